Background: an optimization exercise with open tools, aiming at small area. Do not read the settings as production practice.
Function was checked by simulation only, so behaviour that the tests miss may differ from the original.
The runs stand in the order in which they began. Some may have run side by side, so a run need not build on the results above it, and the first need not be the original design.
Not every run is shown, and edits may drop behaviour that the tests do not exercise.
The flow treats the clock pin as an ideal source, which a real chip does not have.
Power figures rest on the tool's default switching activity, not on a simulated workload.

### design.v
package coinc_pkg;
	localparam int NUM_CH  = 8;   
	localparam int NUM_GRP = 5;   
	localparam int CH_ACD_TOP = 7;
	localparam int CH_ACD_SEC = 6;
	localparam int CH_ACD_SID = 5;
	localparam int CH_CSI     = 4;
	localparam int CH_CAL1    = 3;
	localparam int CH_CAL2    = 2;
	localparam int CH_CAL3    = 1;
	localparam int CH_CAL4    = 0;
	localparam int GRP_MIP1 = 0;
	localparam int GRP_MIP2 = 1;
	localparam int GRP_GM1  = 2;
	localparam int GRP_GM2  = 3;
	localparam int GRP_UBS  = 4;   
	typedef logic [NUM_CH-1:0]  hit_vec_t;   
	typedef logic [NUM_GRP-1:0] grp_vec_t;
	typedef struct packed {
		logic [NUM_CH-1:0] hit_a_n;    
		logic [NUM_CH-1:0] hit_b_n;
		logic [1:0]        busy_a_n;   
		logic [1:0]        busy_b_n;
	} hit_pins_t;
	typedef struct packed {
		logic [3:0]               pad;
		logic [NUM_CH-1:0]        hit_ab_sel;     
		logic [NUM_CH-1:0]        hit_mask;       
		logic [1:0]               busy_ab_sel;
		logic [1:0]               busy_mask;
		logic [7:0]               acd_csi_diff;   
		logic [NUM_CH-1:0][7:0]   ch_align;       
		logic [7:0]               seed_win;
		logic [7:0]               hold_win;
		logic [NUM_GRP-1:0][1:0]  grp_sel;
		grp_vec_t                 grp_oe;
		logic [2:0]               mip1_div;
		logic [2:0]               mip2_div;
		logic [2:0]               ubs_div;
	} coinc_cfg_t;
	localparam logic [31:0] MIP_DIV_BITS = {4'd9, 4'd8, 4'd7, 4'd6, 4'd5, 4'd2, 4'd1, 4'd0};
	localparam logic [31:0] UBS_DIV_BITS = {4'd11, 4'd10, 4'd9, 4'd8, 4'd7, 4'd6, 4'd5, 4'd0};
	typedef enum logic [2:0] {IDLE, SEED, EVAL, FIRE, HOLD, RELEASE} seq_state_t;
endpackage
`timescale 1ns/100ps
module hit_frontend (
	input  logic                               clk_in,
	input  logic                               rst_in,
	input  coinc_pkg::hit_pins_t               pins,
	input  coinc_pkg::coinc_cfg_t              cfg,
	output coinc_pkg::hit_vec_t                hit_sync,
	output logic                               busy,
	output logic [coinc_pkg::NUM_CH-1:0][7:0]  ch_dly
);
	coinc_pkg::hit_vec_t   hit_sel;      
	coinc_pkg::hit_vec_t   hit_s1;       
	logic [1:0] busy_sel;
	logic [1:0] busy_s1;
	logic [1:0] busy_s2;
	assign hit_sel = ~cfg.hit_mask &
		((~cfg.hit_ab_sel & ~pins.hit_a_n) | (cfg.hit_ab_sel & ~pins.hit_b_n));
	assign busy_sel = ~cfg.busy_mask &
		((~cfg.busy_ab_sel & ~pins.busy_a_n) | (cfg.busy_ab_sel & ~pins.busy_b_n));
	always_ff @(posedge clk_in) begin
		if (rst_in) begin
			hit_s1   <= '0;
			hit_sync <= '0;
			busy_s1  <= '0;
			busy_s2  <= '0;
		end else begin
			hit_s1   <= hit_sel;    
			hit_sync <= hit_s1;
			busy_s1  <= busy_sel;
			busy_s2  <= busy_s1;
		end
	end
	assign busy = |busy_s2;   
	always_comb begin
		for (int i = 0; i < coinc_pkg::NUM_CH; i++) begin
			if (i == coinc_pkg::CH_ACD_TOP || i == coinc_pkg::CH_ACD_SEC || i == coinc_pkg::CH_ACD_SID)
				ch_dly[i] = cfg.ch_align[i] + cfg.acd_csi_diff - 8'd1;
			else
				ch_dly[i] = cfg.ch_align[i] - 8'd1;
		end
	end
endmodule
`timescale 1ns/100ps
module hit_aligner (
	input  logic       clk_in,
	input  logic       rst_in,
	input  logic       hit,
	input  logic [7:0] dly,
	input  logic       ok,
	output logic       hit_aln
);
	logic [8:0] st;   
	logic       pre;
	assign st[8] = hit;
	for (genvar k = 7; k >= 0; k--) begin : g_st
		logic [(1<<k)-1:0] sr;
		if (k == 0) begin : g_one
			always_ff @(posedge clk_in)
				sr <= st[k+1];
		end else begin : g_many
			always_ff @(posedge clk_in)
				sr <= {sr[(1<<k)-2:0], st[k+1]};
		end
		assign st[k] = dly[k] ? sr[(1<<k)-1] : st[k+1];
	end
	always_ff @(posedge clk_in) begin
		if (rst_in) begin
			pre     <= 1'b0;
			hit_aln <= 1'b0;
		end else begin
			pre     <= st[0] & ok;
			hit_aln <= pre;
		end
	end
endmodule
`timescale 1ns/100ps
module window_timer (
	input  logic       clk_in,
	input  logic       rst_in,
	input  logic       timer_load,
	input  logic [7:0] timer_len,
	output logic       timer_done
);
	logic [7:0] cnt;       
	logic       running;
	always_ff @(posedge clk_in) begin
		if (rst_in) begin
			cnt     <= '0;
			running <= 1'b0;
		end else if (timer_load) begin
			cnt     <= timer_len;   
			running <= 1'b1;
		end else if (running) begin
			if (cnt == 8'd0)
				running <= 1'b0;
			else
				cnt <= cnt - 1'b1;
		end
	end
	assign timer_done = running && (cnt == 8'd0);
endmodule
`timescale 1ns/100ps
module coinc_sequencer (
	input  logic                  clk_in,
	input  logic                  rst_in,
	input  logic                  hit_start,
	input  logic                  timer_done,
	input  coinc_pkg::coinc_cfg_t cfg,
	output logic                  timer_load,
	output logic                  seed_clr,
	output logic                  seed_en,
	output logic                  eval_en,
	output logic                  fire,
	output logic [7:0]            timer_len
);
	coinc_pkg::seq_state_t state;
	coinc_pkg::seq_state_t state_nxt;
	always_ff @(posedge clk_in) begin
		if (rst_in)
			state <= coinc_pkg::IDLE;
		else
			state <= state_nxt;
	end
	always_comb begin
		state_nxt = state;
		case (state)
			coinc_pkg::IDLE: begin
				if (hit_start)
					state_nxt = coinc_pkg::SEED;   
			end
			coinc_pkg::SEED: begin
				if (timer_done)
					state_nxt = coinc_pkg::EVAL;
			end
			coinc_pkg::EVAL:
				state_nxt = coinc_pkg::FIRE;
			coinc_pkg::FIRE:
				state_nxt = coinc_pkg::HOLD;
			coinc_pkg::HOLD: begin
				if (timer_done)
					state_nxt = coinc_pkg::RELEASE;
			end
			coinc_pkg::RELEASE: begin
				if (!hit_start)
					state_nxt = coinc_pkg::IDLE;
			end
			default:
				state_nxt = coinc_pkg::IDLE;
		endcase
	end
	assign timer_load = (state == coinc_pkg::IDLE && hit_start) || (state == coinc_pkg::FIRE);
	assign timer_len  = (state == coinc_pkg::FIRE) ? cfg.hold_win : cfg.seed_win;
	assign seed_en  = (state == coinc_pkg::SEED) || (state == coinc_pkg::IDLE && hit_start);
	assign eval_en  = (state == coinc_pkg::EVAL);
	assign fire     = (state == coinc_pkg::FIRE);
	assign seed_clr = (state == coinc_pkg::RELEASE);
endmodule
`timescale 1ns/100ps
module seed_logic (
	input  logic                  clk_in,
	input  logic                  rst_in,
	input  logic                  seed_clr,
	input  logic                  seed_en,
	input  logic                  eval_en,
	input  coinc_pkg::hit_vec_t   hit_aln,
	input  coinc_pkg::coinc_cfg_t cfg,
	output coinc_pkg::grp_vec_t   grp_res,
	output logic                  logic_match
);
	coinc_pkg::hit_vec_t seed;       
	coinc_pkg::grp_vec_t grp_live;   
	logic     top, sec, csi, cal1, cal2, cal3, cal4;
	always_ff @(posedge clk_in) begin
		if (rst_in || seed_clr)
			seed <= '0;
		else if (seed_en)
			seed <= seed | hit_aln;
	end
	assign top  = seed[coinc_pkg::CH_ACD_TOP];
	assign sec  = seed[coinc_pkg::CH_ACD_SEC];
	assign csi  = seed[coinc_pkg::CH_CSI];
	assign cal1 = seed[coinc_pkg::CH_CAL1];
	assign cal2 = seed[coinc_pkg::CH_CAL2];
	assign cal3 = seed[coinc_pkg::CH_CAL3];
	assign cal4 = seed[coinc_pkg::CH_CAL4];
	always_comb begin
		grp_live = '0;   
		case (cfg.grp_sel[coinc_pkg::GRP_MIP1])
			2'b00: grp_live[coinc_pkg::GRP_MIP1] = top & csi;
			2'b01: grp_live[coinc_pkg::GRP_MIP1] = top & sec & csi & (cal2 | cal4);
			2'b10: grp_live[coinc_pkg::GRP_MIP1] = top;
			2'b11: grp_live[coinc_pkg::GRP_MIP1] = top | sec | csi | cal2;   
			default: grp_live[coinc_pkg::GRP_MIP1] = 1'b0;
		endcase
		case (cfg.grp_sel[coinc_pkg::GRP_MIP2])
			2'b01: grp_live[coinc_pkg::GRP_MIP2] = cal2 & cal4;
			2'b10: grp_live[coinc_pkg::GRP_MIP2] = top & csi;
			default: grp_live[coinc_pkg::GRP_MIP2] = 1'b0;
		endcase
		case (cfg.grp_sel[coinc_pkg::GRP_GM1])
			2'b01: grp_live[coinc_pkg::GRP_GM1] = ~top & ~sec & csi & (cal1 | cal3);   
			2'b10: grp_live[coinc_pkg::GRP_GM1] = top & csi & cal2;
			default: grp_live[coinc_pkg::GRP_GM1] = 1'b0;
		endcase
		if (cfg.grp_sel[coinc_pkg::GRP_GM2] == 2'b01)
			grp_live[coinc_pkg::GRP_GM2] = (~top | ~sec) & csi & (cal1 | cal3);
		if (cfg.grp_sel[coinc_pkg::GRP_UBS] == 2'b01)
			grp_live[coinc_pkg::GRP_UBS] = cal1 | cal3;
	end
	always_ff @(posedge clk_in) begin
		if (rst_in) begin
			grp_res     <= '0;
			logic_match <= 1'b0;
		end else begin
			if (eval_en)
				grp_res <= grp_live;   
			logic_match <= |(grp_live & cfg.grp_oe);   
		end
	end
endmodule
`timescale 1ns/100ps
module trigger_prescaler
#(
	parameter int CNT_W = 16
) (
	input  logic                                   clk_in,
	input  logic                                   rst_in,
	input  logic                                   fire,
	input  logic                                   busy,
	input  coinc_pkg::grp_vec_t                    grp_res,
	input  coinc_pkg::coinc_cfg_t                  cfg,
	output logic                                   trig,
	output coinc_pkg::grp_vec_t                    tag,
	output logic [coinc_pkg::NUM_GRP-1:0][CNT_W-1:0] cnt
);
	logic [coinc_pkg::NUM_GRP-1:0][3:0]       div_bits;   
	logic [coinc_pkg::NUM_GRP-1:0][CNT_W-1:0] low_mask;
	coinc_pkg::grp_vec_t                      presc_en;
	assign div_bits[coinc_pkg::GRP_MIP1] = coinc_pkg::MIP_DIV_BITS[4*cfg.mip1_div +: 4];
	assign div_bits[coinc_pkg::GRP_MIP2] = coinc_pkg::MIP_DIV_BITS[4*cfg.mip2_div +: 4];
	assign div_bits[coinc_pkg::GRP_GM1]  = 4'd0;
	assign div_bits[coinc_pkg::GRP_GM2]  = 4'd0;
	assign div_bits[coinc_pkg::GRP_UBS]  = coinc_pkg::UBS_DIV_BITS[4*cfg.ubs_div +: 4];
	always_comb begin
		for (int g = 0; g < coinc_pkg::NUM_GRP; g++) begin
			low_mask[g] = (CNT_W'(1) << div_bits[g]) - CNT_W'(1);
			presc_en[g] = (cnt[g] & low_mask[g]) == '0;   
		end
	end
	always_ff @(posedge clk_in) begin
		if (rst_in) begin
			trig <= 1'b0;
			tag  <= '0;
			cnt  <= '0;
		end else begin
			trig <= fire && !busy && |(presc_en & grp_res & cfg.grp_oe);
			if (fire) begin
				tag <= presc_en & grp_res;   
				for (int g = 0; g < coinc_pkg::NUM_GRP; g++) begin
					if (grp_res[g])
						cnt[g] <= cnt[g] + 1'b1;   
				end
			end
		end
	end
endmodule
`timescale 1ns/100ps
module coinc_top #(
	parameter int CNT_W       = 16
) (
	input  logic                                     clk_in,
	input  logic                                     rst_in,
	input  logic [19:0]                              pins,      
	input  logic [135:0]                             cfg,       
	output logic                                     trig,
	output logic [coinc_pkg::NUM_GRP-1:0]            tag,
	output logic                                     logic_match,
	output logic [coinc_pkg::NUM_GRP*CNT_W-1:0]      cnt        
);
	coinc_pkg::hit_pins_t              pins_s;
	coinc_pkg::coinc_cfg_t             cfg_s;
	coinc_pkg::grp_vec_t               tag_s;
	logic [coinc_pkg::NUM_GRP-1:0][CNT_W-1:0] cnt_s;
	assign pins_s = pins;
	assign cfg_s  = cfg;
	assign tag    = tag_s;
	assign cnt    = cnt_s;
	coinc_pkg::hit_vec_t               hit_sync;
	coinc_pkg::hit_vec_t               hit_aln;
	logic                   busy;
	logic [coinc_pkg::NUM_CH-1:0][7:0] ch_dly;
	logic                   timer_load, timer_done;
	logic [7:0]             timer_len;
	logic                   seed_clr, seed_en, eval_en, fire;
	coinc_pkg::grp_vec_t               grp_res;
	logic [7:0]             age;   
	hit_frontend u_front (.clk_in, .rst_in, .pins(pins_s), .cfg(cfg_s), .hit_sync, .busy, .ch_dly);
	always_ff @(posedge clk_in) begin
		if (rst_in)
			age <= '0;
		else if (age != 8'hff)
			age <= age + 8'd1;
	end
	for (genvar i = 0; i < coinc_pkg::NUM_CH; i++) begin : g_aln
		hit_aligner u_aln (
			.clk_in,
			.rst_in,
			.hit     (hit_sync[i]),
			.dly     (ch_dly[i]),
			.ok      (age >= ch_dly[i]),
			.hit_aln (hit_aln[i])
		);
	end
	window_timer u_timer (.clk_in, .rst_in, .timer_load, .timer_len, .timer_done);
	coinc_sequencer u_seq (
		.clk_in, .rst_in,
		.hit_start (|hit_aln),   
		.timer_done, .cfg(cfg_s),
		.timer_load, .seed_clr, .seed_en, .eval_en, .fire, .timer_len
	);
	seed_logic u_seed (
		.clk_in, .rst_in, .seed_clr, .seed_en, .eval_en,
		.hit_aln, .cfg(cfg_s), .grp_res, .logic_match
	);
	trigger_prescaler #(.CNT_W(CNT_W)) u_presc (
		.clk_in, .rst_in, .fire, .busy, .grp_res, .cfg(cfg_s), .trig, .tag(tag_s), .cnt(cnt_s)
	);
endmodule
### run.sh
#!/bin/bash
# synth_recipe.tcl (not shown) runs the flow's synth.tcl, then flattens the netlist and writes it again
# the make line also repeats each setting of config.mk as NAME=value (left out here)
make -C /OpenROAD-flow-scripts/flow DESIGN_CONFIG=/design/flow/config.mk WORK_HOME=/design/flow/orfs CLKGATE_MAP_FILE= SYNTH_SCRIPT=/design/flow/synth_recipe.tcl finish
### config.mk
export PLATFORM = sky130hd
export DESIGN_NAME = coinc_top
export DESIGN_NICKNAME = coinc_top
export VERILOG_FILES = /design/flow/design.v
export SDC_FILE = /design/flow/constraint.sdc
export NUM_CORES = 4
export LEC_CHECK = 0
export CAP_MARGIN = 20
export CORE_MARGIN = 2
export CORE_UTILIZATION = 40
export SLEW_MARGIN = 20
### constraint.sdc
create_clock -name core_clock -period 6.0 [get_ports {clk_in}]
set_input_delay 1.2000 -clock core_clock [delete_from_list [all_inputs] [get_ports {clk_in}]]
set_output_delay 1.2000 -clock core_clock [all_outputs]
set_load 0.01 [all_outputs]
==> results of run 1 <==
-- path summary, 6_finish.rpt --
| path | end | depth (start not counted) | slack, ns | startpoint |
|---|---|---|---|---|
| setup / recovery | g_aln[7].u_aln.pre | 14 | 1.86 | cfg[106] |
| hold / removal | g_aln[4].u_aln.g_st[3].sr[7] | 0 | 0.31 | g_aln[4].u_aln.g_st[3].sr[6] |
| setup reg to reg | g_aln[0].u_aln.pre | 10 | 3.21 | age[0] |
| hold reg to reg | g_aln[4].u_aln.g_st[3].sr[7] | 0 | 0.31 | g_aln[4].u_aln.g_st[3].sr[6] |
-- power groups by stage --
stage	logic, W	registers [W]	clock network [W]
finish	0.000652	0.0155	0.0125
global route	0.000744	0.0155	0.0135
CTS	0.000657	0.0155	0.0129
detailed placement	0.000651	0.0158	0
global placement	0.000639	0.0158	0
floorplan	0.000413	0.0157	0
-- metal layers --
metal  up-vias  global-route usage, %  part of all wire, %
li1      11900                      -                    -
met3       142                   3.63                  6.3
met4         4                   4.91                  2.4
met2       481                   16.1                   39
met5         -                      0                0.019
met1     10900                   16.7                   53
-- per-stage QoR --
stage	hold WS [ns]	util [%]	power, W	area [um^2]
4_1_cts	0.309	49.1	0.0290	62800
5_1_grt	0.323	49.1	0.0297	62800
2_1_floorplan	0.310	-	0.0161	51700
3_5_place_dp	0.312	43.9	0.0164	56100
3_3_place_gp	0.310	43.9	0.0164	56100
6_report	0.312	49.1	0.0286	62800
-- layout make-up --
| type | count | area share (%) |
|---|---|---|
| sequential | 2195 | 70.0 |
| multi-input combinational | 1042 | 11.4 |
| clock buffer | 272 | 8.90 |
| timing repair buffer | 249 | 3.94 |
| tap | 1662 | 3.31 |
| clock inverter | 75 | 1.71 |
| inverter | 130 | 0.777 |
| antenna | 1 | 0.00399 |
-- placed cells by master (no fill, tap or decap), drive strengths merged, types with 9 or more instances in the layout --
cell type         n
nand2           117
nand2b           18
a21o             30
xor2             53
a311oi           13
xnor2            48
and3             11
a31oi            10
nor2            148
a21oi            89
clkdlybuf4s50   239
o21ai            54
buf              10
dfxtp          2195
nand3            43
clkbuf          272
nand4            28
or3              34
nor4              9
clkinv           46
inv             134
mux2             22
ha              120
bufinv           19
a2111oi          13
nor3             25
nor2b            44
mux2i            10
-- state kept, by name, summed over array words and instances, names as in the netlist, 5 cells and up --
signal / count
age: 8
g_aln.u_aln.g_st.sr: 2040
g_aln.u_aln.hit_aln: 8
g_aln.u_aln.pre: 8
u_front.hit_s1: 8
u_front.hit_sync: 8
u_presc.cnt: 80
u_presc.tag: 5
u_seed.grp_res: 5
u_seed.seed: 7
u_timer.cnt: 8
-- cell families (layout without fill, tap and decap cells) --
logic type | after synthesis | in the layout | share of synthesized area (%)
compound gates | 281 | 281 | 3.63
xor+xnor | 101 | 101 | 1.71
fa+ha+maj | 123 | 123 | 3.02
buf+inv | 161 | 726 | 1.17
flops | 2195 | 2195 | 85.0
mux | 32 | 32 | 0.687
other cells | 1 | 2 | 0.00725
simple gates | 504 | 504 | 4.77
-- critical path: cells and delay by family --
| kind | cells | cell delay (ns) |
|---|---|---|
| AOI/OAI and AO/OA | 5 | 1.06 |
| adders and majority gates | 3 | 1.00 |
| and+or+nand+nor | 3 | 0.83 |
| buffers and inverters | 3 | 0.70 |
==> flow_summary.ini, run 1 <==
[synth]
synth_edf_count = 0
avgSynthCellArea_um2 = 15.2
yosysTopAreaCell = dfxtp_1
synth_async_sr_flop_share_pct = 0
synthMostInstantiatedCell = dfxtp_1
dominantRegCellSynth = dfxtp_1
netlist_area_mm2 = 0.0517
syn-num-nets = 3679
synth_seq_area_share_pct = 85.0
syn_inst = 3398
yosys_warnings = 7
yosys.area.top_type_share_pct = 85.0
ys_top_cells_by_area = dfxtp_1, ha_1, nor2_1, inv_1, xor2_1
ys_ff_latch = 2195
netlist-cell-type-count = 65
synth_common_cells = dfxtp_1, nor2_1, inv_1, ha_1, nand2_1

[sta]
post-route-period-util_pct = 69.1
tightest_slew_ns = 1.04
hold_violations = 0
setup_violations = 0
drv_slew = 0
fmax_mhz = 241
finalClockSkew_ns = 0.0222
relSlewSlack_pct = 30.5
fin_crit_ns = 4.14
rsz0062_at_grt = no
fin_tns_setup_ns = 0
finalWorstSetupSlack_ns = 1.86

[placement]
dpl.cell_count = 5278
dp_hpwl_um = 45200
place_congestion = 0.810
place_ws_ns = 1.12
io_buffer_count = 240

[route]
drt-total-wl_um = 75600
antenna_left = 0
avgRoutedWirePerCell_um = 13.4
drtPass1Iterations = 5
first_iter_violations = 1080
post-route-drc-count = 0
dr_total_vias = 23500
via_per_inst = 4.17

[clock_network]
clock_sinks = 2195
cts_setup_buffers = 0
clock_latency_ns = 0.79
cts_root_buf = clkbuf_16
tritoncts = done
cts_inserted_buffers = 190
cts_max_level = 4
cts-resized-gates = 0
hold_buffers = 0
clockBufferDepth = 3
clk_pin_slew_worst_paths_ns = 0.06

[layout]
fill_cells = 10800
multi_input_area_mm2 = 0.00715
fin_cells = 5626
area_growth_pct = 21.5
area.sequential_mm2 = 0.0439
drive_gt1_share_pct = 9.18
final_nets = 4089

[grt]
grt_pass1_wl_um = 122000
grt_max_degree = 92
antenna_found_initial = 8
grt_util_all_layers_pct = 11.6
grt_pass1_vias = 23200
gr-total-overflow = 0

[power_and_ir_drop]
p_int_w = 0.0229
clock_power_share_pct = 43.6
p_leak_nw = 25.4
seqPwrFrac_pct = 54.1
combPwrFrac_pct = 2.3
powerDensity_mw_per_mm2 = 455
power.switching_w = 0.00565
irDropWorstVdd_mv = 0.303
switching_share_pct = 19.8

[setup_path]
worstSetupEndpointType = register
start_kind = input pin
crit_required_ns = 6.66
cp_common_cell = ha_1
cp_cell_sequence = clkdlybuf4s50_1 -> inv_1 -> ha_1 -> inv_1 -> ha_1 -> a211oi_1 -> nor4b_1 -> nor4_1 -> ha_1 -> a21oi_1 -> o21ai_0 -> a21oi_1 -> nor2_1 -> a41o_1
crit_fanout = 3
critPathKind = input pin to register
cpPeakStageDelay_ns = 0.65
crit_path_top_delay_cell = nor4_1
arrival_ns = 4.81

[floorplanning]
io_pins = 245
die-width_um = 363
core_region_area_mm2 = 0.128
die-area_mm2 = 0.132
die_y_um = 363
rows = 131
initial_utilization_pct = 40.4

[worst_hold_path]
hp-class = register to register

[run_status]
outcome = finished clean

[job]
cap_violations = 0
==> run 2: changes to the inputs <==
--- a/design.v
+++ b/design.v
@@ -57,4 +57,4 @@
 	logic [1:0] busy_sel;
-	logic [1:0] busy_s1;
-	logic [1:0] busy_s2;
+	logic       busy_s1;                 
+	logic [7:0] diff_m1;
 	assign hit_sel = ~cfg.hit_mask &
@@ -67,4 +67,4 @@
 			hit_sync <= '0;
-			busy_s1  <= '0;
-			busy_s2  <= '0;
+			busy_s1  <= 1'b0;
+			busy     <= 1'b0;
 		end else begin
@@ -72,13 +72,26 @@
 			hit_sync <= hit_s1;
-			busy_s1  <= busy_sel;
-			busy_s2  <= busy_s1;
+			busy_s1  <= |busy_sel;  
+			busy     <= busy_s1;
 		end
 	end
-	assign busy = |busy_s2;   
-	always_comb begin
-		for (int i = 0; i < coinc_pkg::NUM_CH; i++) begin
-			if (i == coinc_pkg::CH_ACD_TOP || i == coinc_pkg::CH_ACD_SEC || i == coinc_pkg::CH_ACD_SID)
-				ch_dly[i] = cfg.ch_align[i] + cfg.acd_csi_diff - 8'd1;
-			else
-				ch_dly[i] = cfg.ch_align[i] - 8'd1;
+	logic [8:0] bw;       
+	assign bw[0] = 1'b1;
+	for (genvar k = 0; k < 8; k++) begin : g_dm
+		assign diff_m1[k] = cfg.acd_csi_diff[k] ^ bw[k];
+		assign bw[k+1]    = bw[k] & ~cfg.acd_csi_diff[k];
+	end
+	for (genvar i = 0; i < coinc_pkg::NUM_CH; i++) begin : g_dly
+		logic [8:0] c;
+		if (i == coinc_pkg::CH_ACD_TOP || i == coinc_pkg::CH_ACD_SEC || i == coinc_pkg::CH_ACD_SID) begin : g_acd
+			assign c[0] = 1'b0;
+			for (genvar k = 0; k < 8; k++) begin : g_b
+				assign ch_dly[i][k] = cfg.ch_align[i][k] ^ diff_m1[k] ^ c[k];
+				assign c[k+1] = (cfg.ch_align[i][k] & diff_m1[k]) | (cfg.ch_align[i][k] & c[k]) | (diff_m1[k] & c[k]);
+			end
+		end else begin : g_cal
+			assign c[0] = 1'b1;
+			for (genvar k = 0; k < 8; k++) begin : g_b
+				assign ch_dly[i][k] = cfg.ch_align[i][k] ^ c[k];
+				assign c[k+1] = c[k] & ~cfg.ch_align[i][k];
+			end
 		end
@@ -128,18 +141,11 @@
 	logic [7:0] cnt;       
-	logic       running;
 	always_ff @(posedge clk_in) begin
-		if (rst_in) begin
-			cnt     <= '0;
-			running <= 1'b0;
-		end else if (timer_load) begin
-			cnt     <= timer_len;   
-			running <= 1'b1;
-		end else if (running) begin
-			if (cnt == 8'd0)
-				running <= 1'b0;
-			else
-				cnt <= cnt - 1'b1;
-		end
+		if (rst_in)
+			cnt <= '0;
+		else if (timer_load)
+			cnt <= timer_len;
+		else if (cnt != 8'd0)
+			cnt <= cnt - 1'b1;
 	end
-	assign timer_done = running && (cnt == 8'd0);
+	assign timer_done = (cnt == 8'd0);
 endmodule
@@ -253,9 +259,7 @@
 	end
+	assign grp_res = grp_live;
 	always_ff @(posedge clk_in) begin
 		if (rst_in) begin
-			grp_res     <= '0;
 			logic_match <= 1'b0;
 		end else begin
-			if (eval_en)
-				grp_res <= grp_live;   
 			logic_match <= |(grp_live & cfg.grp_oe);   
@@ -279,16 +283,51 @@
 );
-	logic [coinc_pkg::NUM_GRP-1:0][3:0]       div_bits;   
-	logic [coinc_pkg::NUM_GRP-1:0][CNT_W-1:0] low_mask;
-	coinc_pkg::grp_vec_t                      presc_en;
-	assign div_bits[coinc_pkg::GRP_MIP1] = coinc_pkg::MIP_DIV_BITS[4*cfg.mip1_div +: 4];
-	assign div_bits[coinc_pkg::GRP_MIP2] = coinc_pkg::MIP_DIV_BITS[4*cfg.mip2_div +: 4];
-	assign div_bits[coinc_pkg::GRP_GM1]  = 4'd0;
-	assign div_bits[coinc_pkg::GRP_GM2]  = 4'd0;
-	assign div_bits[coinc_pkg::GRP_UBS]  = coinc_pkg::UBS_DIV_BITS[4*cfg.ubs_div +: 4];
-	always_comb begin
-		for (int g = 0; g < coinc_pkg::NUM_GRP; g++) begin
-			low_mask[g] = (CNT_W'(1) << div_bits[g]) - CNT_W'(1);
-			presc_en[g] = (cnt[g] & low_mask[g]) == '0;   
+	coinc_pkg::grp_vec_t presc_en;
+	logic [11:0]         lo_or [coinc_pkg::NUM_GRP];   
+	logic [CNT_W:0]      carry [coinc_pkg::NUM_GRP];
+	for (genvar g = 0; g < coinc_pkg::NUM_GRP; g++) begin : g_grp
+		assign lo_or[g][0] = 1'b0;
+		for (genvar j = 1; j < 12; j++) begin : g_or
+			assign lo_or[g][j] = lo_or[g][j-1] | cnt[g][j-1];
+		end
+		assign carry[g][0] = fire & grp_res[g];
+		for (genvar j = 0; j < CNT_W; j++) begin : g_bit
+			assign carry[g][j+1] = carry[g][j] & cnt[g][j];
+			always_ff @(posedge clk_in)
+				cnt[g][j] <= ~rst_in & (cnt[g][j] ^ carry[g][j]);
 		end
 	end
+	always_comb begin
+		case (cfg.mip1_div)
+			3'd0: presc_en[coinc_pkg::GRP_MIP1] = ~lo_or[coinc_pkg::GRP_MIP1][0];
+			3'd1: presc_en[coinc_pkg::GRP_MIP1] = ~lo_or[coinc_pkg::GRP_MIP1][1];
+			3'd2: presc_en[coinc_pkg::GRP_MIP1] = ~lo_or[coinc_pkg::GRP_MIP1][2];
+			3'd3: presc_en[coinc_pkg::GRP_MIP1] = ~lo_or[coinc_pkg::GRP_MIP1][5];
+			3'd4: presc_en[coinc_pkg::GRP_MIP1] = ~lo_or[coinc_pkg::GRP_MIP1][6];
+			3'd5: presc_en[coinc_pkg::GRP_MIP1] = ~lo_or[coinc_pkg::GRP_MIP1][7];
+			3'd6: presc_en[coinc_pkg::GRP_MIP1] = ~lo_or[coinc_pkg::GRP_MIP1][8];
+			default: presc_en[coinc_pkg::GRP_MIP1] = ~lo_or[coinc_pkg::GRP_MIP1][9];
+		endcase
+		case (cfg.mip2_div)
+			3'd0: presc_en[coinc_pkg::GRP_MIP2] = ~lo_or[coinc_pkg::GRP_MIP2][0];
+			3'd1: presc_en[coinc_pkg::GRP_MIP2] = ~lo_or[coinc_pkg::GRP_MIP2][1];
+			3'd2: presc_en[coinc_pkg::GRP_MIP2] = ~lo_or[coinc_pkg::GRP_MIP2][2];
+			3'd3: presc_en[coinc_pkg::GRP_MIP2] = ~lo_or[coinc_pkg::GRP_MIP2][5];
+			3'd4: presc_en[coinc_pkg::GRP_MIP2] = ~lo_or[coinc_pkg::GRP_MIP2][6];
+			3'd5: presc_en[coinc_pkg::GRP_MIP2] = ~lo_or[coinc_pkg::GRP_MIP2][7];
+			3'd6: presc_en[coinc_pkg::GRP_MIP2] = ~lo_or[coinc_pkg::GRP_MIP2][8];
+			default: presc_en[coinc_pkg::GRP_MIP2] = ~lo_or[coinc_pkg::GRP_MIP2][9];
+		endcase
+		presc_en[coinc_pkg::GRP_GM1] = 1'b1;
+		presc_en[coinc_pkg::GRP_GM2] = 1'b1;
+		case (cfg.ubs_div)
+			3'd0: presc_en[coinc_pkg::GRP_UBS] = ~lo_or[coinc_pkg::GRP_UBS][0];
+			3'd1: presc_en[coinc_pkg::GRP_UBS] = ~lo_or[coinc_pkg::GRP_UBS][5];
+			3'd2: presc_en[coinc_pkg::GRP_UBS] = ~lo_or[coinc_pkg::GRP_UBS][6];
+			3'd3: presc_en[coinc_pkg::GRP_UBS] = ~lo_or[coinc_pkg::GRP_UBS][7];
+			3'd4: presc_en[coinc_pkg::GRP_UBS] = ~lo_or[coinc_pkg::GRP_UBS][8];
+			3'd5: presc_en[coinc_pkg::GRP_UBS] = ~lo_or[coinc_pkg::GRP_UBS][9];
+			3'd6: presc_en[coinc_pkg::GRP_UBS] = ~lo_or[coinc_pkg::GRP_UBS][10];
+			default: presc_en[coinc_pkg::GRP_UBS] = ~lo_or[coinc_pkg::GRP_UBS][11];
+		endcase
+	end
 	always_ff @(posedge clk_in) begin
@@ -297,12 +336,6 @@
 			tag  <= '0;
-			cnt  <= '0;
 		end else begin
 			trig <= fire && !busy && |(presc_en & grp_res & cfg.grp_oe);
-			if (fire) begin
+			if (fire)
 				tag <= presc_en & grp_res;   
-				for (int g = 0; g < coinc_pkg::NUM_GRP; g++) begin
-					if (grp_res[g])
-						cnt[g] <= cnt[g] + 1'b1;   
-				end
-			end
 		end
@@ -348,2 +381,7 @@
 	for (genvar i = 0; i < coinc_pkg::NUM_CH; i++) begin : g_aln
+		logic [8:0] ge;
+		assign ge[0] = 1'b1;
+		for (genvar k = 0; k < 8; k++) begin : g_ge
+			assign ge[k+1] = (age[k] & ~ch_dly[i][k]) | (age[k] & ge[k]) | (~ch_dly[i][k] & ge[k]);
+		end
 		hit_aligner u_aln (
@@ -353,3 +391,3 @@
 			.dly     (ch_dly[i]),
-			.ok      (age >= ch_dly[i]),
+			.ok      (ge[8]),
 			.hit_aln (hit_aln[i])
==> flow/run.sh (new file) <==
#!/bin/bash
# Standard ORFS layout (standard.sh, standard synthesis unchanged) with
# two changes: the port buffers are the smallest buffer cell, and the clock
# tree uses larger sink clusters and no dummy loads.
set -euo pipefail
CTS="-sink_clustering_enable -repair_clock_nets -dont_use_dummy_load"
CTS="$CTS -sink_clustering_size 40 -sink_clustering_max_diameter 50"
bash standard.sh \
	"BUFFER_PORTS_ARGS=-buffer_cell sky130_fd_sc_hd__buf_1" \
	"CTS_ARGS=$CTS" \
	finish > flow_make.log 2>&1
==> standard.sh (new file) <==
#!/bin/bash
# synth_recipe.tcl (not shown) runs the flow's synth.tcl, then flattens the netlist and writes it again
# the make line also repeats each setting of config.mk as NAME=value (left out here)
make -C /OpenROAD-flow-scripts/flow DESIGN_CONFIG=/design/flow/config.mk WORK_HOME=/design/flow/orfs CLKGATE_MAP_FILE= SYNTH_SCRIPT=/design/flow/synth_recipe.tcl "${@:-finish}"
--- a/config.mk
+++ b/config.mk
@@ -9,3 +9,3 @@
 export CORE_MARGIN = 2
-export CORE_UTILIZATION = 40
+export CORE_UTILIZATION = 60
 export SLEW_MARGIN = 20
removed: run.sh
==> flow_summary.ini, run 2 <==
[run_status]
outcome = finished clean

[layout]
final_area_mm2 = 0.0552
final_nets = 3660
post-route-util_pct = 67.3
final_common_cell = dfxtp_1
drive_gt1_share_pct = 5.27
multi_input_area_mm2 = 0.00558
largest_registers = g_aln.u_aln.g_st.sr (2040), u_presc.cnt (80)
area.sequential_mm2 = 0.0438
largest_reg_flops = 2040
regMostFlops = g_aln.u_aln.g_st.sr
area_growth_pct = 10.8
fill_cells = 5724
layout_common_cells = dfxtp_1, buf_1, clkbuf_16, ha_1, nor2b_1

[setup_path]
cp_common_cell = fa_1
crit_fanout = 4
start_kind = input pin
crit_path_top_delay_cell = fa_1
crit_required_ns = 6.60
worstSetupEndpointType = register
cpPeakStageDelay_ns = 0.50
arrival_ns = 5.72
critPathKind = input pin to register
cp_cell_sequence = buf_1 -> inv_1 -> ha_1 -> inv_1 -> fa_1 -> fa_1 -> fa_1 -> fa_1 -> fa_1 -> inv_1 -> fa_1 -> xnor2_1 -> xnor2_1 -> mux2i_1 -> a21o_1 -> o311a_1 -> o31ai_1 -> o2111a_1

[floorplanning]
io_pins = 245
die-width_um = 292
die_y_um = 292
rows = 105
initial_utilization_pct = 60.7
core_region_area_mm2 = 0.0821
die-area_mm2 = 0.0854

[clock_network]
cts_setup_buffers = 0
cts_inserted_buffers = 130
clk_pin_slew_worst_paths_ns = 0.10
hold_buffers = 0
clockBufferDepth = 3
tritoncts = done
clock_sinks = 2187
clock_latency_ns = 0.72
cts_max_level = 4
cts_root_buf = clkbuf_16
cts-resized-gates = 0

[sta]
fmax_mhz = 195
fin_crit_ns = 5.12
rsz0062_at_grt = no
finalClockSkew_ns = 0.0687
tightest_slew_ns = 0.984
fin_tns_setup_ns = 0
hold_slack_ns = 0.264
relSlewSlack_pct = 34.3
drv_slew = 0
post-route-period-util_pct = 85.3
setup_violations = 0
hold_violations = 0

[synth]
netlist_area_mm2 = 0.0498
ys_top_cells_by_area = dfxtp_1, ha_1, nor2b_1, fa_1, nor2_1
netlist-cell-type-count = 63
yosysTopAreaCell = dfxtp_1
syn_inst = 3019
yosys.area.top_type_share_pct = 87.9
dominantRegCellSynth = dfxtp_1
syn-num-nets = 3316
synth_common_cells = dfxtp_1, ha_1, nor2b_1, nor2_1, inv_1
avgSynthCellArea_um2 = 16.5
synth_seq_area_share_pct = 87.9
synthMostInstantiatedCell = dfxtp_1
ys_ff_latch = 2187
synth_edf_count = 0
yosys_warnings = 9
synth_async_sr_flop_share_pct = 0

[placement]
placed_cell_area_mm2 = 0.0520
io_buffer_count = 240
place_congestion = 0.888
dp_hpwl_um = 43000

[power_and_ir_drop]
powerDensity_mw_per_mm2 = 437
irDropWorstVdd_mv = 0.307
p_leak_nw = 22.9
power_w = 0.0241

[grt]
grt_util_all_layers_pct = 16.5
grt_pass1_vias = 21000
grt_pass1_wl_um = 110000
gr-total-overflow = 0
antenna_found_initial = 6
grt_max_degree = 78

[route]
drt-met1-wl_um = 33300
wl_met3_um = 4170
drtPass1Iterations = 8
routed.top_layer = met5
post-route-drc-count = 0
first_iter_violations = 882
avgRoutedWirePerCell_um = 15.3
drt-total-wl_um = 68000
antenna_left = 0
dr_total_vias = 20400
met2_length_um = 28500
via_per_inst = 4.60

[worst_hold_path]
hp-class = register to register

[job]
cap_violations = 0
[run 2: cell type report]
cell class              count  area share, %
inverters                  89          0.605
diodes                      2        0.00906
well taps                1070           2.42
clock buffers             130           5.89
multi-input cells         710           10.1
repair buffers            245           1.71
flip-flops and latches   2187           79.3
[run 2: metrics by stage]
stage / instances / worst slack (ns)
floorplan: 3019 / 0.779
finish: 4433 / 0.883
global route: 4431 / 0.753
global placement: 4301 / 0.326
CTS: 4431 / 0.947
detailed placement: 4301 / 0.212
[run 2: layer usage]
layer | up-vias | GRT usage, %
met5 | - | 0
met4 | 12 | 6.75
met3 | 138 | 4.79
met2 | 395 | 24.2
met1 | 9595 | 23.0
li1 | 10300 | -
[run 2: power breakdown]
part	total, W	internal, W	leakage, nW	switching, W
Combinational	0.000699	0.000298	3.53	0.000401
Sequential	0.0155	0.0153	17.8	0.000234
Clock	0.00790	0.00384	1.60	0.00406
[run 2: cell families after synthesis]
logic type               synth area share [%]
buffers and inverters                   0.962
AND/OR/NAND/NOR                          3.26
flip-flops                               87.9
adder cells (fa/ha/maj)                  4.14
XOR/XNOR                                0.457
AO/OA/AOI/OAI                            2.52
multiplexers                            0.783
[run 2: critical path, delay by kind of cell]
| family | cells | cell delay (ns) |
|---|---|---|
| AOI/OAI and AO/OA | 4 | 1.12 |
| xor gates and xnor gates | 2 | 0.32 |
| adders and majority gates | 7 | 2.61 |
| buffers and inverters | 4 | 0.33 |
| muxes | 1 | 0.14 |
[run 2: worst paths after layout]
| check | start | to | slack [ns] | cells past startpoint |
|---|---|---|---|---|
| min reg2reg | g_aln[6].u_aln.g_st[4].sr[14] | g_aln[6].u_aln.g_st[4].sr[15] | 0.26 | 0 |
| max | cfg[104] | g_aln[6].u_aln.pre | 0.88 | 18 |
| max reg2reg | u_seed.seed[7] | u_presc.cnt[14] | 1.50 | 21 |
| min | g_aln[6].u_aln.g_st[4].sr[14] | g_aln[6].u_aln.g_st[4].sr[15] | 0.26 | 0 |
==> run 3: changes to the inputs <==
--- a/design.v
+++ b/design.v
@@ -105,3 +105,3 @@
 	input  logic [7:0] dly,
-	input  logic       ok,
+	input  logic [7:0] full,      
 	output logic       hit_aln
@@ -120,3 +120,3 @@
 		end
-		assign st[k] = dly[k] ? sr[(1<<k)-1] : st[k+1];
+		assign st[k] = dly[k] ? (sr[(1<<k)-1] & full[k]) : st[k+1];
 	end
@@ -127,3 +127,3 @@
 		end else begin
-			pre     <= st[0] & ok;
+			pre     <= st[0];
 			hit_aln <= pre;
@@ -372,3 +372,3 @@
 	coinc_pkg::grp_vec_t               grp_res;
-	logic [7:0]             age;   
+	logic [7:0]             age;
 	hit_frontend u_front (.clk_in, .rst_in, .pins(pins_s), .cfg(cfg_s), .hit_sync, .busy, .ch_dly);
@@ -377,11 +377,11 @@
 			age <= '0;
-		else if (age != 8'hff)
+		else if (!age[7])
 			age <= age + 8'd1;
 	end
+	logic [7:0] full;   
+	assign full[7] = age[7];
+	for (genvar k = 6; k >= 0; k--) begin : g_full
+		assign full[k] = full[k+1] | age[k];
+	end
 	for (genvar i = 0; i < coinc_pkg::NUM_CH; i++) begin : g_aln
-		logic [8:0] ge;
-		assign ge[0] = 1'b1;
-		for (genvar k = 0; k < 8; k++) begin : g_ge
-			assign ge[k+1] = (age[k] & ~ch_dly[i][k]) | (age[k] & ge[k]) | (~ch_dly[i][k] & ge[k]);
-		end
 		hit_aligner u_aln (
@@ -391,3 +391,3 @@
 			.dly     (ch_dly[i]),
-			.ok      (ge[8]),
+			.full,
 			.hit_aln (hit_aln[i])
==> flow/run.sh (replaced) <==
#!/bin/bash
# Standard ORFS layout (standard.sh, standard synthesis unchanged) with
# three changes: the port buffers are the smallest buffer cell, the clock tree
# uses larger sink clusters and no dummy loads, and after CTS flow/post_cts.tcl
# splits any clock net whose sinks see a slew over CLK_SPLIT_SLEW_PS.
set -euo pipefail
export CLK_SPLIT_SLEW_PS=115
CTS="-sink_clustering_enable -repair_clock_nets -dont_use_dummy_load"
CTS="$CTS -sink_clustering_size 32 -sink_clustering_max_diameter 60"
bash standard.sh \
	"BUFFER_PORTS_ARGS=-buffer_cell sky130_fd_sc_hd__buf_1" \
	"CTS_ARGS=$CTS" \
	"POST_CTS_TCL=$PWD/flow/post_cts.tcl" \
	finish > flow_make.log 2>&1
==> flow/post_cts.tcl (new file) <==
# Split clock buffer nets whose sinks see too slow a slew: half of the loads
# (cut along the longer side of the net's box) move to a new buffer of the
# same type, driven from the same net as the original, so every sink keeps
# the same number of buffers to the root.
set clk_split_limit [expr {[info exists ::env(CLK_SPLIT_SLEW_PS)] ? $::env(CLK_SPLIT_SLEW_PS) : 100}]
set clk_split_n 0

proc clk_split_net_slew {net} {
  set worst 0.0
  foreach it [$net getITerms] {
    if {[$it isOutputSignal]} { continue }
    set pin [get_pins [[$it getInst] getName]/[[$it getMTerm] getName]]
    foreach e {rise fall} {
      set s [expr {[sta::time_ui_sta [get_property $pin slew_max_$e]] * 1e12}]
      if {$s > $worst} { set worst $s }
    }
  }
  return $worst
}

proc clk_split_one {net} {
  global clk_split_n
  set block [ord::get_db_block]
  set drv ""
  set loads {}
  foreach it [$net getITerms] {
    if {[$it isOutputSignal]} { set drv $it } else { lappend loads $it }
  }
  if {$drv eq "" || [llength $loads] < 2} { return 0 }
  set binst [$drv getInst]
  set master [$binst getMaster]
  set a [$binst findITerm A]
  if {$a eq "NULL" || $a eq ""} { return 0 }
  set parent [$a getNet]
  set xs {}; set ys {}
  set pts {}
  foreach it $loads {
    set bb [[$it getInst] getBBox]
    set x [expr {([$bb xMin] + [$bb xMax]) / 2}]
    set y [expr {([$bb yMin] + [$bb yMax]) / 2}]
    lappend pts [list $x $y $it]
    lappend xs $x; lappend ys $y
  }
  set xs [lsort -integer $xs]; set ys [lsort -integer $ys]
  set axis [expr {([lindex $xs end] - [lindex $xs 0]) >= ([lindex $ys end] - [lindex $ys 0]) ? 0 : 1}]
  set pts [lsort -integer -index $axis $pts]
  set half [expr {[llength $pts] / 2}]
  set moved [lrange $pts $half end]
  set sx 0; set sy 0
  foreach p $moved { incr sx [lindex $p 0]; incr sy [lindex $p 1] }
  set cx [expr {$sx / [llength $moved]}]
  set cy [expr {$sy / [llength $moved]}]
  incr clk_split_n
  set name "clksplit_${clk_split_n}_[$binst getName]"
  set nb [odb::dbInst_create $block $master $name]
  $nb setLocation $cx $cy
  $nb setPlacementStatus PLACED
  set nn [odb::dbNet_create $block "net_$name"]
  $nn setSigType CLOCK
  [$nb findITerm A] connect $parent
  [$nb findITerm X] connect $nn
  foreach p $moved {
    set it [lindex $p 2]
    $it disconnect
    $it connect $nn
  }
  return 1
}

for {set pass 0} {$pass < 12} {incr pass} {
  estimate_parasitics -placement
  set todo {}
  foreach net [[ord::get_db_block] getNets] {
    if {[$net getSigType] ne "CLOCK"} { continue }
    set drv ""
    foreach it [$net getITerms] { if {[$it isOutputSignal]} { set drv $it } }
    if {$drv eq ""} { continue }
    if {![string match "*clkbuf*" [[[$drv getInst] getMaster] getName]]} { continue }
    set s [clk_split_net_slew $net]
    if {$s <= $clk_split_limit} { continue }
    # a net whose own driver sees too slow a slew is left until its parent is fixed
    set a [[$drv getInst] findITerm A]
    set ain [get_pins [[$drv getInst] getName]/A]
    set sin 0.0
    foreach e {rise fall} {
      set v [expr {[sta::time_ui_sta [get_property $ain slew_max_$e]] * 1e12}]
      if {$v > $sin} { set sin $v }
    }
    if {$sin > $clk_split_limit} { continue }
    lappend todo $net
  }
  puts "clock split pass $pass: [llength $todo] net(s) over $clk_split_limit ps"
  if {[llength $todo] == 0} { break }
  foreach net $todo { clk_split_one $net }
  detailed_placement
}
estimate_parasitics -placement

--- a/config.mk
+++ b/config.mk
@@ -9,3 +9,3 @@
 export CORE_MARGIN = 2
-export CORE_UTILIZATION = 60
+export CORE_UTILIZATION = 70
 export SLEW_MARGIN = 20
==> flow_summary.ini, run 3 <==
[route]
first_iter_violations = 1090
drtPass1Iterations = 5
antenna_left = 0
via_per_inst = 4.79
avgRoutedWirePerCell_um = 17.9
drt-total-wl_um = 76600
dr_total_vias = 20400
post-route-drc-count = 0

[layout]
final_nets = 3624
largest_registers = g_aln.u_aln.g_st.sr (2040), u_presc.cnt (80)
final_common_cell = dfxtp_1
largest_reg_flops = 2040
drive_gt1_share_pct = 4.00
area_growth_pct = 9.15
regMostFlops = g_aln.u_aln.g_st.sr
layout_common_cells = dfxtp_1, buf_1, ha_1, nor2b_1, clkbuf_16
post-route-util_pct = 77.2

[setup_path]
worstSetupEndpointType = register
timing.rr.start = u_seq.state[2]
crit_fanout = 4
regToRegSetupSlack_ns = 1.61
rr_endpoint = u_presc.cnt[79]
reg2regPathDepth = 19
cp_cell_sequence = buf_1 -> inv_1 -> ha_1 -> ha_1 -> fa_1 -> inv_1 -> fa_1 -> fa_1 -> fa_1 -> fa_1 -> xnor2_1 -> xnor2_1 -> mux2i_1 -> a31o_2 -> o21ai_0 -> a21o_1
crit_path_top_delay_cell = fa_1
arrival_ns = 5.13
crit_required_ns = 6.39
critPathTopFamily = adder cells
critPathKind = input pin to register
crit_buf_inv = 3
cpPeakStageDelay_ns = 0.40
start_kind = input pin
cp_common_cell = fa_1

[synth]
synth_compound_area_share_pct = 2.54
netlist-cell-type-count = 56
yosysTopAreaCell = dfxtp_1
syn_inst = 3013
netlist_area_mm2 = 0.0495
synth_edf_count = 0
syn-num-nets = 3310
ys_ff_latch = 2187
dominantRegCellSynth = dfxtp_1
synth_common_cells = dfxtp_1, ha_1, nor2b_1, inv_1, nand2_1
synthMostInstantiatedCell = dfxtp_1
muxShareOfSynthArea_pct = 0.359
yosys.area.top_type_share_pct = 88.4
synth_comb_area_leader = adder cells
ys_top_cells_by_area = dfxtp_1, ha_1, nor2b_1, fa_1, inv_1
synth-simple-area-share_pct = 3.54
avgSynthCellArea_um2 = 16.4
synth_async_sr_flop_share_pct = 0
synth_xor_area_share_pct = 0.513
yosys_warnings = 9
synth_seq_area_share_pct = 88.4
synth_fa_ha_area_share_pct = 3.78

[worst_hold_path]
hold_depth = 0
min_to = g_aln[0].u_aln.g_st[7].sr[70]
hp-start = g_aln[0].u_aln.g_st[7].sr[69]
hp-class = register to register

[job]
cap_violations = 0

[grt]
met3_usage_pct = 3.36
gr-total-overflow = 0
grt_pass1_vias = 21500
grt_max_degree = 116
grt_pass1_wl_um = 121000
busiest_layer = met2
antenna_found_initial = 3
gr-usage-met2_pct = 36.1
grt_util_all_layers_pct = 21.3
use_met1_pct = 29.0

[run_status]
outcome = finished clean

[clock_network]
tritoncts = done
clock_latency_ns = 0.51
clk_pin_slew_worst_paths_ns = 0.11
clock_sinks = 2187

[placement]
place_congestion = 0.844
io_buffer_count = 240
dp_hpwl_um = 41500

[floorplanning]
die-area_mm2 = 0.0729
die-width_um = 270
core_region_area_mm2 = 0.0700
initial_utilization_pct = 70.8
die_y_um = 270
io_pins = 245
rows = 97

[sta]
fin_crit_ns = 4.74
relSlewSlack_pct = 30.9
fmax_mhz = 211
hold_violations = 0
fin_tns_setup_ns = 0
setup_violations = 0
tightest_slew_ns = 1.03
finalClockSkew_ns = 0.0686
drv_slew = 0
post-route-period-util_pct = 79.1
rsz0062_at_grt = no

[power_and_ir_drop]
irDropWorstVdd_mv = 0.368
powerDensity_mw_per_mm2 = 421
p_leak_nw = 22.3
==> run 3: metal layers <==
metal / vias to the layer above / wire, um
met4: 4 / 1600
li1: 10100 / -
met5: - / 24
met2: 328 / 37300
met3: 129 / 2550
met1: 9831 / 35000
==> run 3: through the flow <==
step                instances  total power [W]  hold WS (ns)  setup slack [ns]  area [um^2]
detailed placement       4164           0.0159         0.312             0.780        51500
global route             4265           0.0235         0.278             0.969        54100
finish                   4266           0.0228         0.276              1.26        54100
global placement         4164           0.0159         0.310             0.862        51500
floorplan                3013           0.0157         0.310              1.27        49500
==> run 3: logic make-up after synthesis <==
family	count (synthesis)
buffers and inverters	118
xor gates and xnor gates	29
DFF	2187
AOI/OAI and AO/OA	193
muxes	17
adders and majority gates	139
and+or+nand+nor	330
==> run 3: final cells by class, without the clock buffers <==
cell class,count,area [um^2]
Fill cell,3839,15900
Buffer,14,350
Sequential cell,2187,43800
Inverter,86,323
Timing Repair Buffer,243,940
Antenna cell,1,2.50
Tap cell,940,1180
Multi-Input combinational cell,708,5330
==> run 3: how the worst max path moves through the flow <==
stage,start,endpoint,slack [ns],depth (start not counted)
finish,cfg[104],g_aln[7].u_aln.pre,1.26,16
detailed placement,cfg[104],g_aln[7].u_aln.g_st[0].sr,0.78,16
floorplan,cfg[104],g_aln[5].u_aln.g_st[0].sr,1.27,15
global route,cfg[104],g_aln[7].u_aln.pre,0.97,16
global placement,cfg[104],g_aln[7].u_aln.g_st[0].sr,0.86,16
==> run 3: power by group <==
group	total, W	internal, W	switching (W)
sequential	0.0151	0.0149	0.000155
combinational	0.000567	0.000253	0.000314
clock	0.00712	0.00305	0.00407
total	0.0228	0.0182	0.00454
==> run 4: changes to the inputs <==
--- a/design.v
+++ b/design.v
@@ -42,3 +42,3 @@
 	localparam logic [31:0] UBS_DIV_BITS = {4'd11, 4'd10, 4'd9, 4'd8, 4'd7, 4'd6, 4'd5, 4'd0};
-	typedef enum logic [2:0] {IDLE, SEED, EVAL, FIRE, HOLD, RELEASE} seq_state_t;
+	typedef enum logic [2:0] {IDLE = 3'b000, SEED = 3'b001, EVAL = 3'b011, FIRE = 3'b010, HOLD = 3'b110, RELEASE = 3'b100} seq_state_t;   
 endpackage
==> flow/run.sh (replaced) <==
#!/bin/bash
# Standard ORFS layout (standard.sh and its synthesis script) with
# these changes: Yosys leaves adders to ABC (no adder cell mapping; ABC_AREA
# is set in config.mk), the port buffers are the smallest buffer cell, the
# clock tree uses larger sink clusters and no dummy loads, and after CTS
# flow/post_cts.tcl splits any clock net whose sinks see a slew over
# CLK_SPLIT_SLEW_PS.
set -euo pipefail
export CLK_SPLIT_SLEW_PS=115
CTS="-sink_clustering_enable -repair_clock_nets -dont_use_dummy_load"
CTS="$CTS -sink_clustering_size 32 -sink_clustering_max_diameter 60"
bash standard.sh \
	"ADDER_MAP_FILE=" \
	"BUFFER_PORTS_ARGS=-buffer_cell sky130_fd_sc_hd__buf_1" \
	"CTS_ARGS=$CTS" \
	"POST_CTS_TCL=$PWD/flow/post_cts.tcl" \
	finish > flow_make.log 2>&1
--- a/config.mk
+++ b/config.mk
@@ -7,2 +7,3 @@
 export LEC_CHECK = 0
+export ABC_AREA = 1
 export CAP_MARGIN = 20
==> flow_summary.ini, run 4 <==
[worst_hold_path]
hp-start = g_aln[6].u_aln.g_st[6].sr[18]
hp-class = register to register
hold_depth = 0
min_to = g_aln[6].u_aln.g_st[6].sr[19]

[floorplanning]
core_region_area_mm2 = 0.0698
io_pins = 245
die_y_um = 269
die-area_mm2 = 0.0725
die-width_um = 269
initial_utilization_pct = 70.6
rows = 97

[layout]
final_nets = 3787
post-route-util_pct = 76.9
multi_input_area_mm2 = 0.00463
largest_reg_flops = 2040
area_growth_pct = 9.01
largest_registers = g_aln.u_aln.g_st.sr (2040), u_presc.cnt (80)
layout_common_cells = dfxtp_1, nand2_1, buf_1, inv_1, nor2_1
regMostFlops = g_aln.u_aln.g_st.sr
final_common_cell = dfxtp_1
area.sequential_mm2 = 0.0438
final_area_mm2 = 0.0537
fill_cells = 4004
drive_gt1_share_pct = 5.51

[placement]
place_congestion = 0.866
placed_cell_area_mm2 = 0.0513
dp_hpwl_um = 43600
io_buffer_count = 240

[setup_path]
start_kind = register
reg2regPathDepth = 16
arrival_ns = 5.17
crit_fanout = 11
worstSetupEndpointType = register
crit_path_start = age[7]
regToRegSetupSlack_ns = 1.24
rr_endpoint = g_aln[3].u_aln.pre
timing.rr.start = age[7]
crit_required_ns = 6.42
critPathKind = register to register

[synth]
syn-num-nets = 3466
netlist-cell-type-count = 56
netlist_area_mm2 = 0.0492
synth_async_sr_flop_share_pct = 0
yosys_warnings = 9
ys_ff_latch = 2187
synth_seq_area_share_pct = 88.9
yosys.area.top_type_share_pct = 88.9
synth_common_cells = dfxtp_1, nand2_1, inv_1, nor2_1, a21oi_1
dominantRegCellSynth = dfxtp_1
syn_inst = 3308
avgSynthCellArea_um2 = 14.9
synthMostInstantiatedCell = dfxtp_1
yosysTopAreaCell = dfxtp_1
ys_top_cells_by_area = dfxtp_1, nand2_1, inv_1, a21oi_1, nor2_1
synth_edf_count = 0

[route]
avgRoutedWirePerCell_um = 16.5
routed.top_layer = met5
post-route-drc-count = 0
wl_met3_um = 3760
drt-total-wl_um = 75400
dr_total_vias = 21600
drt-met1-wl_um = 34100
via_per_inst = 4.72
drtPass1Iterations = 5
met2_length_um = 35500
first_iter_violations = 1031
antenna_left = 0

[sta]
rsz0062_at_grt = no
post-route-period-util_pct = 79.3
finalClockSkew_ns = 0.0563
tightest_slew_ns = 0.790
fin_tns_setup_ns = 0
hold_violations = 0
relSlewSlack_pct = 47.3
drv_slew = 0
setup_violations = 0
hold_slack_ns = 0.266
fin_crit_ns = 4.76
fmax_mhz = 210

[power_and_ir_drop]
p_leak_nw = 22.0
irDropWorstVdd_mv = 0.354
powerDensity_mw_per_mm2 = 427
power_w = 0.0229

[grt]
antenna_found_initial = 7
grt_pass1_vias = 22400
grt_max_degree = 63
grt_util_all_layers_pct = 21.0
gr-total-overflow = 0
grt_pass1_wl_um = 121000

[clock_network]
tritoncts = done
clock_latency_ns = 0.51
clk_pin_slew_worst_paths_ns = 0.11
clock_sinks = 2187

[run_status]
outcome = finished clean

[job]
cap_violations = 0
[run 4: changes by cell type in the layout (fill, tap and decap cells not counted), sizes merged, moves of 43 or more]
cell / delta
nor2: +91
inv: +110
ha: -121
nor2b: -120
a21oi: +43
nand2: +273
nand3: +54
[run 4: report_power, final]
part	total [W]	switching [W]	internal [W]
combinational	0.000598	0.000401	0.000197
sequential	0.0154	0.000218	0.0152
clock	0.00689	0.00397	0.00293
[run 4: worst max-delay path: stages (launching register included)]
cell and delay, ns:
dfxtp_1 0.51, nor2_1 0.26, inv_1 0.25, nor2_1 0.21
inv_1 0.28, nor2_1 0.21, inv_1 0.28, nor2_1 0.20
clkinv_1 0.52, nor2_1 0.26, clkinv_1 0.45, nor2_1 0.32
nand2_1 0.40, a21oi_1 0.29, nor2_1 0.06, nand2_1 0.11
inv_1 0.04
[run 4: cell type report, without the clock buffers]
type,count,area share (%)
buffer,11,0.513
tap,940,2.19
multi-input combinational,903,8.63
timing repair buffer,242,1.71
inverter,198,1.38
sequential,2187,81.6
antenna,2,0.00932
[run 4: routing by layer]
| metal | vias up | track usage, % |
|---|---|---|
| met3 | 147 | 4.52 |
| met2 | 420 | 34.4 |
| met1 | 10200 | 28.4 |
| met4 | 10 | 6.51 |
| li1 | 10800 | - |
| met5 | - | 0 |
[run 4: per-stage QoR]
stage / instances / worst slack [ns]
floorplan: 3308 / 2.67
global route: 4568 / 0.886
global placement: 4470 / 1.42
detailed placement: 4470 / 1.22
finish: 4569 / 1.24
[run 4: cells by family (layout without fill, tap and decap cells)]
group,after synthesis,after routing,share of synthesized area [%]
buf+inv,218,537,1.69
compound gates,221,221,2.58
other cells,0,2,0
simple gates,626,626,5.82
xor+xnor,55,55,0.993
flops,2187,2187,88.9
mux,1,1,0.0203
[run 4: worst max path at each step]
stage                    endpoint  depth (start not counted)
2_1_floorplan     u_presc.cnt[31]                         19
3_3_place_gp   g_aln[4].u_aln.pre                         16
3_5_place_dp   g_aln[4].u_aln.pre                         16
5_1_grt        g_aln[3].u_aln.pre                         16
6_report       g_aln[3].u_aln.pre                         16
==> run 5: changes to the inputs <==
--- a/design.v
+++ b/design.v
@@ -91,7 +91,4 @@
 		end else begin : g_cal
-			assign c[0] = 1'b1;
-			for (genvar k = 0; k < 8; k++) begin : g_b
-				assign ch_dly[i][k] = cfg.ch_align[i][k] ^ c[k];
-				assign c[k+1] = c[k] & ~cfg.ch_align[i][k];
-			end
+			assign c = '0;
+			assign ch_dly[i] = cfg.ch_align[i];
 		end
@@ -100,3 +97,5 @@
 `timescale 1ns/100ps
-module hit_aligner (
+module hit_aligner #(
+	parameter bit ZERO_IS_256 = 1'b0   
+) (
 	input  logic       clk_in,
@@ -109,3 +108,7 @@
 	logic [8:0] st;   
+	logic [7:0] sel;  
+	logic       zero;
 	logic       pre;
+	assign zero = ZERO_IS_256 && (dly == 8'd0);
+	assign sel  = dly | {8{zero}};
 	assign st[8] = hit;
@@ -120,3 +123,3 @@
 		end
-		assign st[k] = dly[k] ? (sr[(1<<k)-1] & full[k]) : st[k+1];
+		assign st[k] = sel[k] ? (sr[(1<<k)-1] & full[k]) : st[k+1];
 	end
@@ -128,3 +131,3 @@
 			pre     <= st[0];
-			hit_aln <= pre;
+			hit_aln <= (ZERO_IS_256 && !zero) ? st[0] : pre;
 		end
@@ -386,3 +389,5 @@
 	for (genvar i = 0; i < coinc_pkg::NUM_CH; i++) begin : g_aln
-		hit_aligner u_aln (
+		hit_aligner #(
+			.ZERO_IS_256(!(i == coinc_pkg::CH_ACD_TOP || i == coinc_pkg::CH_ACD_SEC || i == coinc_pkg::CH_ACD_SID))
+		) u_aln (
 			.clk_in,
==> flow/run.sh (replaced) <==
#!/bin/bash
# Standard ORFS layout (standard.sh) with these changes:
# - synthesis is the standard flow's own script (synth_recipe.tcl) with an area-oriented
#   ABC script (flow/synth.tcl, flow/abc_area_nf.script) and no adder cells;
# - the port buffers are the smallest buffer cell;
# - the clock tree uses larger sink clusters and no dummy loads, and after
#   CTS flow/post_cts.tcl splits any clock net whose sinks see a slew over
#   CLK_SPLIT_SLEW_PS.
set -euo pipefail
export FLOW_WORK="$PWD"
export FLOW_ABC_SCRIPT="$PWD/flow/abc_area_nf.script"
export CLK_SPLIT_SLEW_PS=115
CTS="-sink_clustering_enable -repair_clock_nets -dont_use_dummy_load"
CTS="$CTS -sink_clustering_size 32 -sink_clustering_max_diameter 60"
bash standard.sh \
	"SYNTH_SCRIPT=$PWD/flow/synth.tcl" \
	"ADDER_MAP_FILE=" \
	"BUFFER_PORTS_ARGS=-buffer_cell sky130_fd_sc_hd__buf_1" \
	"CTS_ARGS=$CTS" \
	"POST_CTS_TCL=$PWD/flow/post_cts.tcl" \
	finish > flow_make.log 2>&1
==> flow/abc_area_nf.script (new file) <==
strash
&get -n
&fraig -x
&put
scorr
dc2
strash
&get -n
&dch -f
&nf -R 1000 -p
&put
==> flow/synth.tcl (new file) <==
# The standard flow's synthesis script (synth_recipe.tcl in the work folder) run as it is,
# except that its ABC step uses flow/abc_area_nf.script, an area-oriented
# mapping, in place of ORFS's script.
proc abc {args} {
  set i [lsearch -exact $args -script]
  if {$i >= 0} { lset args [expr {$i + 1}] $::env(FLOW_ABC_SCRIPT) }
  yosys abc {*}$args
}
source $::env(FLOW_WORK)/synth_recipe.tcl
==> flow_summary.ini, run 5 <==
[synth]
dominantRegCellSynth = dfxtp_1
yosys_warnings = 10
ys_top_cells_by_area = dfxtp_1, a21oi_1, nor2_1, nor3_1, xnor2_1
ys_ff_latch = 2187
syn-num-nets = 3142
netlist-cell-type-count = 45
avgSynthCellArea_um2 = 16.1
synth_common_cells = dfxtp_1, a21oi_1, nor2_1, nand2_1, nor3_1
yosys.area.top_type_share_pct = 91.0
synthMostInstantiatedCell = dfxtp_1
syn_inst = 2984
synth_async_sr_flop_share_pct = 0
yosysTopAreaCell = dfxtp_1
netlist_area_mm2 = 0.0481
synth_seq_area_share_pct = 91.0
synth_edf_count = 0

[power_and_ir_drop]
switching_share_pct = 19.9
combPwrFrac_pct = 2.3
p_leak_nw = 20.9
clock_power_share_pct = 30.0
irDropWorstVdd_mv = 0.332
powerDensity_mw_per_mm2 = 434
p_int_w = 0.0183
power.switching_w = 0.00453
seqPwrFrac_pct = 67.7

[setup_path]
crit_required_ns = 6.37
timing.rr.start = age[7]
reg2regPathDepth = 9
crit_fanout = 7
rr_endpoint = g_aln[3].u_aln.hit_aln
arrival_ns = 5.75
regToRegSetupSlack_ns = 1.50
worstSetupEndpointType = register
critPathKind = input pin to register
start_kind = input pin

[layout]
final_area_mm2 = 0.0526
final_common_cell = dfxtp_1
area_growth_pct = 9.30
largest_reg_flops = 2040
fin_cells = 4213
fill_cells = 3880
final_nets = 3490
largest_registers = g_aln.u_aln.g_st.sr (2040), u_presc.cnt (80)
drive_gt1_share_pct = 3.27
layout_common_cells = dfxtp_1, buf_1, a21oi_1, nor2_1, clkbuf_16
regMostFlops = g_aln.u_aln.g_st.sr

[placement]
place_congestion = 0.874
dpl.cell_count = 4117
placed_cell_area_mm2 = 0.0502
dp_hpwl_um = 40500
io_buffer_count = 240

[sta]
fin_crit_ns = 5.38
fin_tns_setup_ns = 0
hold_violations = 0
drv_slew = 0
finalClockSkew_ns = 0.0766
fmax_mhz = 186
setup_violations = 0
tightest_slew_ns = 0.983
post-route-period-util_pct = 89.6
relSlewSlack_pct = 34.5
rsz0062_at_grt = no

[clock_network]
clock_latency_ns = 0.54
tritoncts = done
clock_sinks = 2187
clk_pin_slew_worst_paths_ns = 0.11

[grt]
grt_util_all_layers_pct = 20.2
grt_pass1_vias = 20800
antenna_found_initial = 4
grt_pass1_wl_um = 112000
grt_max_degree = 93
gr-total-overflow = 0

[route]
post-route-drc-count = 0
avgRoutedWirePerCell_um = 16.9
via_per_inst = 4.86
drtPass1Iterations = 5
dr_total_vias = 20500
first_iter_violations = 1120
drt-total-wl_um = 71400
antenna_left = 0

[worst_hold_path]
min_to = g_aln[4].u_aln.g_st[7].sr[51]
hp-class = register to register
hp-start = g_aln[4].u_aln.g_st[7].sr[50]
hold_depth = 0

[floorplanning]
die-width_um = 266
die-area_mm2 = 0.0709
io_pins = 245
core_region_area_mm2 = 0.0683
initial_utilization_pct = 70.4
die_y_um = 266
rows = 96

[job]
cap_violations = 0

[run_status]
outcome = finished clean
[run 5: stage by stage]
stage | setup WS, ns | power (W) | hold WS (ns) | utilization (%)
6_report | 0.622 | 0.0228 | 0.266 | 77.0
5_1_grt | 0.121 | 0.0236 | 0.258 | 77.0
3_5_place_dp | 0.0787 | 0.0163 | 0.312 | 73.5
3_3_place_gp | 0.202 | 0.0162 | 0.310 | 73.5
2_1_floorplan | 1.01 | 0.0160 | 0.310 | -
[run 5: power groups by stage]
stage	logic (W)	registers [W]	clock network, W
5_1_grt	0.000571	0.0155	0.00749
6_report	0.000516	0.0155	0.00685
3_5_place_dp	0.000503	0.0158	0
3_3_place_gp	0.000476	0.0157	0
2_1_floorplan	0.000332	0.0157	0
[run 5: kinds of logic (layout without fill, tap and decap cells)]
logic type | after synthesis | in the layout | synth area share (%)
AND/OR/NAND/NOR | 432 | 432 | 4.32
multiplexers | 2 | 2 | 0.0468
other | 0 | 1 | 0
adder cells (fa/ha/maj) | 9 | 9 | 0.187
XOR/XNOR | 45 | 45 | 0.819
buffers and inverters | 37 | 383 | 0.289
AO/OA/AOI/OAI | 272 | 272 | 3.38
flip-flops | 2187 | 2187 | 91.0
[run 5: worst max path at each step]
| stage | cells after the start | endpoint | start |
|---|---|---|---|
| 2_1_floorplan | 24 | g_aln[6].u_aln.pre | cfg[105] |
| 3_3_place_gp | 25 | g_aln[5].u_aln.pre | cfg[104] |
| 3_5_place_dp | 24 | g_aln[7].u_aln.pre | cfg[104] |
| 5_1_grt | 24 | g_aln[7].u_aln.pre | cfg[104] |
| 6_report | 24 | g_aln[7].u_aln.pre | cfg[104] |
[run 5: layout make-up, without the clock buffers]
type | count | area, um^2 | share of cell area, %
flip-flops and latches | 2187 | 43800 | 83.2
multi-input cells | 760 | 4220 | 8.02
well taps | 882 | 1100 | 2.10
repair buffers | 251 | 987 | 1.88
plain buffers | 11 | 275 | 0.523
inverters | 37 | 139 | 0.264
diodes | 1 | 2.50 | 0.00476
[run 5: metal layers]
layer	global-route usage [%]	vias to the layer above	part of all wire, %
li1	-	10200	-
met1	28.0	9645	47
met2	32.3	479	45
met3	4.03	148	4.8
met4	6.67	0	2.9
met5	0	-	0
[run 5: worst max-delay path: stages]
cell	delay, ns
buf_1	0.42
xor2_1	0.19
nand2_1	0.12
o21ai_0	0.13
a21oi_1	0.30
clkinv_1	0.13
maj3_1	0.40
o21ai_1	0.25
maj3_1	0.28
maj3_1	0.20
xnor2_1	0.09
o21ai_0	0.25
o21ai_0	0.20
nor2b_1	0.17
a31oi_1	0.21
nor2_1	0.08
a31oi_1	0.20
nor2_1	0.08
a31oi_1	0.21
nor2_1	0.08
a31oi_1	0.22
a21oi_1	0.13
nor2_1	0.13
a211oi_1	0.06
==> run 6: changes to the inputs <==
--- a/design.v
+++ b/design.v
@@ -125,10 +125,9 @@
 	end
+	always_ff @(posedge clk_in)
+		pre <= st[0];
 	always_ff @(posedge clk_in) begin
-		if (rst_in) begin
-			pre     <= 1'b0;
+		if (rst_in)
 			hit_aln <= 1'b0;
-		end else begin
-			pre     <= st[0];
-			hit_aln <= (ZERO_IS_256 && !zero) ? st[0] : pre;
-		end
+		else
+			hit_aln <= (ZERO_IS_256 && !zero) ? st[0] : (pre & full[0]);
 	end
--- a/flow/run.sh
+++ b/flow/run.sh
@@ -11,5 +11,5 @@
 export FLOW_ABC_SCRIPT="$PWD/flow/abc_area_nf.script"
-export CLK_SPLIT_SLEW_PS=115
+export CLK_SPLIT_SLEW_PS=118
 CTS="-sink_clustering_enable -repair_clock_nets -dont_use_dummy_load"
-CTS="$CTS -sink_clustering_size 32 -sink_clustering_max_diameter 60"
+CTS="$CTS -sink_clustering_size 32 -sink_clustering_max_diameter 80"
 bash standard.sh \
==> flow_summary.ini, run 6 <==
[run_status]
outcome = finished clean

[route]
antenna_left = 0
drt-total-wl_um = 68900
drtPass1Iterations = 5
via_per_inst = 4.84
avgRoutedWirePerCell_um = 16.4
first_iter_violations = 1077
post-route-drc-count = 0
dr_total_vias = 20400

[power_and_ir_drop]
seqPwrFrac_pct = 68.6
power_w = 0.0225
combPwrFrac_pct = 2.3
irDropWorstVdd_mv = 0.376
power.switching_w = 0.00441
clock_power_share_pct = 29.1
p_leak_nw = 20.8
switching_share_pct = 19.6
p_int_w = 0.0181
powerDensity_mw_per_mm2 = 429

[synth]
ys_ff_latch = 2187
yosys.area.top_type_share_pct = 91.0
avgSynthCellArea_um2 = 16.1
netlist_area_mm2 = 0.0481
synth_seq_area_share_pct = 91.0
netlist-cell-type-count = 45
synthMostInstantiatedCell = dfxtp_1
yosysTopAreaCell = dfxtp_1
synth_edf_count = 0
synth_async_sr_flop_share_pct = 0
ys_top_cells_by_area = dfxtp_1, a21oi_1, nor2_1, nor3_1, nand2_1
syn-num-nets = 3140
yosys_warnings = 10
synth_common_cells = dfxtp_1, a21oi_1, nor2_1, nand2_1, nor3_1
dominantRegCellSynth = dfxtp_1
syn_inst = 2982

[grt]
busiest_layer = met2
grt_pass1_vias = 20200
grt_pass1_wl_um = 108000
antenna_found_initial = 11
use_met1_pct = 27.9
gr-total-overflow = 0
grt_max_degree = 94
grt_util_all_layers_pct = 19.5
met3_usage_pct = 4.88
gr-usage-met2_pct = 30.2

[setup_path]
arrival_ns = 5.80
critPathKind = input pin to register
crit_path_top_delay_cell = maj3_1
critPathTopFamily = compound AO/OA/AOI/OAI gates
cpPeakStageDelay_ns = 0.39
cp_common_cell = o21ai_0
worstSetupEndpointType = register
crit_required_ns = 6.42
timing.rr.start = u_seed.seed[7]
crit_fanout = 7
crit_path_start = cfg[104]
crit_buf_inv = 5
start_kind = input pin

[floorplanning]
die_y_um = 266
core_region_area_mm2 = 0.0683
die-width_um = 266
rows = 96
die-area_mm2 = 0.0709
io_pins = 245
initial_utilization_pct = 70.4

[layout]
area_growth_pct = 9.07
largest_reg_flops = 2040
layout_common_cells = dfxtp_1, buf_1, a21oi_1, nor2_1, nand2_1
final_common_cell = dfxtp_1
largest_registers = g_aln.u_aln.g_st.sr (2040), u_presc.cnt (80)
regMostFlops = g_aln.u_aln.g_st.sr
final_area_mm2 = 0.0525
post-route-util_pct = 76.8
fill_cells = 4031
final_nets = 3488
drive_gt1_share_pct = 3.31

[job]
cap_violations = 0

[sta]
drv_slew = 0
setup_violations = 0
hold_slack_ns = 0.271
relSlewSlack_pct = 33.1
rsz0062_at_grt = no
fin_crit_ns = 5.38
finalClockSkew_ns = 0.0748
tightest_slew_ns = 1.00
fin_tns_setup_ns = 0
hold_violations = 0
fmax_mhz = 186
post-route-period-util_pct = 89.6

[worst_hold_path]
hp-class = register to register
hp-start = g_aln[7].u_aln.g_st[4].sr[11]

[clock_network]
clock_sinks = 2187
clock_latency_ns = 0.54
clk_pin_slew_worst_paths_ns = 0.11
tritoncts = done

[placement]
io_buffer_count = 240
placed_cell_area_mm2 = 0.0503
place_congestion = 0.819
dp_hpwl_um = 40600
==> run 6: cell types whose count changed after synthesis, moves of 3 or more <==
cell     delta
a21oi_1     -8
and3_1      +3
nand2_1     +6
nand3_1     +7
nor2_1      -8
nor2b_1     -8
nor3_1      -8
o21ai_0    +12
==> run 6: final timing paths <==
path | end | slack, ns | cells after the start
max | g_aln[5].u_aln.pre | 0.62 | 26
min reg2reg | g_aln[7].u_aln.g_st[4].sr[12] | 0.27 | 0
min | g_aln[7].u_aln.g_st[4].sr[12] | 0.27 | 0
max reg2reg | u_presc.cnt[47] | 2.06 | 14
==> run 6: kinds of logic after synthesis <==
logic type | share of synthesized area (%)
AO/OA/AOI/OAI | 3.40
adder cells (fa/ha/maj) | 0.187
XOR/XNOR | 0.837
buffers and inverters | 0.289
multiplexers | 0.0468
flip-flops | 91.0
AND/OR/NAND/NOR | 4.25
==> run 6: per-stage QoR <==
stage,setup WS [ns],cells
final,0.624,4213
after detailed placement,-0.127,4122
after global routing,0.118,4211
after global placement,-0.00421,4122
after floorplan,0.989,2982
==> run 6: layer usage <==
metal  part of all wire (%)  vias to the layer above
li1                       -                    10200
met1                     48                     9631
met2                     44                      426
met3                    5.8                      123
met4                    1.9                       16
met5                   0.15                        -
==> run 6: area by class of cell, without the clock buffers <==
cell class                 instances  area, um^2  area share [%]
timing repair buffer             258        1040            1.98
antenna                            3        7.51          0.0143
sequential                      2187       43800            83.4
multi-input combinational        758        4210            8.01
tap                              882        1100            2.10
inverter                          37         139           0.265
buffer                            10         250           0.477
==> run 6: power by group through the flow <==
| stage | Clock [W] | Combinational [W] | Sequential (W) |
|---|---|---|---|
| floorplan | 0 | 0.000327 | 0.0157 |
| global placement | 0 | 0.000480 | 0.0157 |
| detailed placement | 0 | 0.000504 | 0.0157 |
| global route | 0.00720 | 0.000569 | 0.0155 |
| finish | 0.00654 | 0.000513 | 0.0154 |

-- port drivers added, routing unchanged --
In the flow no input, the clock included, has a driving cell. The finished layouts below were timed again as built, in two steps.
Step 1: set_driving_cell puts a clkbuf_16 on clk_in and a buf_2 on each other input, an assumption about the parent block.
Step 2 adds t to the input delays and takes it off the output delays; t is the mean of the earliest and latest rising clock arrival at the registers after step 1. Input paths then give back, and output paths get back, about the clock's delay inside the block.
Slacks: ideal ports / drivers / drivers and shift; pairs: ideal ports / drivers.
run | shift t [ns] | setup WS [ns] | worst register clock-pin slew, ns
run 1 | 0.844 | 1.856 / 1.899 / 1.055 | 0.07 / 0.07
run 2 | 0.740 | 0.883 / 0.914 / 0.173 | 0.10 / 0.10
run 3 | 0.603 | 1.257 / 1.342 / 0.739 | 0.12 / 0.12
run 4 | 0.615 | 1.243 / 1.243 / 1.243 | 0.11 / 0.11
run 5 | 0.620 | 0.622 / 0.710 / 0.090 | 0.12 / 0.12
run 6 | 0.627 | 0.624 / 0.703 / 0.076 | 0.11 / 0.11
After both steps setup and hold are still met in every run listed. For run 1, which loses most, drivers alone change the setup slack by +0.043 ns; drivers and shift together by -0.801 ns.
